From an optimization exercise on the open Yosys and OpenROAD flow, aimed at small area, a short achievable clock period and few clock cycles; shortcuts taken in it are not production practice. At most, simulation tests tie the RTL to the original design; equivalence was not proved. Order is by start time. A run may have started before the one above it ended, and the first run may already hold edits. Not every run is shown, and edits may drop behaviour that the tests do not exercise. No functional check of the RTL was part of runs 1 to 6.

`flow/run.sh`:
```
#!/bin/bash
# synth_recipe.tcl (not shown) runs the flow's synth.tcl, then flattens the netlist and writes it again
# the make line also repeats each setting of config.mk as NAME=value (left out here)
make -C /OpenROAD-flow-scripts/flow DESIGN_CONFIG=/design/flow/config.mk WORK_HOME=/design/flow/orfs CLKGATE_MAP_FILE= SYNTH_SCRIPT=/design/flow/synth_recipe.tcl finish
```
`flow/config.mk`:
```
export PLATFORM = sky130hd
export DESIGN_NAME = mm_top
export DESIGN_NICKNAME = mm_top
export VERILOG_FILES = /design/flow/design.v
export SDC_FILE = /design/flow/constraint.sdc
export NUM_CORES = 4
export LEC_CHECK = 0
export CAP_MARGIN = 20
export CORE_MARGIN = 2
export CORE_UTILIZATION = 40
export SLEW_MARGIN = 20
```
`flow/constraint.sdc`:
```
create_clock -name core_clock -period 6.0 [get_ports {clk_i}]
set_input_delay 1.2000 -clock core_clock [delete_from_list [all_inputs] [get_ports {clk_i}]]
set_output_delay 1.2000 -clock core_clock [all_outputs]
set_load 0.01 [all_outputs]
```
`flow/design.v`:
```
package mm_pkg;
  localparam int DATA_WIDTH = 8;                        
  localparam int N = 4;                                 
  localparam int MULTIPLY_DATA_WIDTH = 2 * DATA_WIDTH;  
  localparam int ACCUM_DATA_WIDTH = 16;                 
  localparam int ACC_WIDTH = MULTIPLY_DATA_WIDTH + ACCUM_DATA_WIDTH;
  localparam int ADDR_WIDTH = 16;                       
  localparam int MAX_MATRIX_LENGTH = 4096;              
  localparam int LEN_WIDTH = $clog2(MAX_MATRIX_LENGTH + 1);  
  localparam int FIFO_DEPTH = 4;                        
  typedef logic [DATA_WIDTH-1:0] data_t;                
  typedef logic [ACC_WIDTH-1:0]  acc_t;                 
  typedef logic [ADDR_WIDTH-1:0] addr_t;                
  typedef logic [LEN_WIDTH-1:0]  len_t;                 
  typedef data_t [N-1:0] operand_vec_t;
  typedef acc_t [N-1:0] result_row_t;
endpackage
`timescale 1ns/1ps
`timescale 1ns/1ps
`timescale 1ns/1ps
`timescale 1ns/1ps
`timescale 1ns/1ps
`timescale 1ns/1ps
module mm_top (
  input  logic         clk_i,
  input  logic         rst_n_i,
  input  logic         instr_valid_i,
  input  logic [15:0]  a_addr_i,
  input  logic [15:0]  b_addr_i,
  input  logic [15:0]  c_addr_i,
  input  logic [12:0]  len_i,
  output logic         instr_ready_o,
  output logic         done_o,
  output logic         a_rd_req_o,
  output logic [15:0]  a_rd_addr_o,
  input  logic         a_rd_valid_i,
  input  logic [31:0]  a_rd_data_i,
  output logic         b_rd_req_o,
  output logic [15:0]  b_rd_addr_o,
  input  logic         b_rd_valid_i,
  input  logic [31:0]  b_rd_data_i,
  output logic         wr_valid_o,
  output logic [15:0]  wr_addr_o,
  output logic [127:0] wr_data_o,
  input  logic         wr_ready_i
);
  localparam int D  = 2;    
  localparam int AW = 28;   
  logic busy_q, clr_q, done_q;
  logic accept;
  assign instr_ready_o = !busy_q;
  assign accept        = instr_valid_i && !busy_q;
  assign done_o        = done_q;
  logic [15:0]   a_addr_q, b_addr_q;
  logic [12:0]   a_rem_q, b_rem_q;
  logic          a_more_q, b_more_q;
  logic [D-1:0]  av_q, bv_q;            
  logic [31:0]   ad_q [D];
  logic [31:0]   bd_q [D];
  logic          a_take, b_take, fire;
  assign fire       = av_q[0] && bv_q[0];
  assign a_rd_req_o = a_more_q && (!av_q[D-1] || fire);
  assign b_rd_req_o = b_more_q && (!bv_q[D-1] || fire);
  assign a_rd_addr_o = a_addr_q;
  assign b_rd_addr_o = b_addr_q;
  assign a_take     = a_rd_req_o && a_rd_valid_i;
  assign b_take     = b_rd_req_o && b_rd_valid_i;
  always_ff @(posedge clk_i or negedge rst_n_i) begin
    if (!rst_n_i) begin
      a_more_q <= 1'b0;
      b_more_q <= 1'b0;
      av_q     <= '0;
      bv_q     <= '0;
    end else begin
      if (accept) begin
        a_more_q <= 1'b1;
        b_more_q <= 1'b1;
      end else begin
        if (a_take && a_rem_q == 13'd1) a_more_q <= 1'b0;
        if (b_take && b_rem_q == 13'd1) b_more_q <= 1'b0;
      end
      case ({fire, a_take})
        2'b01: av_q <= {av_q[D-2:0], 1'b1};
        2'b10: av_q <= {1'b0, av_q[D-1:1]};
        default: ;
      endcase
      case ({fire, b_take})
        2'b01: bv_q <= {bv_q[D-2:0], 1'b1};
        2'b10: bv_q <= {1'b0, bv_q[D-1:1]};
        default: ;
      endcase
    end
  end
  always_ff @(posedge clk_i) begin
    if (accept) begin
      a_addr_q <= a_addr_i;
      b_addr_q <= b_addr_i;
      a_rem_q  <= len_i;
      b_rem_q  <= len_i;
    end else begin
      if (a_take) begin
        a_addr_q <= a_addr_q + 16'd1;
        a_rem_q  <= a_rem_q - 13'd1;
      end
      if (b_take) begin
        b_addr_q <= b_addr_q + 16'd1;
        b_rem_q  <= b_rem_q - 13'd1;
      end
    end
  end
  function automatic logic lands(input logic [D-1:0] v, input logic pop, input integer e);
    logic below, above;
    begin
      below = (e == 0) ? 1'b1 : v[(e == 0) ? 0 : e-1];
      above = (e == D-1) ? 1'b0 : v[(e == D-1) ? e : e+1];
      lands = pop ? (v[e] && !above) : (!v[e] && below);
    end
  endfunction
  always_ff @(posedge clk_i) begin
    for (int e = 0; e < D; e++) begin
      if (a_take && lands(av_q, fire, e)) ad_q[e] <= a_rd_data_i;
      else if (fire && e < D-1)           ad_q[e] <= ad_q[(e < D-1) ? e+1 : e];
      if (b_take && lands(bv_q, fire, e)) bd_q[e] <= b_rd_data_i;
      else if (fire && e < D-1)           bd_q[e] <= bd_q[(e < D-1) ? e+1 : e];
    end
  end
  logic [31:0]   a_op, b_op;
  logic [AW-1:0] acc_q [16];
  logic          last_fire;
  assign a_op = fire ? ad_q[0] : 32'd0;    
  assign b_op = bd_q[0];
  assign last_fire = fire && !a_more_q && !b_more_q &&
                     (D == 1 || (!av_q[(D > 1) ? 1 : 0] && !bv_q[(D > 1) ? 1 : 0]));
  always_ff @(posedge clk_i) begin
    for (int i = 0; i < 4; i++)
      for (int j = 0; j < 4; j++)
        acc_q[i*4+j] <= (clr_q ? {AW{1'b0}} : acc_q[i*4+j]) +
                        AW'(a_op[8*i +: 8] * b_op[8*j +: 8]);
  end
  logic        wr_valid_q;
  logic [1:0]  row_q;
  logic [15:0] c_addr_q;
  logic        wr_done;
  assign wr_valid_o = wr_valid_q;
  assign wr_addr_o  = c_addr_q;
  assign wr_done    = wr_valid_q && wr_ready_i;
  always_comb begin
    for (int j = 0; j < 4; j++)
      wr_data_o[32*j +: 32] = 32'(acc_q[int'(row_q)*4 + j]);
  end
  always_ff @(posedge clk_i or negedge rst_n_i) begin
    if (!rst_n_i) begin
      busy_q     <= 1'b0;
      clr_q      <= 1'b0;
      done_q     <= 1'b0;
      wr_valid_q <= 1'b0;
      row_q      <= 2'd0;
    end else begin
      clr_q  <= accept;
      done_q <= 1'b0;
      if (accept) begin
        busy_q <= 1'b1;
        row_q  <= 2'd0;
      end
      if (last_fire) wr_valid_q <= 1'b1;
      if (wr_done) begin
        row_q <= row_q + 2'd1;
        if (row_q == 2'd3) begin
          wr_valid_q <= 1'b0;
          done_q     <= 1'b1;
          busy_q     <= 1'b0;
        end
      end
    end
  end
  always_ff @(posedge clk_i) begin
    if (accept) c_addr_q <= c_addr_i;
    else if (wr_done) c_addr_q <= c_addr_q + 16'd1;
  end
endmodule
```
==> results.py, run 1 <==
metrics = {
    "clock_network": {
        "cts.sinks": 662,
        "root_buffer": "clkbuf_16",
        "cts.clk_slew.worst_paths_ns": 0.06,
        "insertion_delay_ns": 0.73,
        "postCtsHoldBufs": 0,
        "cts_tree": "built",
        "numCtsBuffers": 85,
        "clk_path_buf_depth": 3,
        "htree_levels": 3,
    },
    "global_routing": {
        "grt_max_degree": 114,
        "grt_pass1_wl_mm": 327,
        "grt_antenna_before_repair": 12,
        "grt_pass1_vias": 56700,
        "grt_use_total_pct": 24.4,
        "grt-ovfl-total": 0,
    },
    "drt": {
        "vias": 53400,
        "drtPass1Iterations": 8,
        "wire_per_inst_um": 20.8,
        "drc_errors": 0,
        "maxUsedRoutingLayer": "met5",
        "post_drt_via_cell_ratio": 5.26,
        "drtIter0Drc": 3292,
        "wl_met2_mm": 106,
        "drt-met1-wl_mm": 83.4,
        "final_antenna_net_count": 0,
        "wl_mm": 212,
        "wl_met3_mm": 11.3,
    },
    "floorplan": {
        "io_pins": 312,
        "start_util_pct": 40.1,
        "core_mm2": 0.171,
        "die-area_mm2": 0.175,
        "dieHeight_um": 418,
        "chipWidth_um": 418,
        "rows": 152,
    },
    "critical_path": {
        "cp_max_fo": 24,
        "critical-path-max-stage-delay_ns": 0.59,
        "crit_top_cell": "fa_1",
        "required_ns": 6.65,
        "start_kind": "register",
        "critical_path_class": "reg2reg",
        "path_cells": "buf_12 > and3_1 > buf_12 > nand2_1 > fa_1 > inv_1 > fa_1 > fa_1 > inv_1 > fa_1 > inv_1 > ha_1 > o21a_1 > o31a_1 > o311ai_1 > a21oi_1 > o211ai_1 > nand2_1 > nand3_1 > xnor2_1",
        "cp.arrival_ns": 6.49,
        "endpoint_kind": "register",
        "crit_slowest_cell": "o311ai_1",
    },
    "synthesis": {
        "avgSynthCellArea_um2": 9.00,
        "synthFlopType": "dfxtp_1",
        "syn-cell-area_mm2": 0.0687,
        "ys_types": 87,
        "synth-async-reset-ratio_pct": 1.81,
        "ys_seq_elements": 662,
        "yosys_warnings": 4,
        "ys_seq_area_share_pct": 22.3,
        "synth_edf_count": 202,
        "synth_cells": 7632,
    },
    "place": {
        "hpwl_mm": 162,
        "pre_cts_ws_ns": -0.0110,
        "portBuffers": 295,
        "routabilityCongestion": 0.914,
    },
    "timing": {
        "finalHoldViolCount": 0,
        "report.final.slew_viol_count": 0,
        "timing.fmax_mhz": 171,
        "period_minus_slack_ns": 5.83,
        "worst_slack_ns": 0.166,
        "rsz0062_at_grt": "false",
        "setup-violations-final": 0,
        "tightest_slew_ns": 1.03,
        "clock_skew_ns": 0.0342,
        "slew_headroom_pct": 31.4,
        "min_period_over_period_pct": 97.2,
    },
    "cells_and_area": {
        "layout-drive-gt1-share_pct": 5.65,
        "fin_nets": 9463,
        "layout_common_cells": "inv_1, nand2_1, fa_1",
        "layout_commonest_cell": "inv_1",
        "n_fill_cell": 16400,
        "final_util_pct": 45.6,
        "area_growth_pct": 13.7,
    },
    "status": {
        "status": "timing/DRC/antenna clean",
    },
    "job": {
        "maxCapViolCount": 0,
    },
    "min_path": {
        "hold_class": "reg2reg",
    },
}
path summary, 6_finish.rpt:
| check | startpoint | endpoint | slack, ns | depth (start not counted) |
|---|---|---|---|---|
| max | bv_q[0] | acc_q[10][21] | 0.17 | 20 |
| min | acc_q[9][24] | acc_q[9][24] | 0.48 | 1 |
| max reg2reg | bv_q[0] | acc_q[10][21] | 0.17 | 20 |
| min reg2reg | acc_q[9][24] | acc_q[9][24] | 0.48 | 1 |
| max in group asynchronous | rst_n_i | clr_q | 4.46 | 1 |
| min in group asynchronous | rst_n_i | done_q | 0.95 | 1 |
sequential cells by signal (all words and copies together), names as in the netlist:
| name | flops |
|---|---|
| a_addr_q | 16 |
| ad_q | 64 |
| busy_q | 1 |
| done_q | 1 |
| bd_q | 64 |
| wr_valid_q | 1 |
| row_q | 2 |
| acc_q | 448 |
| bv_q | 2 |
| a_more_q | 1 |
| c_addr_q | 16 |
| av_q | 2 |
| a_rem_q | 13 |
| clr_q | 1 |
| b_rem_q | 13 |
| b_addr_q | 16 |
| b_more_q | 1 |
cells by family (layout without fill, tap and decap cells):
kind of cell	count (synthesis)	after routing	share of synthesized area (%)
compound gates	955	955	9.19
xor+xnor	347	347	4.43
fa+ha+maj	1469	1469	35.5
buf+inv	1715	2003	9.48
flops	662	662	22.3
mux	102	102	1.61
other cells	1	17	0.00546
simple gates	2381	2381	17.5
through the flow:
stage                     instances  hold WS, ns  setup TNS [ns]  cell area, µm²
after global routing          10200        0.514               0           78100
after detailed placement      10000        0.464         -0.0216           75000
after global placement        10000        0.458               0           75000
after floorplan                7647        0.438               0           68700
final                         10200        0.475               0           78100
after CTS                     10200        0.474               0           78100
final cells by class:
type	count	area, µm²	area share [%]
diodes	1	2.50	0.00320
clock buffers	114	2480	3.17
clock inverters	45	543	0.695
inverters	1366	5130	6.57
multi-input cells	5270	47000	60.2
flip-flops and latches	662	15300	19.6
well taps	2233	2790	3.58
repair buffers	478	4800	6.15
critical path, delay by kind of cell, from the launching register on:
family / cells / cell delay, ns
compound gates: 5 / 1.47
flops: 1 / 0.38
buf+inv: 5 / 0.56
simple gates: 4 / 0.90
fa+ha+maj: 5 / 2.32
xor+xnor: 1 / 0.11
repair_timing:
action                     4_1_cts  5_1_grt
setup buffers                    0        1
gates resized for setup          0       10
setup endpoints to repair        0       22
routing by layer:
metal	vias up	GRT usage, %
li1	24700	-
met1	26800	28.7
met2	1470	43.6
met3	455	3.73
met4	4	11.2
met5	-	0
synthesized netlist by cell type (all sizes together) (42+ instances only):
library cell / n / area, µm²
inv: 1366 / 5130
nand2: 816 / 3060
fa: 800 / 16000
ha: 669 / 8370
and2: 655 / 4100
dfxtp: 448 / 8970
clkbuf: 290 / 1090
nor2: 264 / 991
xnor2: 238 / 2080
a21oi: 224 / 1140
o21ai: 207 / 1040
edfxtp: 202 / 6070
nor2b: 193 / 1210
nand3: 177 / 886
a22oi: 168 / 1260
xor2: 109 / 955
a21o: 80 / 601
and3: 80 / 500
mux2: 65 / 732
buf: 59 / 295
o21a: 50 / 375
nor3: 42 / 210
Power of run 1 is not shown: default switching activity piles up to over one toggle a cycle in this logic, so the estimate is an artifact.
==> run 2: changes to the inputs <==
==> flow/design.v (replaced) <==
package mm_pkg;
  localparam int DATA_WIDTH = 8;                        
  localparam int N = 4;                                 
  localparam int MULTIPLY_DATA_WIDTH = 2 * DATA_WIDTH;  
  localparam int ACCUM_DATA_WIDTH = 16;                 
  localparam int ACC_WIDTH = MULTIPLY_DATA_WIDTH + ACCUM_DATA_WIDTH;
  localparam int ADDR_WIDTH = 16;                       
  localparam int MAX_MATRIX_LENGTH = 4096;              
  localparam int LEN_WIDTH = $clog2(MAX_MATRIX_LENGTH + 1);  
  localparam int FIFO_DEPTH = 4;                        
  typedef logic [DATA_WIDTH-1:0] data_t;                
  typedef logic [ACC_WIDTH-1:0]  acc_t;                 
  typedef logic [ADDR_WIDTH-1:0] addr_t;                
  typedef logic [LEN_WIDTH-1:0]  len_t;                 
  typedef data_t [N-1:0] operand_vec_t;
  typedef acc_t [N-1:0] result_row_t;
endpackage
`timescale 1ns/1ps
`timescale 1ns/1ps
`timescale 1ns/1ps
`timescale 1ns/1ps
module pp_reduce (
  input  logic [7:0]  a_i,
  input  logic [9:0]  t_i,    
  input  logic [7:0]  b_i,
  output logic [15:0] s_o,
  output logic [15:0] c_o
);
  logic [9:0] row0, row1, row2, row3;
  logic f0s, f0c, f1s, f1c, f2s, f2c, f3s, f3c, f4s, f4c, f5s, f5c, f6s, f6c, f7s, f7c, f8s, f8c, f9s, f9c, f10s, f10c, f11s, f11c, f12s, f12c, f13s, f13c, f14s, f14c, f15s, f15c;
  always_comb begin
    case (b_i[1:0])
      2'd1:    row0 = {2'b00, a_i};
      2'd2:    row0 = {1'b0, a_i, 1'b0};
      2'd3:    row0 = t_i;
      default: row0 = 10'd0;
    endcase
    case (b_i[3:2])
      2'd1:    row1 = {2'b00, a_i};
      2'd2:    row1 = {1'b0, a_i, 1'b0};
      2'd3:    row1 = t_i;
      default: row1 = 10'd0;
    endcase
    case (b_i[5:4])
      2'd1:    row2 = {2'b00, a_i};
      2'd2:    row2 = {1'b0, a_i, 1'b0};
      2'd3:    row2 = t_i;
      default: row2 = 10'd0;
    endcase
    case (b_i[7:6])
      2'd1:    row3 = {2'b00, a_i};
      2'd2:    row3 = {1'b0, a_i, 1'b0};
      2'd3:    row3 = t_i;
      default: row3 = 10'd0;
    endcase
  end
  assign f0s = row0[6] ^ row1[4];
  assign f0c = row0[6] & row1[4];
  assign f1s = row0[7] ^ row1[5] ^ row2[3];
  assign f1c = (row0[7] & row1[5]) | (row0[7] & row2[3]) | (row1[5] & row2[3]);
  assign f2s = row0[8] ^ row1[6] ^ row2[4];
  assign f2c = (row0[8] & row1[6]) | (row0[8] & row2[4]) | (row1[6] & row2[4]);
  assign f3s = row0[9] ^ row1[7] ^ row2[5];
  assign f3c = (row0[9] & row1[7]) | (row0[9] & row2[5]) | (row1[7] & row2[5]);
  assign f4s = row1[8] ^ row2[6];
  assign f4c = row1[8] & row2[6];
  assign f5s = row1[9] ^ row2[7];
  assign f5c = row1[9] & row2[7];
  assign f6s = row0[4] ^ row1[2];
  assign f6c = row0[4] & row1[2];
  assign f7s = row0[5] ^ row1[3] ^ row2[1];
  assign f7c = (row0[5] & row1[3]) | (row0[5] & row2[1]) | (row1[3] & row2[1]);
  assign f8s = row2[2] ^ row3[0] ^ f0s;
  assign f8c = (row2[2] & row3[0]) | (row2[2] & f0s) | (row3[0] & f0s);
  assign f9s = row3[1] ^ f0c ^ f1s;
  assign f9c = (row3[1] & f0c) | (row3[1] & f1s) | (f0c & f1s);
  assign f10s = row3[2] ^ f1c ^ f2s;
  assign f10c = (row3[2] & f1c) | (row3[2] & f2s) | (f1c & f2s);
  assign f11s = row3[3] ^ f2c ^ f3s;
  assign f11c = (row3[3] & f2c) | (row3[3] & f3s) | (f2c & f3s);
  assign f12s = row3[4] ^ f3c ^ f4s;
  assign f12c = (row3[4] & f3c) | (row3[4] & f4s) | (f3c & f4s);
  assign f13s = row3[5] ^ f4c ^ f5s;
  assign f13c = (row3[5] & f4c) | (row3[5] & f5s) | (f4c & f5s);
  assign f14s = row2[8] ^ row3[6] ^ f5c;
  assign f14c = (row2[8] & row3[6]) | (row2[8] & f5c) | (row3[6] & f5c);
  assign f15s = row2[9] ^ row3[7];
  assign f15c = row2[9] & row3[7];
  assign s_o = {row3[9], row3[8], f14c, f13c, f12c, f11c, f10c, f9c, f8c, f7c, f6c, row2[0], row0[3], row0[2], row0[1], row0[0]};
  assign c_o = {1'b0, f15c, f15s, f14s, f13s, f12s, f11s, f10s, f9s, f8s, f7s, f6s, row1[1], row1[0], 1'b0, 1'b0};
endmodule
`timescale 1ns/1ps
`timescale 1ns/1ps
module mm_top (
  input  logic         clk_i,
  input  logic         rst_n_i,
  input  logic         instr_valid_i,
  input  logic [15:0]  a_addr_i,
  input  logic [15:0]  b_addr_i,
  input  logic [15:0]  c_addr_i,
  input  logic [12:0]  len_i,
  output logic         instr_ready_o,
  output logic         done_o,
  output logic         a_rd_req_o,
  output logic [15:0]  a_rd_addr_o,
  input  logic         a_rd_valid_i,
  input  logic [31:0]  a_rd_data_i,
  output logic         b_rd_req_o,
  output logic [15:0]  b_rd_addr_o,
  input  logic         b_rd_valid_i,
  input  logic [31:0]  b_rd_data_i,
  output logic         wr_valid_o,
  output logic [15:0]  wr_addr_o,
  output logic [127:0] wr_data_o,
  input  logic         wr_ready_i
);
  localparam int AW = 28;   
  function automatic logic [39:0] triple(input logic [31:0] w);
    for (int i = 0; i < 4; i++)
      triple[10*i +: 10] = {2'b00, w[8*i +: 8]} + {1'b0, w[8*i +: 8], 1'b0};
  endfunction
  logic busy_q, clr_q, done_q;
  logic accept;
  assign instr_ready_o = !busy_q;
  assign accept        = instr_valid_i && !busy_q;
  assign done_o        = done_q;
  logic [15:0] a_addr_q, b_addr_q;
  logic [12:0] a_rem_q, b_rem_q;
  logic        a_more_q, b_more_q;
  logic        ahv_q, atv_q, bhv_q, btv_q;
  logic [31:0] ah_q, at_q, bh_q, bt_q;
  logic [39:0] a3h_q;                     
  logic        a_take, b_take, fire;
  assign fire        = ahv_q && bhv_q;
  assign a_rd_req_o  = a_more_q && (!atv_q || fire);
  assign b_rd_req_o  = b_more_q && (!btv_q || fire);
  assign a_rd_addr_o = a_addr_q;
  assign b_rd_addr_o = b_addr_q;
  assign a_take      = a_rd_req_o && a_rd_valid_i;
  assign b_take      = b_rd_req_o && b_rd_valid_i;
  always_ff @(posedge clk_i or negedge rst_n_i) begin
    if (!rst_n_i) begin
      a_more_q <= 1'b0;
      b_more_q <= 1'b0;
      ahv_q <= 1'b0; atv_q <= 1'b0; ah_q <= '0; a3h_q <= '0; at_q <= '0;
      bhv_q <= 1'b0; btv_q <= 1'b0; bh_q <= '0; bt_q <= '0;
    end else begin
      if (accept) begin
        a_more_q <= 1'b1;
        b_more_q <= 1'b1;
      end else begin
        if (a_take && a_rem_q == 13'd1) a_more_q <= 1'b0;
        if (b_take && b_rem_q == 13'd1) b_more_q <= 1'b0;
      end
      if (fire) begin
        ahv_q <= atv_q || a_take;
        ah_q  <= atv_q ? at_q : (a_take ? a_rd_data_i : 32'd0);
        a3h_q <= atv_q ? triple(at_q) : (a_take ? triple(a_rd_data_i) : 40'd0);
        atv_q <= atv_q && a_take;
        at_q  <= (atv_q && a_take) ? a_rd_data_i : 32'd0;
      end else if (a_take) begin
        if (!ahv_q) begin
          ahv_q <= 1'b1;
          ah_q  <= a_rd_data_i;
          a3h_q <= triple(a_rd_data_i);
        end else begin
          atv_q <= 1'b1;
          at_q  <= a_rd_data_i;
        end
      end
      if (fire) begin
        bhv_q <= btv_q || b_take;
        bh_q  <= btv_q ? bt_q : (b_take ? b_rd_data_i : 32'd0);
        btv_q <= btv_q && b_take;
        bt_q  <= (btv_q && b_take) ? b_rd_data_i : 32'd0;
      end else if (b_take) begin
        if (!bhv_q) begin
          bhv_q <= 1'b1;
          bh_q  <= b_rd_data_i;
        end else begin
          btv_q <= 1'b1;
          bt_q  <= b_rd_data_i;
        end
      end
    end
  end
  always_ff @(posedge clk_i) begin
    if (!busy_q) begin
      a_addr_q <= a_addr_i;
      b_addr_q <= b_addr_i;
      a_rem_q  <= len_i;
      b_rem_q  <= len_i;
    end else begin
      if (a_take) begin
        a_addr_q <= a_addr_q + 16'd1;
        a_rem_q  <= a_rem_q - 13'd1;
      end
      if (b_take) begin
        b_addr_q <= b_addr_q + 16'd1;
        b_rem_q  <= b_rem_q - 13'd1;
      end
    end
  end
  logic [15:0]   ps [16];
  logic [15:0]   pc [16];
  logic [15:0]   ps_q [16];
  logic [15:0]   pc_q [16];
  logic [AW-1:0] acc_q [16];
  logic [AW-1:0] sum3_x [16];
  logic [AW-1:0] sum3_y [16];
  logic          last_fire, last1_q;
  for (genvar i = 0; i < 4; i++) begin : g_row
    for (genvar j = 0; j < 4; j++) begin : g_col
      pp_reduce u_pp (.a_i(ah_q[8*i +: 8]), .t_i(a3h_q[10*i +: 10]), .b_i(bh_q[8*j +: 8]),
                      .s_o(ps[i*4+j]), .c_o(pc[i*4+j]));
    end
  end
  assign last_fire = fire && !a_more_q && !b_more_q && !atv_q && !btv_q;
  always_comb begin
    for (int l = 0; l < 16; l++) begin
      sum3_x[l] = acc_q[l] ^ AW'(ps_q[l]) ^ AW'(pc_q[l]);
      sum3_y[l] = {(acc_q[l][AW-2:0] & AW'(ps_q[l])) | (acc_q[l][AW-2:0] & AW'(pc_q[l])) |
                   (AW'(ps_q[l]) & AW'(pc_q[l])), 1'b0};
    end
  end
  always_ff @(posedge clk_i) begin
    for (int l = 0; l < 16; l++) begin
      ps_q[l]  <= ps[l];
      pc_q[l]  <= pc[l];
      acc_q[l] <= clr_q ? {AW{1'b0}} : sum3_x[l] + sum3_y[l];
    end
  end
  logic        wr_valid_q;
  logic [1:0]  row_q;
  logic [3:0]  row_oh_q;                  
  logic [15:0] c_addr_q;
  logic        wr_done;
  assign wr_valid_o = wr_valid_q;
  assign wr_addr_o  = c_addr_q;
  assign wr_done    = wr_valid_q && wr_ready_i;
  always_comb begin
    wr_data_o = '0;
    for (int r = 0; r < 4; r++)
      for (int j = 0; j < 4; j++)
        wr_data_o[32*j +: AW] = wr_data_o[32*j +: AW] | (acc_q[r*4+j] & {AW{row_oh_q[r]}});
  end
  always_ff @(posedge clk_i or negedge rst_n_i) begin
    if (!rst_n_i) begin
      busy_q     <= 1'b0;
      clr_q      <= 1'b0;
      last1_q    <= 1'b0;
      done_q     <= 1'b0;
      wr_valid_q <= 1'b0;
      row_q      <= 2'd0;
      row_oh_q   <= 4'b0001;
    end else begin
      clr_q   <= accept;
      last1_q <= last_fire;
      done_q  <= 1'b0;
      if (accept) busy_q <= 1'b1;
      if (last1_q) wr_valid_q <= 1'b1;
      if (wr_done) begin
        row_q    <= row_q + 2'd1;
        row_oh_q <= {row_oh_q[2:0], row_oh_q[3]};
        if (row_q == 2'd3) begin
          wr_valid_q <= 1'b0;
          done_q     <= 1'b1;
          busy_q     <= 1'b0;
        end
      end
    end
  end
  always_ff @(posedge clk_i) begin
    if (!busy_q) c_addr_q <= c_addr_i;
    else if (wr_done) c_addr_q <= c_addr_q + 16'd1;
  end
endmodule
==> run 2 against run 1 <==
- still clean
- utilization up 0.11 points
- synthesized area up 8.6%
- design area up 8.5%
- global-route usage up 1.3 points
- final cell count up 2.9%
- sequential cell count up 505
- clock-buffer cell count up 99
==> results.py, run 2 <==
metrics = {
    "status": {
        "status": "timing/DRC/antenna clean",
    },
    "synthesis": {
        "yosys-top-cells-count": "dfxtp_1, nor2_1, nand2_1",
        "yosys_warnings": 14,
        "synth_mux_area_share_pct": 8.25,
        "synth_edf_count": 74,
        "synth_cells": 7814,
        "ys_seq_area_share_pct": 33.5,
        "synth_fa_ha_area_share_pct": 18.7,
        "netlist.area_leader.share_pct": 24.5,
        "synth-async-reset-ratio_pct": 15.5,
        "synth-xor-area-share_pct": 4.32,
        "synth_compound_area_share_pct": 17.7,
        "synth-simple-area-share_pct": 12.3,
        "avgSynthCellArea_um2": 9.54,
        "ys_seq_elements": 1167,
        "syn-cell-area_mm2": 0.0746,
        "ys_top_cells_by_area": "dfxtp_1, fa_1, ha_1",
        "synth_comb_area_leader": "adder cells",
        "synth_area_leader_cell": "dfxtp_1",
        "yosysMostFrequentCell": "dfxtp_1",
        "synthFlopType": "dfxtp_1",
        "ys_types": 97,
    },
    "place": {
        "routabilityCongestion": 0.905,
        "portBuffers": 295,
        "hpwl_mm": 171,
    },
    "drt": {
        "drtIter0Drc": 5937,
        "wl_mm": 251,
        "vias": 60800,
        "post_drt_via_cell_ratio": 5.81,
        "drc_errors": 0,
        "drtPass1Iterations": 6,
        "final_antenna_net_count": 0,
        "wire_per_inst_um": 24.0,
    },
    "clock_network": {
        "cts_setup_buffers": 0,
        "numCtsBuffers": 141,
        "insertion_delay_ns": 0.81,
        "cts.clk_slew.worst_paths_ns": 0.06,
        "cts_tree": "built",
        "root_buffer": "clkbuf_16",
        "cts.sinks": 1167,
        "htree_levels": 4,
        "postCtsHoldBufs": 0,
        "clk_path_buf_depth": 3,
        "cts_resized": 0,
    },
    "timing": {
        "report.final.slew_viol_count": 0,
        "rsz0062_at_grt": "false",
        "period_minus_slack_ns": 4.50,
        "min_period_over_period_pct": 74.9,
        "clock_skew_ns": 0.0371,
        "slew_headroom_pct": 21.7,
        "timing.fmax_mhz": 222,
        "setup-violations-final": 0,
        "fin_setup_tns_ns": 0,
        "finalHoldViolCount": 0,
        "tightest_slew_ns": 1.17,
    },
    "critical_path": {
        "path_cells": "buf_4 > a22oi_1 > nand2_1 > clkdlybuf4s50_1",
        "crit_slowest_cell": "dfrtp_4",
        "cp.arrival_ns": 3.30,
        "endpoint_kind": "output pin",
        "cp_max_fo": 50,
        "critical_path_class": "reg2out",
        "required_ns": 4.80,
        "critical-path-max-stage-delay_ns": 1.06,
        "start_kind": "register",
    },
    "global_routing": {
        "grt-ovfl-total": 0,
        "grt_pass1_wl_mm": 377,
        "grt_use_total_pct": 25.8,
        "grt_antenna_before_repair": 25,
        "grt_pass1_vias": 60400,
        "grt_max_degree": 142,
    },
    "job": {
        "maxCapViolCount": 0,
    },
    "floorplan": {
        "start_util_pct": 40.3,
        "core_mm2": 0.185,
        "dieHeight_um": 436,
        "chipWidth_um": 436,
        "die-area_mm2": 0.190,
        "rows": 158,
        "io_pins": 312,
    },
    "cells_and_area": {
        "layout-drive-gt1-share_pct": 11.8,
        "layout_common_cells": "dfxtp_1, nor2_1, nand2_1",
        "top_register": "acc_q",
        "layout_commonest_cell": "dfxtp_1",
        "fin_nets": 8856,
        "area_growth_pct": 13.6,
        "largest_reg_flops": 448,
    },
    "min_path": {
        "hold_class": "reg2reg",
    },
}
run 2: cell types whose count changed after synthesis, sizes merged, moves of 205 or more:
cell | previous run | this run
a22o | 2 | 261
a22oi | 168 | 434
and2 | 655 | 68
dfxtp | 448 | 912
fa | 800 | 408
ha | 669 | 464
inv | 1366 | 454
mux2 | 65 | 516
nand2 | 816 | 527
nor2 | 264 | 714
run 2: critical path, delay by kind of cell, from the launching register on:
kind | cells | cell delay (ns)
flops | 1 | 1.06
compound gates | 1 | 0.14
buf+inv | 2 | 1.14
simple gates | 1 | 0.11
run 2: routing by layer:
metal / up-vias / GRT usage [%] / part of all wire (%)
met4: 24 / 11.4 / 4.7
li1: 27600 / - / -
met3: 596 / 6.44 / 9.3
met5: - / 0 / 0.061
met1: 29900 / 33.7 / 42
met2: 2649 / 40.2 / 44
run 2: path summary, 6_finish.rpt:
kind	slack (ns)	startpoint	endpoint	cells past startpoint
setup / recovery	1.50	row_oh_q[1]	wr_data_o[103]	4
hold / removal	0.48	row_q[0]	row_q[0]	1
setup reg to reg	2.56	ps_q[11][1]	acc_q[11][21]	10
hold reg to reg	0.48	row_q[0]	row_q[0]	1
max in group asynchronous	4.25	rst_n_i	bh_q[22]	2
min in group asynchronous	0.51	rst_n_i	done_q	1
run 2: through the flow:
step                hold slack [ns]  cell area [µm²]  setup WS [ns]  cells  util (%)
detailed placement            0.470            79800           2.27  10200      43.1
CTS                           0.480            84700           1.43  10400      45.7
global route                  0.493            84700           1.37  10400      45.7
finish                        0.478            84700           1.50  10500      45.7
global placement              0.464            79800           2.33  10200      43.1
floorplan                     0.437            74600           3.07   7829         -
run 2: layout make-up:
cell class              count  area [µm²]
multi-input cells        5655       45900
clock inverters            46         687
inverters                 454        1710
diodes                     13        32.5
well taps                2480        3100
clock buffers             213        4230
repair buffers            434        4060
fillers                 17500      101000
flip-flops and latches   1167       25100
run 2: kinds of logic after synthesis:
| group | count (synthesis) |
|---|---|
| buffers and inverters | 1007 |
| multiplexers | 550 |
| AO/OA/AOI/OAI | 1870 |
| XOR/XNOR | 368 |
| other | 1 |
| AND/OR/NAND/NOR | 1979 |
| flip-flops | 1167 |
| adder cells (fa/ha/maj) | 872 |
Power of run 2 is not shown: the default activity estimate is doubtful for this run.
==> run 3: changes to the inputs <==
--- a/flow/config.mk
+++ b/flow/config.mk
@@ -8,4 +8,5 @@
 export CAP_MARGIN = 20
 export CORE_MARGIN = 2
 export CORE_UTILIZATION = 40
+export SETUP_SLACK_MARGIN = 3.0
 export SLEW_MARGIN = 20
==> run 3 against run 2 <==
- still clean
- worst hold slack gained 0.0024 ns
- routed wire length grew 7.7%
- via count grew 3.0%
- clock-buffer cell count is the same
- critical path type unchanged
- critical endpoint is now wr_data_o[96]
- highest routed layer unchanged
==> results.py, run 3 <==
metrics = {
    "status": {
        "status": "timing/DRC/antenna clean",
    },
    "drt": {
        "vias": 62700,
        "final_antenna_net_count": 0,
        "post_drt_via_cell_ratio": 5.88,
        "drc_errors": 0,
        "drtIter0Drc": 6243,
        "wire_per_inst_um": 25.4,
        "drtPass1Iterations": 6,
        "wl_mm": 270,
    },
    "synthesis": {
        "synth_comb_area_leader": "adder cells",
        "synth_mux_area_share_pct": 8.25,
        "syn-cell-area_mm2": 0.0746,
        "yosysMostFrequentCell": "dfxtp_1",
        "synthFlopType": "dfxtp_1",
        "synth-xor-area-share_pct": 4.32,
        "synth_compound_area_share_pct": 17.7,
        "yosys-top-cells-count": "dfxtp_1, nor2_1, nand2_1",
        "synth_area_leader_cell": "dfxtp_1",
        "synth-simple-area-share_pct": 12.3,
        "synth_cells": 7814,
        "synth-async-reset-ratio_pct": 15.5,
        "synth_fa_ha_area_share_pct": 18.7,
        "ys_types": 97,
        "ys_seq_elements": 1167,
        "synth_edf_count": 74,
        "netlist.area_leader.share_pct": 24.5,
        "avgSynthCellArea_um2": 9.54,
        "yosys_warnings": 14,
        "ys_top_cells_by_area": "dfxtp_1, fa_1, ha_1",
        "ys_seq_area_share_pct": 33.5,
    },
    "cells_and_area": {
        "area_growth_pct": 19.8,
        "top_register": "acc_q",
        "seq_area_mm2": 0.0251,
        "layout_common_cells": "dfxtp_1, nor2_1, nand2_1",
        "layout_commonest_cell": "dfxtp_1",
        "layout-drive-gt1-share_pct": 19.7,
        "multi_input_area_mm2": 0.0479,
        "fin_nets": 9053,
        "largest_reg_flops": 448,
        "n_fill_cell": 17000,
    },
    "timing": {
        "slew_headroom_pct": 19.0,
        "min_period_over_period_pct": 59.3,
        "clock_skew_ns": 0.0366,
        "fin_setup_tns_ns": 0,
        "rsz0062_at_grt": "true",
        "timing.fmax_mhz": 281,
        "tightest_slew_ns": 1.22,
        "period_minus_slack_ns": 3.56,
        "worst_slack_ns": 2.44,
        "finalHoldViolCount": 0,
        "whs_ns": 0.480,
        "setup-violations-final": 0,
        "report.final.slew_viol_count": 0,
    },
    "place": {
        "routabilityCongestion": 0.905,
        "portBuffers": 295,
        "pre_cts_ws_ns": 2.27,
        "hpwl_mm": 171,
    },
    "critical_path": {
        "cp_max_fo": 7,
        "crit_buf_inv": 5,
        "required_ns": 4.80,
        "crit_slowest_cell": "dfstp_4",
        "rr_startpoint": "acc_q[14][12]",
        "path_cells": "buf_12 > buf_16 > buf_12 > buf_8 > a22oi_2 > nand2_1 > buf_2",
        "critical_path_class": "reg2out",
        "critical-path-max-stage-delay_ns": 0.69,
        "start_kind": "register",
        "regToRegEndpoint": "acc_q[14][27]",
        "endpoint_kind": "output pin",
        "rrSetupSlack_ns": 3.02,
        "crit_top_cell": "buf_12",
        "reg2regPathDepth": 10,
        "crit_family": "buffers and inverters",
        "cp.arrival_ns": 2.36,
    },
    "floorplan": {
        "dieHeight_um": 436,
        "io_pins": 312,
        "start_util_pct": 40.3,
        "die-area_mm2": 0.190,
        "rows": 158,
        "core_mm2": 0.185,
        "chipWidth_um": 436,
    },
    "clock_network": {
        "cts.clk_slew.worst_paths_ns": 0.06,
        "htree_levels": 4,
        "cts.sinks": 1167,
        "cts_tree": "built",
        "clk_path_buf_depth": 3,
        "root_buffer": "clkbuf_16",
        "numCtsBuffers": 141,
        "insertion_delay_ns": 0.82,
    },
    "global_routing": {
        "grt_antenna_before_repair": 25,
        "grt_use_total_pct": 27.2,
        "grt_pass1_vias": 61600,
        "grt-ovfl-total": 0,
        "grt_pass1_wl_mm": 394,
        "grt_max_degree": 142,
    },
    "min_path": {
        "hp-start": "last1_q",
        "hold_end": "wr_valid_q",
        "hold_class": "reg2reg",
        "hold_depth": 2,
    },
    "job": {
        "maxCapViolCount": 0,
    },
}
==> run 3: through the flow <==
step / std cells / cell area [µm²] / utilization [%]
6_report: 10700 / 89300 / 48.2
4_1_cts: 10600 / 87300 / 47.2
5_1_grt: 10600 / 89300 / 48.2
2_1_floorplan: 7829 / 74600 / -
3_5_place_dp: 10200 / 79800 / 43.1
3_3_place_gp: 10200 / 79800 / 43.1
==> run 3: how the worst max path moves through the flow <==
stage / startpoint / to / slack, ns / cells past startpoint
floorplan: ps_q[3][2] / acc_q[3][21] / 3.07 / 11
global placement: a_rd_valid_i / a3h_q[39] / 2.33 / 6
detailed placement: row_oh_q[0] / wr_data_o[32] / 2.27 / 4
CTS: row_oh_q[3] / wr_data_o[103] / 2.38 / 6
global route: row_oh_q[0] / wr_data_o[96] / 2.37 / 7
finish: row_oh_q[0] / wr_data_o[96] / 2.44 / 7
==> run 3: cell families after synthesis <==
| kind of cell | after synthesis |
|---|---|
| compound gates | 1870 |
| xor+xnor | 368 |
| fa+ha+maj | 872 |
| buf+inv | 1007 |
| flops | 1167 |
| mux | 550 |
| other cells | 1 |
| simple gates | 1979 |
==> run 3: layout make-up <==
class                           count  share of cell area, %
Multi-Input combinational cell   5656                   53.6
Inverter                          454                   1.91
Clock buffer                      213                   4.73
Sequential cell                  1167                   28.1
Timing Repair Buffer              630                   7.38
Antenna cell                        4                 0.0112
Clock inverter                     46                  0.769
Tap cell                         2480                   3.47
==> run 3: per-layer routing <==
metal,vias to the layer above,part of all wire [%],routed length [µm],GRT usage [%]
met3,676,9.7,26300,6.88
met5,-,0.045,122,0
met4,20,5.3,14200,12.7
li1,28000,-,-,-
met2,2919,44,118000,42.0
met1,31000,41,112000,35.7
==> run 3: repair_timing <==
action / in CTS / in global routing
hold buffers: 0 / 0
setup buffers: 120 / 50
pin swaps: 126 / 139
cloned: 19 / 8
gates resized for setup: 752 / 302
setup endpoints to repair: 351 / 323
==> run 3: tightest hold or removal path, stage by stage, from the launching register on <==
cell	delay, ns
dfrtp_1	0.33
nor2_1	0.04
nor2_1	0.07
Power of run 3 is not shown: the default activity estimate is doubtful for this run.
==> run 4: changes to the inputs <==
--- a/flow/design.v
+++ b/flow/design.v
@@ -119,69 +119,93 @@
     for (int i = 0; i < 4; i++)
       triple[10*i +: 10] = {2'b00, w[8*i +: 8]} + {1'b0, w[8*i +: 8], 1'b0};
   endfunction
-  logic busy_q, clr_q, done_q;
+  logic busy_q, ready_q, clr_q, done_q;
   logic accept;
-  assign instr_ready_o = !busy_q;
-  assign accept        = instr_valid_i && !busy_q;
+  assign instr_ready_o = ready_q;         
+  assign accept        = instr_valid_i && ready_q;
   assign done_o        = done_q;
   logic [15:0] a_addr_q, b_addr_q;
   logic [12:0] a_rem_q, b_rem_q;
-  logic        a_more_q, b_more_q;
-  logic        ahv_q, atv_q, bhv_q, btv_q;
-  logic [31:0] ah_q, at_q, bh_q, bt_q;
+  logic        a_more_q, b_more_q, a_req_q, b_req_q;
+  logic        ahv_q, bhv_q;
+  logic [31:0] ah_q, bh_q;
   logic [39:0] a3h_q;                     
+  logic [31:0] p0_q, p1_q;                
+  logic [1:0]  pcnt_q;                    
+  logic        pown_q;                    
   logic        a_take, b_take, fire;
+  logic        a_pool, b_pool;            
+  logic        a_more_d, b_more_d, ahv_d, bhv_d;
+  logic [1:0]  pcnt_d;
+  logic        pown_d;
   assign fire        = ahv_q && bhv_q;
-  assign a_rd_req_o  = a_more_q && (!atv_q || fire);
-  assign b_rd_req_o  = b_more_q && (!btv_q || fire);
+  assign a_rd_req_o  = a_req_q;
+  assign b_rd_req_o  = b_req_q;
   assign a_rd_addr_o = a_addr_q;
   assign b_rd_addr_o = b_addr_q;
-  assign a_take      = a_rd_req_o && a_rd_valid_i;
-  assign b_take      = b_rd_req_o && b_rd_valid_i;
+  assign a_take      = a_req_q && a_rd_valid_i;
+  assign b_take      = b_req_q && b_rd_valid_i;
+  assign a_pool      = pcnt_q != 2'd0 && !pown_q;
+  assign b_pool      = pcnt_q != 2'd0 && pown_q;
+  always_comb begin
+    a_more_d = accept || (a_more_q && !(a_take && a_rem_q == 13'd1));
+    b_more_d = accept || (b_more_q && !(b_take && b_rem_q == 13'd1));
+    pown_d   = pown_q;
+    if (fire) begin
+      ahv_d  = a_pool || a_take;
+      bhv_d  = b_pool || b_take;
+      pcnt_d = pcnt_q - 2'(a_pool && !a_take) - 2'(b_pool && !b_take);
+    end else begin
+      ahv_d  = ahv_q || a_take;
+      bhv_d  = bhv_q || b_take;
+      pcnt_d = pcnt_q + 2'(ahv_q && a_take) + 2'(bhv_q && b_take);
+      if (ahv_q && a_take) pown_d = 1'b0;
+      if (bhv_q && b_take) pown_d = 1'b1;
+    end
+  end
   always_ff @(posedge clk_i or negedge rst_n_i) begin
     if (!rst_n_i) begin
-      a_more_q <= 1'b0;
-      b_more_q <= 1'b0;
-      ahv_q <= 1'b0; atv_q <= 1'b0; ah_q <= '0; a3h_q <= '0; at_q <= '0;
-      bhv_q <= 1'b0; btv_q <= 1'b0; bh_q <= '0; bt_q <= '0;
+      a_more_q <= 1'b0; b_more_q <= 1'b0;
+      a_req_q  <= 1'b0; b_req_q  <= 1'b0;
+      ahv_q <= 1'b0; ah_q <= '0; a3h_q <= '0;
+      bhv_q <= 1'b0; bh_q <= '0;
+      pcnt_q <= 2'd0; pown_q <= 1'b0;
     end else begin
-      if (accept) begin
-        a_more_q <= 1'b1;
-        b_more_q <= 1'b1;
+      a_more_q <= a_more_d;
+      b_more_q <= b_more_d;
+      ahv_q  <= ahv_d;
+      bhv_q  <= bhv_d;
+      pcnt_q <= pcnt_d;
+      pown_q <= pown_d;
+      a_req_q <= a_more_d && (!ahv_d || bhv_d || pcnt_d != 2'd2);
+      b_req_q <= b_more_d && (!bhv_d || ahv_d || pcnt_d != 2'd2);
+      if (fire) begin
+        ah_q  <= a_pool ? p0_q : (a_take ? a_rd_data_i : 32'd0);
+        a3h_q <= a_pool ? triple(p0_q) : (a_take ? triple(a_rd_data_i) : 40'd0);
+        bh_q  <= b_pool ? p0_q : (b_take ? b_rd_data_i : 32'd0);
       end else begin
-        if (a_take && a_rem_q == 13'd1) a_more_q <= 1'b0;
-        if (b_take && b_rem_q == 13'd1) b_more_q <= 1'b0;
-      end
-      if (fire) begin
-        ahv_q <= atv_q || a_take;
-        ah_q  <= atv_q ? at_q : (a_take ? a_rd_data_i : 32'd0);
-        a3h_q <= atv_q ? triple(at_q) : (a_take ? triple(a_rd_data_i) : 40'd0);
-        atv_q <= atv_q && a_take;
-        at_q  <= (atv_q && a_take) ? a_rd_data_i : 32'd0;
-      end else if (a_take) begin
-        if (!ahv_q) begin
-          ahv_q <= 1'b1;
+        if (a_take && !ahv_q) begin
           ah_q  <= a_rd_data_i;
           a3h_q <= triple(a_rd_data_i);
-        end else begin
-          atv_q <= 1'b1;
-          at_q  <= a_rd_data_i;
         end
-      end
-      if (fire) begin
-        bhv_q <= btv_q || b_take;
-        bh_q  <= btv_q ? bt_q : (b_take ? b_rd_data_i : 32'd0);
-        btv_q <= btv_q && b_take;
-        bt_q  <= (btv_q && b_take) ? b_rd_data_i : 32'd0;
-      end else if (b_take) begin
-        if (!bhv_q) begin
-          bhv_q <= 1'b1;
-          bh_q  <= b_rd_data_i;
-        end else begin
-          btv_q <= 1'b1;
-          bt_q  <= b_rd_data_i;
-        end
-      end
+        if (b_take && !bhv_q) bh_q <= b_rd_data_i;
+      end
+    end
+  end
+  logic        p_push, p_pop;
+  logic [31:0] p_in;
+  assign p_pop  = fire && pcnt_q != 2'd0;
+  assign p_push = fire ? ((a_pool && a_take) || (b_pool && b_take))
+                       : ((ahv_q && a_take) || (bhv_q && b_take));
+  assign p_in   = (fire ? b_pool : bhv_q) ? b_rd_data_i : a_rd_data_i;
+  always_ff @(posedge clk_i) begin
+    if (p_pop) begin
+      if (p_push && pcnt_q == 2'd1) p0_q <= p_in;
+      else                          p0_q <= p1_q;
+      if (p_push && pcnt_q == 2'd2) p1_q <= p_in;
+    end else if (p_push) begin
+      if (pcnt_q == 2'd0) p0_q <= p_in;
+      else                p1_q <= p_in;
     end
   end
   always_ff @(posedge clk_i) begin
@@ -208,6 +232,7 @@
   logic [AW-1:0] acc_q [16];
   logic [AW-1:0] sum3_x [16];
   logic [AW-1:0] sum3_y [16];
+  logic [AW-1:0] acc_d [16];
   logic          last_fire, last1_q;
   for (genvar i = 0; i < 4; i++) begin : g_row
     for (genvar j = 0; j < 4; j++) begin : g_col
@@ -215,57 +240,70 @@
                       .s_o(ps[i*4+j]), .c_o(pc[i*4+j]));
     end
   end
-  assign last_fire = fire && !a_more_q && !b_more_q && !atv_q && !btv_q;
+  assign last_fire = fire && !a_more_q && !b_more_q && pcnt_q == 2'd0;
   always_comb begin
     for (int l = 0; l < 16; l++) begin
       sum3_x[l] = acc_q[l] ^ AW'(ps_q[l]) ^ AW'(pc_q[l]);
       sum3_y[l] = {(acc_q[l][AW-2:0] & AW'(ps_q[l])) | (acc_q[l][AW-2:0] & AW'(pc_q[l])) |
                    (AW'(ps_q[l]) & AW'(pc_q[l])), 1'b0};
+      acc_d[l]  = {AW{!clr_q}} & (sum3_x[l] + sum3_y[l]);
     end
   end
   always_ff @(posedge clk_i) begin
     for (int l = 0; l < 16; l++) begin
       ps_q[l]  <= ps[l];
       pc_q[l]  <= pc[l];
-      acc_q[l] <= clr_q ? {AW{1'b0}} : sum3_x[l] + sum3_y[l];
+      acc_q[l] <= acc_d[l];
     end
   end
   logic        wr_valid_q;
   logic [1:0]  row_q;
-  logic [3:0]  row_oh_q;                  
+  logic [2:0]  nxt_oh_q;                  
   logic [15:0] c_addr_q;
+  logic [AW-1:0] wd_q [4];
   logic        wr_done;
   assign wr_valid_o = wr_valid_q;
   assign wr_addr_o  = c_addr_q;
   assign wr_done    = wr_valid_q && wr_ready_i;
   always_comb begin
-    wr_data_o = '0;
-    for (int r = 0; r < 4; r++)
-      for (int j = 0; j < 4; j++)
-        wr_data_o[32*j +: AW] = wr_data_o[32*j +: AW] | (acc_q[r*4+j] & {AW{row_oh_q[r]}});
+    for (int j = 0; j < 4; j++) wr_data_o[32*j +: 32] = 32'(wd_q[j]);
+  end
+  always_ff @(posedge clk_i) begin
+    for (int j = 0; j < 4; j++) begin
+      if (last1_q) wd_q[j] <= acc_d[j];
+      else if (wr_done)
+        wd_q[j] <= ({AW{nxt_oh_q[0]}} & acc_q[4+j]) | ({AW{nxt_oh_q[1]}} & acc_q[8+j]) |
+                   ({AW{nxt_oh_q[2]}} & acc_q[12+j]);
+    end
   end
   always_ff @(posedge clk_i or negedge rst_n_i) begin
     if (!rst_n_i) begin
       busy_q     <= 1'b0;
+      ready_q    <= 1'b1;
       clr_q      <= 1'b0;
       last1_q    <= 1'b0;
       done_q     <= 1'b0;
       wr_valid_q <= 1'b0;
       row_q      <= 2'd0;
-      row_oh_q   <= 4'b0001;
+      nxt_oh_q   <= 3'b001;
     end else begin
       clr_q   <= accept;
       last1_q <= last_fire;
       done_q  <= 1'b0;
-      if (accept) busy_q <= 1'b1;
+      if (accept) begin
+        busy_q  <= 1'b1;
+        ready_q <= 1'b0;
+      end
       if (last1_q) wr_valid_q <= 1'b1;
       if (wr_done) begin
         row_q    <= row_q + 2'd1;
-        row_oh_q <= {row_oh_q[2:0], row_oh_q[3]};
+        nxt_oh_q <= {nxt_oh_q[1:0], nxt_oh_q[2]};
         if (row_q == 2'd3) begin
+          nxt_oh_q   <= 3'b001;
           wr_valid_q <= 1'b0;
           done_q     <= 1'b1;
           busy_q     <= 1'b0;
+          ready_q    <= 1'b1;
         end
       end
     end
--- a/flow/config.mk
+++ b/flow/config.mk
@@ -8,5 +8,5 @@
 export CAP_MARGIN = 20
 export CORE_MARGIN = 2
 export CORE_UTILIZATION = 40
-export SETUP_SLACK_MARGIN = 3.0
+export SETUP_SLACK_MARGIN = 3.5
 export SLEW_MARGIN = 20
==> run 4 against run 3 <==
- global-route usage down 0.96 points
- critical path depth up 6
- final cell count up 2.1%
- sequential cell count up 115
- design area up 10%
- clock skew up 0.00060 ns
- critical endpoint is now wd_q[2][27]
- largest cell class unchanged
==> results.py, run 4 <==
metrics = {
    "status": {
        "status": "timing/DRC/antenna clean",
    },
    "synthesis": {
        "yosys_warnings": 18,
        "ys_top_cells_by_area": "dfxtp_1, fa_1, edfxtp_1",
        "ys_types": 94,
        "synth_fa_ha_area_share_pct": 18.2,
        "synthFlopType": "dfxtp_1",
        "synth_comb_area_leader": "adder cells",
        "synth_area_leader_cell": "dfxtp_1",
        "ys_seq_elements": 1282,
        "synth-xor-area-share_pct": 5.04,
        "synth_compound_area_share_pct": 15.1,
        "synth-simple-area-share_pct": 11.4,
        "synth_edf_count": 250,
        "ys_seq_area_share_pct": 37.4,
        "synth-async-reset-ratio_pct": 9.36,
        "netlist.area_leader.share_pct": 23.7,
        "synth_mux_area_share_pct": 8.46,
        "avgSynthCellArea_um2": 10.2,
        "syn-cell-area_mm2": 0.0770,
        "synth_cells": 7583,
        "yosys-top-cells-count": "dfxtp_1, nor2_1, mux2_2",
        "yosysMostFrequentCell": "dfxtp_1",
    },
    "drt": {
        "wl_mm": 271,
        "vias": 62900,
        "drtIter0Drc": 5819,
        "wire_per_inst_um": 24.9,
        "drc_errors": 0,
        "drtPass1Iterations": 7,
        "final_antenna_net_count": 0,
        "post_drt_via_cell_ratio": 5.78,
    },
    "critical_path": {
        "critical_path_class": "reg2reg",
        "rr_startpoint": "acc_q[2][2]",
        "regToRegEndpoint": "wd_q[2][27]",
        "cp_max_fo": 6,
        "required_ns": 6.56,
        "start_kind": "register",
        "rrSetupSlack_ns": 2.58,
        "reg2regPathDepth": 13,
        "cp.arrival_ns": 3.98,
        "endpoint_kind": "register",
    },
    "floorplan": {
        "rows": 161,
        "io_pins": 312,
        "dieHeight_um": 443,
        "core_mm2": 0.192,
        "die-area_mm2": 0.196,
        "chipWidth_um": 443,
        "start_util_pct": 40.1,
    },
    "clock_network": {
        "root_buffer": "clkbuf_16",
        "numCtsBuffers": 154,
        "cts.clk_slew.worst_paths_ns": 0.06,
        "htree_levels": 4,
        "cts.sinks": 1282,
        "cts_tree": "built",
        "insertion_delay_ns": 0.82,
        "clk_path_buf_depth": 3,
    },
    "global_routing": {
        "grt_antenna_before_repair": 22,
        "grt_pass1_vias": 63600,
        "grt_pass1_wl_mm": 395,
        "grt_use_total_pct": 26.3,
        "grt_max_degree": 142,
        "grt-ovfl-total": 0,
    },
    "place": {
        "hpwl_mm": 161,
        "portBuffers": 295,
        "routabilityCongestion": 0.867,
    },
    "cells_and_area": {
        "layout-drive-gt1-share_pct": 29.9,
        "layout_common_cells": "dfxtp_1, nor2_1, mux2_2",
        "largest_reg_flops": 448,
        "layout_commonest_cell": "dfxtp_1",
        "top_register": "acc_q",
        "fin_nets": 9215,
        "area_growth_pct": 27.9,
    },
    "timing": {
        "setup-violations-final": 0,
        "slew_headroom_pct": 14.4,
        "period_minus_slack_ns": 3.42,
        "timing.fmax_mhz": 292,
        "clock_skew_ns": 0.0372,
        "tightest_slew_ns": 1.27,
        "fin_setup_tns_ns": 0,
        "report.final.slew_viol_count": 0,
        "min_period_over_period_pct": 57.0,
        "rsz0062_at_grt": "true",
        "finalHoldViolCount": 0,
    },
    "min_path": {
        "hold_class": "in2async",
    },
    "job": {
        "maxCapViolCount": 0,
    },
}
==> run 4: cell count changes in the layout (fill, tap and decap cells not counted), sizes merged, moves of 38 or more <==
cell and change:
inv -91, o21ai -65, nand2 -85, dfrtp -62, a222oi +112, o21a +61, clkdlybuf4s50 -38, a22oi -310
buf +390, a211oi -44, xor2 +40, edfxtp +176, a21oi +52
==> run 4: metrics by stage <==
stage	util, %	std cells	setup WS [ns]	hold slack [ns]	instance area [µm²]
floorplan	-	7598	2.81	0.407	78800
global placement	43.7	10000	2.14	0.419	83900
detailed placement	43.7	10000	2.12	0.422	83900
CTS	49.3	10600	2.55	0.439	94600
global route	51.3	10900	2.44	0.436	98500
finish	51.3	10900	2.58	0.406	98500
==> run 4: worst max-delay path, cell delays in order, from the launching register on <==
cell	delay, ns
dfxtp_2	0.32
fa_1	0.51
inv_2	0.08
fa_2	0.19
and2b_2	0.23
o2111ai_2	0.18
nand4b_1	0.20
a311o_1	0.44
a311oi_4	0.32
buf_6	0.18
nor4b_2	0.06
xnor2_1	0.20
nor2_1	0.07
o21a_1	0.19
==> run 4: area by class of cell <==
class	count	area [µm²]
Clock inverter	62	632
Sequential cell	1282	29000
Clock buffer	223	4650
Multi-Input combinational cell	5438	50400
Inverter	357	1350
Fill cell	16900	93500
Tap cell	2526	3160
Timing Repair Buffer	975	9330
Antenna cell	14	35.0
==> run 4: kinds of logic after synthesis <==
logic type	after synthesis
DFF	1282
buffers and inverters	887
muxes	584
xor gates and xnor gates	443
AOI/OAI and AO/OA	1621
other	1
adders and majority gates	876
and+or+nand+nor	1889
==> run 4: what timing repair did <==
item                                    in CTS  in global routing
cloned                                      28                 12
setup buffers                              308                210
endpoints found under the setup margin     965                774
hold buffers                                 0                  0
resized for setup                         1367                455
pin swaps                                  384                339
==> run 4: routing by layer <==
| layer | wire, µm | up-vias | GRT usage (%) |
|---|---|---|---|
| met2 | 120000 | 2858 | 41.3 |
| met5 | 249 | - | 0.488 |
| met4 | 16500 | 20 | 13.4 |
| met1 | 108000 | 31100 | 33.4 |
| met3 | 26000 | 813 | 6.42 |
| li1 | - | 28100 | - |
==> run 4: worst max-delay path by stage <==
stage | startpoint | slack [ns] | to | cells after the start
5_1_grt | acc_q[2][2] | 2.44 | wd_q[2][27] | 13
3_3_place_gp | a_rd_valid_i | 2.14 | a3h_q[19] | 7
4_1_cts | ps_q[2][3] | 2.55 | wd_q[2][27] | 12
3_5_place_dp | a_rd_valid_i | 2.12 | a3h_q[6] | 7
2_1_floorplan | acc_q[0][2] | 2.81 | wd_q[0][21] | 12
6_report | acc_q[2][2] | 2.58 | wd_q[2][27] | 13
Power of run 4 is left out: the tool's default activity adds up to more than one toggle a clock period on the data nets, which glitch-free logic cannot reach.
==> run 5: changes to the inputs <==
--- a/flow/config.mk
+++ b/flow/config.mk
@@ -8,5 +8,5 @@
 export CAP_MARGIN = 20
 export CORE_MARGIN = 2
 export CORE_UTILIZATION = 40
-export SETUP_SLACK_MARGIN = 3.5
+export SETUP_SLACK_MARGIN = 3.0
 export SLEW_MARGIN = 20
==> run 5 against run 4 <==
- largest cell class unchanged
- highest routed layer unchanged
- synthesized area unchanged
- non-clock buffer count decreased by 357
- still clean on timing, DRC and antenna
- critical endpoint is now wd_q[2][21]
- sequential share of layout area rose by 1.9 points
==> results.py, run 5 <==
metrics = {
    "status": {
        "status": "timing/DRC/antenna clean",
    },
    "drt": {
        "final_antenna_net_count": 0,
        "drc_errors": 0,
        "post_drt_via_cell_ratio": 5.75,
        "vias": 60500,
        "drtPass1Iterations": 10,
        "drtIter0Drc": 5246,
        "wire_per_inst_um": 23.5,
        "wl_mm": 247,
    },
    "clock_network": {
        "cts.sinks": 1282,
        "numCtsBuffers": 153,
        "cts_tree": "built",
        "clk_path_buf_depth": 3,
        "htree_levels": 4,
        "insertion_delay_ns": 0.83,
        "cts.clk_slew.worst_paths_ns": 0.06,
        "root_buffer": "clkbuf_16",
    },
    "floorplan": {
        "start_util_pct": 40.1,
        "rows": 161,
        "dieHeight_um": 443,
        "io_pins": 312,
        "core_mm2": 0.192,
        "chipWidth_um": 443,
        "die-area_mm2": 0.196,
    },
    "synthesis": {
        "synthFlopType": "dfxtp_1",
        "synth_cells": 7583,
        "netlist.area_leader.share_pct": 23.7,
        "ys_seq_elements": 1282,
        "synth_edf_count": 250,
        "ys_seq_area_share_pct": 37.4,
        "yosysMostFrequentCell": "dfxtp_1",
        "synth-async-reset-ratio_pct": 9.36,
        "ys_top_cells_by_area": "dfxtp_1, fa_1, edfxtp_1",
        "avgSynthCellArea_um2": 10.2,
        "yosys-top-cells-count": "dfxtp_1, nor2_1, mux2_2",
        "ys_types": 94,
        "syn-cell-area_mm2": 0.0770,
        "yosys_warnings": 18,
        "synth_area_leader_cell": "dfxtp_1",
    },
    "cells_and_area": {
        "top_register": "acc_q",
        "area_growth_pct": 19.5,
        "fin_nets": 8848,
        "layout_commonest_cell": "dfxtp_1",
        "layout_common_cells": "dfxtp_1, nor2_1, mux2_2",
        "layout-drive-gt1-share_pct": 20.0,
        "largest_reg_flops": 448,
    },
    "timing": {
        "finalHoldViolCount": 0,
        "period_minus_slack_ns": 3.50,
        "report.final.slew_viol_count": 0,
        "min_period_over_period_pct": 58.3,
        "rsz0062_at_grt": "true",
        "slew_headroom_pct": 20.8,
        "tightest_slew_ns": 1.19,
        "setup-violations-final": 0,
        "fin_setup_tns_ns": 0,
        "timing.fmax_mhz": 286,
        "clock_skew_ns": 0.0385,
    },
    "critical_path": {
        "regToRegEndpoint": "wd_q[2][21]",
        "crit_buf_inv": 2,
        "cp_max_fo": 6,
        "path_cells": "fa_1 > inv_1 > fa_2 > and2b_1 > o2111ai_2 > nand4b_1 > a311o_1 > a311oi_4 > buf_12 > nor3_4 > xnor2_1 > nor2_1 > o21a_1",
        "required_ns": 6.55,
        "reg2regPathDepth": 13,
        "cp_num_cells": 13,
        "cp.arrival_ns": 4.05,
        "crit_slowest_cell": "fa_1",
        "rrSetupSlack_ns": 2.50,
        "start_kind": "register",
        "critical_path_class": "reg2reg",
        "critical-path-max-stage-delay_ns": 0.49,
        "crit_family": "compound AO/OA/AOI/OAI gates",
        "endpoint_kind": "register",
        "rr_startpoint": "ps_q[2][2]",
    },
    "place": {
        "routabilityCongestion": 0.881,
        "portBuffers": 295,
        "hpwl_mm": 159,
    },
    "global_routing": {
        "grt_antenna_before_repair": 13,
        "grt_pass1_vias": 61200,
        "grt_max_degree": 176,
        "grt_use_total_pct": 24.2,
        "grt-ovfl-total": 0,
        "grt_pass1_wl_mm": 367,
    },
    "min_path": {
        "hold_class": "reg2reg",
        "hp-start": "b_more_q",
        "hold_end": "last1_q",
        "hold_depth": 1,
    },
    "job": {
        "maxCapViolCount": 0,
    },
}
[run 5: cell counts after synthesis]
Identical to the previous run, type by type.
[run 5: how the worst max path moves through the flow]
stage / from / to / slack [ns]
after floorplan: acc_q[0][2] / wd_q[0][21] / 2.81
after global placement: a_rd_valid_i / p0_q[29] / 2.13
after detailed placement: a_rd_valid_i / p0_q[12] / 2.07
after CTS: acc_q[2][2] / wd_q[2][23] / 2.51
after global routing: ps_q[2][2] / wd_q[2][21] / 2.37
final: ps_q[2][2] / wd_q[2][21] / 2.50
[run 5: cells by family (layout without fill, tap and decap cells)]
family	after synthesis	count (layout)	synth area share [%]
adder cells (fa/ha/maj)	876	876	18.2
other	1	28	0.00487
multiplexers	584	584	8.46
XOR/XNOR	443	443	5.04
buffers and inverters	887	1261	4.42
AND/OR/NAND/NOR	1889	1889	11.4
AO/OA/AOI/OAI	1621	1621	15.1
flip-flops	1282	1282	37.4
[run 5: stage by stage]
stage | utilization (%) | instances | hold slack, ns | cell area (µm²) | setup slack [ns]
2_1_floorplan | - | 7598 | 0.407 | 77300 | 2.81
3_3_place_gp | 43.0 | 10000 | 0.426 | 82600 | 2.13
3_5_place_dp | 43.0 | 10000 | 0.421 | 82600 | 2.07
4_1_cts | 46.8 | 10400 | 0.409 | 89800 | 2.51
5_1_grt | 47.9 | 10500 | 0.456 | 92000 | 2.37
6_report | 48.0 | 10500 | 0.426 | 92100 | 2.50
[run 5: layer usage]
layer | part of all wire [%] | global-route usage [%] | wire length (µm) | vias up
li1 | - | - | - | 27300
met1 | 42 | 31.4 | 104000 | 30100
met2 | 45 | 38.5 | 111000 | 2395
met3 | 8.3 | 5.71 | 20500 | 622
met4 | 4.3 | 10.6 | 10700 | 4
met5 | 0.011 | 0 | 26 | -
[run 5: final cells by class]
class / count / area [µm²]
Antenna cell: 12 / 30.0
Tap cell: 2526 / 3160
Fill cell: 17400 / 99900
Multi-Input combinational cell: 5429 / 48000
Clock inverter: 53 / 587
Clock buffer: 233 / 4460
Inverter: 357 / 1350
Timing Repair Buffer: 618 / 5570
Sequential cell: 1282 / 28900
[run 5: timing repair]
item	CTS	global route
hold buffers	0	0
cloned	0	0
resized for setup	340	330
setup endpoints to repair	394	332
setup buffers	104	81
pin swaps	200	269
Power of run 5 is left out for the same reason.
==> run 6: changes to the inputs <==
--- a/flow/design.v
+++ b/flow/design.v
@@ -22,38 +22,20 @@
 module pp_reduce (
   input  logic [7:0]  a_i,
   input  logic [9:0]  t_i,    
-  input  logic [7:0]  b_i,
+  input  logic [11:0] b_i,    
   output logic [15:0] s_o,
   output logic [15:0] c_o
 );
   logic [9:0] row0, row1, row2, row3;
   logic f0s, f0c, f1s, f1c, f2s, f2c, f3s, f3c, f4s, f4c, f5s, f5c, f6s, f6c, f7s, f7c, f8s, f8c, f9s, f9c, f10s, f10c, f11s, f11c, f12s, f12c, f13s, f13c, f14s, f14c, f15s, f15c;
-  always_comb begin
-    case (b_i[1:0])
-      2'd1:    row0 = {2'b00, a_i};
-      2'd2:    row0 = {1'b0, a_i, 1'b0};
-      2'd3:    row0 = t_i;
-      default: row0 = 10'd0;
-    endcase
-    case (b_i[3:2])
-      2'd1:    row1 = {2'b00, a_i};
-      2'd2:    row1 = {1'b0, a_i, 1'b0};
-      2'd3:    row1 = t_i;
-      default: row1 = 10'd0;
-    endcase
-    case (b_i[5:4])
-      2'd1:    row2 = {2'b00, a_i};
-      2'd2:    row2 = {1'b0, a_i, 1'b0};
-      2'd3:    row2 = t_i;
-      default: row2 = 10'd0;
-    endcase
-    case (b_i[7:6])
-      2'd1:    row3 = {2'b00, a_i};
-      2'd2:    row3 = {1'b0, a_i, 1'b0};
-      2'd3:    row3 = t_i;
-      default: row3 = 10'd0;
-    endcase
-  end
+  assign row0 = ({10{b_i[0]}} & {2'b00, a_i}) | ({10{b_i[1]}} & {1'b0, a_i, 1'b0}) |
+                (({10{b_i[2]}}) & t_i);
+  assign row1 = ({10{b_i[3]}} & {2'b00, a_i}) | ({10{b_i[4]}} & {1'b0, a_i, 1'b0}) |
+                (({10{b_i[5]}}) & t_i);
+  assign row2 = ({10{b_i[6]}} & {2'b00, a_i}) | ({10{b_i[7]}} & {1'b0, a_i, 1'b0}) |
+                (({10{b_i[8]}}) & t_i);
+  assign row3 = ({10{b_i[9]}} & {2'b00, a_i}) | ({10{b_i[10]}} & {1'b0, a_i, 1'b0}) |
+                (({10{b_i[11]}}) & t_i);
   assign f0s = row0[6] ^ row1[4];
   assign f0c = row0[6] & row1[4];
   assign f1s = row0[7] ^ row1[5] ^ row2[3];
@@ -89,6 +71,45 @@
   assign s_o = {row3[9], row3[8], f14c, f13c, f12c, f11c, f10c, f9c, f8c, f7c, f6c, row2[0], row0[3], row0[2], row0[1], row0[0]};
   assign c_o = {1'b0, f15c, f15s, f14s, f13s, f12s, f11s, f10s, f9s, f8s, f7s, f6s, row1[1], row1[0], 1'b0, 1'b0};
 endmodule
+module acc_csa (
+  input  logic [27:0] acc_i,
+  input  logic [15:0] s_i,
+  input  logic [15:0] c_i,
+  output logic [27:0] x_o,
+  output logic [27:0] y_o
+);
+  logic h0s, h0c, h1s, h1c, h2s, h2c, h3s, h3c, h4s, h4c, h5s, h5c, h6s, h6c, h7s, h7c, h8s, h8c, h9s, h9c, h10s, h10c, h11s, h11c, h12s, h12c, h13s, h13c;
+  assign h0s = acc_i[2] ^ s_i[2] ^ c_i[2];
+  assign h0c = (acc_i[2] & s_i[2]) | (acc_i[2] & c_i[2]) | (s_i[2] & c_i[2]);
+  assign h1s = acc_i[3] ^ s_i[3] ^ c_i[3];
+  assign h1c = (acc_i[3] & s_i[3]) | (acc_i[3] & c_i[3]) | (s_i[3] & c_i[3]);
+  assign h2s = acc_i[4] ^ s_i[4] ^ c_i[4];
+  assign h2c = (acc_i[4] & s_i[4]) | (acc_i[4] & c_i[4]) | (s_i[4] & c_i[4]);
+  assign h3s = acc_i[5] ^ s_i[5] ^ c_i[5];
+  assign h3c = (acc_i[5] & s_i[5]) | (acc_i[5] & c_i[5]) | (s_i[5] & c_i[5]);
+  assign h4s = acc_i[6] ^ s_i[6] ^ c_i[6];
+  assign h4c = (acc_i[6] & s_i[6]) | (acc_i[6] & c_i[6]) | (s_i[6] & c_i[6]);
+  assign h5s = acc_i[7] ^ s_i[7] ^ c_i[7];
+  assign h5c = (acc_i[7] & s_i[7]) | (acc_i[7] & c_i[7]) | (s_i[7] & c_i[7]);
+  assign h6s = acc_i[8] ^ s_i[8] ^ c_i[8];
+  assign h6c = (acc_i[8] & s_i[8]) | (acc_i[8] & c_i[8]) | (s_i[8] & c_i[8]);
+  assign h7s = acc_i[9] ^ s_i[9] ^ c_i[9];
+  assign h7c = (acc_i[9] & s_i[9]) | (acc_i[9] & c_i[9]) | (s_i[9] & c_i[9]);
+  assign h8s = acc_i[10] ^ s_i[10] ^ c_i[10];
+  assign h8c = (acc_i[10] & s_i[10]) | (acc_i[10] & c_i[10]) | (s_i[10] & c_i[10]);
+  assign h9s = acc_i[11] ^ s_i[11] ^ c_i[11];
+  assign h9c = (acc_i[11] & s_i[11]) | (acc_i[11] & c_i[11]) | (s_i[11] & c_i[11]);
+  assign h10s = acc_i[12] ^ s_i[12] ^ c_i[12];
+  assign h10c = (acc_i[12] & s_i[12]) | (acc_i[12] & c_i[12]) | (s_i[12] & c_i[12]);
+  assign h11s = acc_i[13] ^ s_i[13] ^ c_i[13];
+  assign h11c = (acc_i[13] & s_i[13]) | (acc_i[13] & c_i[13]) | (s_i[13] & c_i[13]);
+  assign h12s = acc_i[14] ^ s_i[14] ^ c_i[14];
+  assign h12c = (acc_i[14] & s_i[14]) | (acc_i[14] & c_i[14]) | (s_i[14] & c_i[14]);
+  assign h13s = acc_i[15] ^ s_i[15];
+  assign h13c = acc_i[15] & s_i[15];
+  assign x_o = {acc_i[27], acc_i[26], acc_i[25], acc_i[24], acc_i[23], acc_i[22], acc_i[21], acc_i[20], acc_i[19], acc_i[18], acc_i[17], acc_i[16], h12c, h11c, h10c, h9c, h8c, h7c, h6c, h5c, h4c, h3c, h2c, h1c, h0c, h0s, acc_i[1], acc_i[0]};
+  assign y_o = {1'b0, 1'b0, 1'b0, 1'b0, 1'b0, 1'b0, 1'b0, 1'b0, 1'b0, 1'b0, 1'b0, h13c, h13s, h12s, h11s, h10s, h9s, h8s, h7s, h6s, h5s, h4s, h3s, h2s, h1s, 1'b0, s_i[1], s_i[0]};
+endmodule
 `timescale 1ns/1ps
 `timescale 1ns/1ps
 module mm_top (
@@ -119,16 +140,23 @@
     for (int i = 0; i < 4; i++)
       triple[10*i +: 10] = {2'b00, w[8*i +: 8]} + {1'b0, w[8*i +: 8], 1'b0};
   endfunction
+  function automatic logic [47:0] pick(input logic [31:0] w);
+    for (int k = 0; k < 16; k++)
+      pick[3*k +: 3] = {w[2*k+1] & w[2*k], w[2*k+1] & !w[2*k], !w[2*k+1] & w[2*k]};
+  endfunction
   logic busy_q, ready_q, clr_q, done_q;
   logic accept;
   assign instr_ready_o = ready_q;         
   assign accept        = instr_valid_i && ready_q;
   assign done_o        = done_q;
+  logic        wr_done;
+  logic [2:0]  nxt_oh_q;                  
   logic [15:0] a_addr_q, b_addr_q;
   logic [12:0] a_rem_q, b_rem_q;
   logic        a_more_q, b_more_q, a_req_q, b_req_q;
   logic        ahv_q, bhv_q;
-  logic [31:0] ah_q, bh_q;
+  logic [31:0] ah_q;
+  logic [47:0] bh_q;                      
   logic [39:0] a3h_q;                     
   logic [31:0] p0_q, p1_q;                
   logic [1:0]  pcnt_q;                    
@@ -182,13 +210,13 @@
       if (fire) begin
         ah_q  <= a_pool ? p0_q : (a_take ? a_rd_data_i : 32'd0);
         a3h_q <= a_pool ? triple(p0_q) : (a_take ? triple(a_rd_data_i) : 40'd0);
-        bh_q  <= b_pool ? p0_q : (b_take ? b_rd_data_i : 32'd0);
+        bh_q  <= b_pool ? pick(p0_q) : (b_take ? pick(b_rd_data_i) : 48'd0);
       end else begin
         if (a_take && !ahv_q) begin
           ah_q  <= a_rd_data_i;
           a3h_q <= triple(a_rd_data_i);
         end
-        if (b_take && !bhv_q) bh_q <= b_rd_data_i;
+        if (b_take && !bhv_q) bh_q <= pick(b_rd_data_i);
       end
     end
   end
@@ -236,45 +264,36 @@
   logic          last_fire, last1_q;
   for (genvar i = 0; i < 4; i++) begin : g_row
     for (genvar j = 0; j < 4; j++) begin : g_col
-      pp_reduce u_pp (.a_i(ah_q[8*i +: 8]), .t_i(a3h_q[10*i +: 10]), .b_i(bh_q[8*j +: 8]),
+      pp_reduce u_pp (.a_i(ah_q[8*i +: 8]), .t_i(a3h_q[10*i +: 10]), .b_i(bh_q[12*j +: 12]),
                       .s_o(ps[i*4+j]), .c_o(pc[i*4+j]));
     end
   end
   assign last_fire = fire && !a_more_q && !b_more_q && pcnt_q == 2'd0;
-  always_comb begin
-    for (int l = 0; l < 16; l++) begin
-      sum3_x[l] = acc_q[l] ^ AW'(ps_q[l]) ^ AW'(pc_q[l]);
-      sum3_y[l] = {(acc_q[l][AW-2:0] & AW'(ps_q[l])) | (acc_q[l][AW-2:0] & AW'(pc_q[l])) |
-                   (AW'(ps_q[l]) & AW'(pc_q[l])), 1'b0};
-      acc_d[l]  = {AW{!clr_q}} & (sum3_x[l] + sum3_y[l]);
-    end
+  for (genvar l = 0; l < 16; l++) begin : g_lane
+    acc_csa u_csa (.acc_i(acc_q[l]), .s_i(ps_q[l]), .c_i(pc_q[l]),
+                   .x_o(sum3_x[l]), .y_o(sum3_y[l]));
+    assign acc_d[l] = {AW{!clr_q}} & (sum3_x[l] + sum3_y[l]);
   end
   always_ff @(posedge clk_i) begin
     for (int l = 0; l < 16; l++) begin
       ps_q[l]  <= ps[l];
       pc_q[l]  <= pc[l];
-      acc_q[l] <= acc_d[l];
+      if (l < 4 && wr_done)
+        acc_q[l] <= ({AW{nxt_oh_q[0]}} & acc_q[(l < 4) ? 4+l : l]) |
+                    ({AW{nxt_oh_q[1]}} & acc_q[(l < 4) ? 8+l : l]) |
+                    ({AW{nxt_oh_q[2]}} & acc_q[(l < 4) ? 12+l : l]);
+      else
+        acc_q[l] <= acc_d[l];
     end
   end
   logic        wr_valid_q;
   logic [1:0]  row_q;
-  logic [2:0]  nxt_oh_q;                  
   logic [15:0] c_addr_q;
-  logic [AW-1:0] wd_q [4];
-  logic        wr_done;
   assign wr_valid_o = wr_valid_q;
   assign wr_addr_o  = c_addr_q;
   assign wr_done    = wr_valid_q && wr_ready_i;
   always_comb begin
-    for (int j = 0; j < 4; j++) wr_data_o[32*j +: 32] = 32'(wd_q[j]);
-  end
-  always_ff @(posedge clk_i) begin
-    for (int j = 0; j < 4; j++) begin
-      if (last1_q) wd_q[j] <= acc_d[j];
-      else if (wr_done)
-        wd_q[j] <= ({AW{nxt_oh_q[0]}} & acc_q[4+j]) | ({AW{nxt_oh_q[1]}} & acc_q[8+j]) |
-                   ({AW{nxt_oh_q[2]}} & acc_q[12+j]);
-    end
+    for (int j = 0; j < 4; j++) wr_data_o[32*j +: 32] = 32'(acc_q[j]);
   end
   always_ff @(posedge clk_i or negedge rst_n_i) begin
     if (!rst_n_i) begin
--- a/flow/config.mk
+++ b/flow/config.mk
@@ -10,3 +10,4 @@
 export CORE_UTILIZATION = 40
 export SETUP_SLACK_MARGIN = 3.0
 export SLEW_MARGIN = 20
+export TNS_END_PERCENT = 5
==> run 6 against run 5 <==
- still clean on timing, DRC and antenna
- design area shrank 11%
- final cell count shrank 6.8%
- sequential cell count shrank 96
- register-to-register slack gained 0.40 ns
- routed wire length grew 1.8%
- maximum frequency grew 13%
- first-iteration DRC count grew 80%
- worst hold slack gained 0.012 ns
- critical path depth shrank 12
- utilization shrank 1.5 points
- via count shrank 0.76%
- critical path type is now reg2out
==> results.py, run 6 <==
metrics = {
    "synthesis": {
        "synth-simple-area-share_pct": 11.1,
        "ys_seq_area_share_pct": 36.3,
        "synth_comb_area_leader": "compound AO/OA/AOI/OAI gates",
        "yosys_warnings": 13,
        "synth_mux_area_share_pct": 1.30,
        "synth_compound_area_share_pct": 20.0,
        "ys_types": 86,
        "synth_area_leader_cell": "dfxtp_1",
        "ys_seq_elements": 1186,
        "yosysMostFrequentCell": "dfxtp_1",
        "avgSynthCellArea_um2": 9.74,
        "synth_edf_count": 138,
        "synth-xor-area-share_pct": 5.25,
        "synth_cells": 7294,
        "synth-async-reset-ratio_pct": 11.5,
        "synth_fa_ha_area_share_pct": 19.6,
        "yosys-top-cells-count": "dfxtp_1, nor2_1, inv_1",
        "syn-cell-area_mm2": 0.0710,
        "ys_top_cells_by_area": "dfxtp_1, fa_1, ha_1",
        "netlist.area_leader.share_pct": 25.7,
        "synthFlopType": "dfxtp_1",
    },
    "drt": {
        "drtIter0Drc": 9443,
        "post_drt_via_cell_ratio": 6.13,
        "drtPass1Iterations": 12,
        "vias": 60000,
        "final_antenna_net_count": 0,
        "wl_mm": 251,
        "wire_per_inst_um": 25.6,
        "drc_errors": 0,
    },
    "cells_and_area": {
        "layout-drive-gt1-share_pct": 9.08,
        "layout_commonest_cell": "dfxtp_1",
        "top_register": "acc_q",
        "fin_nets": 8330,
        "final_cells": 9795,
        "layout_common_cells": "dfxtp_1, nor2_1, inv_1",
        "area_growth_pct": 15.2,
        "final_area_mm2": 0.0818,
        "largest_reg_flops": 448,
    },
    "global_routing": {
        "grt-ovfl-total": 0,
        "grt_pass1_wl_mm": 374,
        "grt_pass1_vias": 59200,
        "grt_antenna_before_repair": 7,
        "grt_max_degree": 105,
        "grt_use_total_pct": 26.9,
    },
    "min_path": {
        "hold_class": "reg2reg",
        "hold_end": "last1_q",
        "hp-start": "b_more_q",
        "hold_depth": 1,
    },
    "floorplan": {
        "core_mm2": 0.176,
        "die-area_mm2": 0.181,
        "start_util_pct": 40.3,
        "rows": 154,
        "io_pins": 312,
        "chipWidth_um": 425,
        "dieHeight_um": 425,
    },
    "clock_network": {
        "htree_levels": 4,
        "cts_tree": "built",
        "cts.clk_slew.worst_paths_ns": 0.06,
        "clk_path_buf_depth": 3,
        "root_buffer": "clkbuf_16",
        "numCtsBuffers": 141,
        "cts.sinks": 1186,
        "insertion_delay_ns": 0.81,
    },
    "critical_path": {
        "path_cells": "clkdlybuf4s50_1",
        "cp_max_fo": 8,
        "required_ns": 4.80,
        "rr_startpoint": "acc_q[4][13]",
        "start_kind": "register",
        "regToRegEndpoint": "acc_q[4][24]",
        "cp.arrival_ns": 1.91,
        "crit_buf_inv": 1,
        "critical-path-max-stage-delay_ns": 0.60,
        "endpoint_kind": "output pin",
        "critical_path_class": "reg2out",
        "reg2regPathDepth": 9,
        "rrSetupSlack_ns": 2.90,
        "crit_family": "buffers and inverters",
        "crit_slowest_cell": "clkdlybuf4s50_1",
    },
    "timing": {
        "setup-violations-final": 0,
        "period_minus_slack_ns": 3.11,
        "finalHoldViolCount": 0,
        "min_period_over_period_pct": 51.8,
        "report.final.slew_viol_count": 0,
        "slew_headroom_pct": 16.2,
        "rsz0062_at_grt": "true",
        "whs_ns": 0.438,
        "fin_setup_tns_ns": 0,
        "timing.fmax_mhz": 322,
        "tightest_slew_ns": 1.26,
        "clock_skew_ns": 0.0380,
    },
    "status": {
        "status": "timing/DRC/antenna clean",
    },
    "job": {
        "maxCapViolCount": 0,
    },
    "place": {
        "routabilityCongestion": 0.917,
        "placed_cell_area_mm2": 0.0760,
        "portBuffers": 295,
        "hpwl_mm": 168,
        "dp_cells": 9499,
    },
}
[run 6: cell types whose count changed in the layout (fill, tap and decap cells not counted), sizes merged, moves of 157 or more]
cell | previous run | this run
inv | 369 | 606
nand2 | 438 | 258
buf | 324 | 167
a222oi | 112 | 560
a22o | 281 | 54
mux2 | 533 | 77
[run 6: routing by layer]
metal	global-route usage, %	up-vias	routed length [µm]
met5	0	-	34
met3	7.01	652	27100
met1	36.0	29500	103000
li1	-	26600	-
met4	13.2	4	13000
met2	40.2	3356	108000
[run 6: cell families (layout without fill, tap and decap cells)]
group / Yosys count / in the layout
other: 1 / 28
AO/OA/AOI/OAI: 1883 / 1883
flip-flops: 1186 / 1186
XOR/XNOR: 426 / 426
multiplexers: 82 / 82
buffers and inverters: 1178 / 1312
adder cells (fa/ha/maj): 869 / 869
AND/OR/NAND/NOR: 1669 / 1669
[run 6: what timing repair did]
action	4_1_cts	5_1_grt
setup buffers	11	16
resized for setup	71	111
hold buffers	0	0
endpoints found under the hold margin	0	0
pin swaps	14	23
setup endpoints to repair	323	352
[run 6: worst max-delay path by stage]
stage	cells past startpoint	slack, ns	endpoint	from
finish	1	2.89	a_rd_addr_o[2]	a_addr_q[2]
global route	9	2.78	acc_q[14][14]	acc_q[14][3]
CTS	8	2.81	acc_q[8][21]	acc_q[8][6]
detailed placement	10	2.13	a3h_q[7]	a_rd_data_i[1]
global placement	10	2.12	a3h_q[7]	a_rd_data_i[1]
floorplan	9	2.90	b_req_q	b_rd_valid_i
[run 6: area by class of cell]
cell class	instances	area (µm²)
multi-input combinational	4945	41800
clock inverter	59	727
inverter	595	2230
timing repair buffer	461	4260
clock buffer	197	4000
tap	2340	2930
sequential	1186	25900
antenna	12	30.0
fill	16400	94500
[run 6: worst reg2reg max path, cell delays in order, from the launching register on]
cell	delay, ns
dfxtp_1	0.35
fa_1	0.48
ha_1	0.39
and3_1	0.20
a31oi_1	0.20
o21ai_0	0.17
a211oi_1	0.56
a21oi_2	0.17
nand3_1	0.13
mux2_2	0.33
[run 6: per-stage QoR]
step | setup slack (ns) | utilization (%)
2_1_floorplan | 2.90 | -
3_3_place_gp | 2.12 | 43.1
3_5_place_dp | 2.13 | 43.1
4_1_cts | 2.81 | 46.0
5_1_grt | 2.78 | 46.4
6_report | 2.89 | 46.4
Power of run 6 is left out for the same reason.
==> run 7: changes to the inputs <==
--- a/flow/design.v
+++ b/flow/design.v
@@ -135,7 +135,8 @@
   output logic [127:0] wr_data_o,
   input  logic         wr_ready_i
 );
-  localparam int AW = 28;   
+  localparam int AW  = 28;   
+  localparam int SPL = 13;   
   function automatic logic [39:0] triple(input logic [31:0] w);
     for (int i = 0; i < 4; i++)
       triple[10*i +: 10] = {2'b00, w[8*i +: 8]} + {1'b0, w[8*i +: 8], 1'b0};
@@ -261,7 +262,7 @@
   logic [AW-1:0] sum3_x [16];
   logic [AW-1:0] sum3_y [16];
   logic [AW-1:0] acc_d [16];
-  logic          last_fire, last1_q;
+  logic          last_fire, last1_q, last2_q;
   for (genvar i = 0; i < 4; i++) begin : g_row
     for (genvar j = 0; j < 4; j++) begin : g_col
       pp_reduce u_pp (.a_i(ah_q[8*i +: 8]), .t_i(a3h_q[10*i +: 10]), .b_i(bh_q[12*j +: 12]),
@@ -269,15 +270,23 @@
     end
   end
   assign last_fire = fire && !a_more_q && !b_more_q && pcnt_q == 2'd0;
+  logic [15:0]   cy_q;
+  logic [15:0]   cy_d;
   for (genvar l = 0; l < 16; l++) begin : g_lane
+    logic [SPL:0]    lo;
+    logic [AW-SPL-1:0] hi;
     acc_csa u_csa (.acc_i(acc_q[l]), .s_i(ps_q[l]), .c_i(pc_q[l]),
                    .x_o(sum3_x[l]), .y_o(sum3_y[l]));
-    assign acc_d[l] = {AW{!clr_q}} & (sum3_x[l] + sum3_y[l]);
+    assign lo = {1'b0, sum3_x[l][SPL-1:0]} + {1'b0, sum3_y[l][SPL-1:0]};
+    assign hi = sum3_x[l][AW-1:SPL] + sum3_y[l][AW-1:SPL] + (AW-SPL)'(cy_q[l]);
+    assign acc_d[l] = {AW{!clr_q}} & {hi, lo[SPL-1:0]};
+    assign cy_d[l]  = !clr_q && lo[SPL];
   end
   always_ff @(posedge clk_i) begin
     for (int l = 0; l < 16; l++) begin
       ps_q[l]  <= ps[l];
       pc_q[l]  <= pc[l];
+      cy_q[l]  <= cy_d[l];
       if (l < 4 && wr_done)
         acc_q[l] <= ({AW{nxt_oh_q[0]}} & acc_q[(l < 4) ? 4+l : l]) |
                     ({AW{nxt_oh_q[1]}} & acc_q[(l < 4) ? 8+l : l]) |
@@ -301,6 +310,7 @@
       ready_q    <= 1'b1;
       clr_q      <= 1'b0;
       last1_q    <= 1'b0;
+      last2_q    <= 1'b0;
       done_q     <= 1'b0;
       wr_valid_q <= 1'b0;
       row_q      <= 2'd0;
@@ -308,12 +318,13 @@
     end else begin
       clr_q   <= accept;
       last1_q <= last_fire;
+      last2_q <= last1_q;                
       done_q  <= 1'b0;
       if (accept) begin
         busy_q  <= 1'b1;
         ready_q <= 1'b0;
       end
-      if (last1_q) wr_valid_q <= 1'b1;
+      if (last2_q) wr_valid_q <= 1'b1;
       if (wr_done) begin
         row_q    <= row_q + 2'd1;
         nxt_oh_q <= {nxt_oh_q[1:0], nxt_oh_q[2]};
--- a/flow/config.mk
+++ b/flow/config.mk
@@ -7,7 +7,7 @@
 export LEC_CHECK = 0
 export CAP_MARGIN = 20
 export CORE_MARGIN = 2
-export CORE_UTILIZATION = 40
+export CORE_UTILIZATION = 60
 export SETUP_SLACK_MARGIN = 3.0
 export SLEW_MARGIN = 20
 export TNS_END_PERCENT = 5
==> run 7 against run 6 <==
- via count down 8.2%
- setup slack worse by 0.075 ns
- design area down 5.4%
- die area down 35%
- clock-buffer cell count down 1
- synthesized cell count down 5.5%
- final cell count down 13%
- sequential cell count up 17
- utilization up 21 points
- critical path type is now reg2reg
- still clean on timing, DRC and antenna
- register-to-register slack worse by 0.08 ns
- routed wire length down 12%
==> results.py, run 7 <==
metrics = {
    "status": {
        "status": "timing/DRC/antenna clean",
    },
    "clock_network": {
        "htree_levels": 4,
        "postCtsHoldBufs": 0,
        "cts_setup_buffers": 0,
        "clk_path_buf_depth": 3,
        "numCtsBuffers": 136,
        "root_buffer": "clkbuf_16",
        "cts.sinks": 1203,
        "cts.clk_slew.worst_paths_ns": 0.06,
        "cts_tree": "built",
        "insertion_delay_ns": 0.76,
    },
    "synthesis": {
        "netlist.area_leader.share_pct": 26.9,
        "syn-cell-area_mm2": 0.0690,
        "yosys_warnings": 13,
        "yosysMostFrequentCell": "dfxtp_1",
        "ys_seq_area_share_pct": 37.9,
        "synth_area_leader_cell": "dfxtp_1",
        "synth-xor-area-share_pct": 5.80,
        "synth-simple-area-share_pct": 9.78,
        "synth_mux_area_share_pct": 1.10,
        "synth_fa_ha_area_share_pct": 20.9,
        "ys_top_cells_by_area": "dfxtp_1, fa_1, a222oi_1",
        "synth_cells": 6890,
        "avgSynthCellArea_um2": 10.0,
        "synthFlopType": "dfxtp_1",
        "yosys-top-cells-count": "dfxtp_1, inv_1, nor2_1",
        "synth_compound_area_share_pct": 17.6,
        "ys_types": 80,
        "synth_edf_count": 138,
        "synth-async-reset-ratio_pct": 11.4,
        "synth_comb_area_leader": "adder cells",
        "ys_seq_elements": 1203,
    },
    "critical_path": {
        "cp.arrival_ns": 3.84,
        "critical_path_class": "reg2reg",
        "critical-path-max-stage-delay_ns": 0.54,
        "cp_max_fo": 6,
        "required_ns": 6.65,
        "endpoint_kind": "register",
        "rrSetupSlack_ns": 2.82,
        "crit_family": "adder cells",
        "crit_buf_inv": 0,
        "crit_top_cell": "nor3_1",
        "crit_slowest_cell": "ha_1",
        "start_kind": "register",
        "path_cells": "fa_1 > ha_1 > nand4_1 > o211ai_1 > o21ai_0 > nor3_1 > nor4_1 > o21a_1 > nor3_1",
    },
    "job": {
        "maxCapViolCount": 0,
    },
    "drt": {
        "wl_mm": 221,
        "post_drt_via_cell_ratio": 6.46,
        "drtIter0Drc": 9201,
        "final_antenna_net_count": 0,
        "drtPass1Iterations": 15,
        "wire_per_inst_um": 25.9,
        "vias": 55100,
        "drc_errors": 0,
    },
    "cells_and_area": {
        "largest_reg_flops": 448,
        "layout_commonest_cell": "dfxtp_1",
        "fin_nets": 7923,
        "layout-drive-gt1-share_pct": 7.08,
        "top_register": "acc_q",
        "multi_input_area_mm2": 0.0383,
        "area_growth_pct": 12.2,
        "seq_area_mm2": 0.0262,
        "n_fill_cell": 9079,
        "layout_common_cells": "dfxtp_1, inv_1, nor2_1",
    },
    "timing": {
        "rsz0062_at_grt": "true",
        "fin_setup_tns_ns": 0,
        "tightest_slew_ns": 1.22,
        "period_minus_slack_ns": 3.18,
        "report.final.slew_viol_count": 0,
        "setup-violations-final": 0,
        "clock_skew_ns": 0.0279,
        "timing.fmax_mhz": 314,
        "slew_headroom_pct": 18.9,
        "min_period_over_period_pct": 53.0,
        "finalHoldViolCount": 0,
    },
    "global_routing": {
        "grt_use_total_pct": 37.1,
        "grt_max_degree": 126,
        "grt_pass1_vias": 54700,
        "grt_antenna_before_repair": 10,
        "grt-ovfl-total": 0,
        "grt_pass1_wl_mm": 333,
    },
    "floorplan": {
        "io_pins": 312,
        "core_mm2": 0.114,
        "die-area_mm2": 0.118,
        "start_util_pct": 60.4,
        "dieHeight_um": 343,
        "rows": 124,
        "chipWidth_um": 343,
    },
    "place": {
        "routabilityCongestion": 0.898,
        "hpwl_mm": 142,
        "portBuffers": 295,
    },
    "min_path": {
        "hold_class": "reg2reg",
    },
}
==> run 7: cell families (layout without fill, tap and decap cells) <==
group,count (synthesis),after routing
AO/OA/AOI/OAI,1579,1579
multiplexers,58,58
AND/OR/NAND/NOR,1461,1461
buffers and inverters,1246,1359
adder cells (fa/ha/maj),885,885
other,1,24
flip-flops,1203,1203
XOR/XNOR,457,457
==> run 7: layout make-up <==
cell class	count	share of cell area [%]
diodes	8	0.0259
clock buffers	196	5.08
well taps	1512	2.44
flip-flops and latches	1203	33.8
multi-input cells	4456	49.4
clock inverters	53	0.750
inverters	684	3.32
repair buffers	426	5.13
==> run 7: final timing paths <==
check,startpoint,end,cells after the start
max,g_lane[14].u_csa.c_i[4],cy_q[14],9
min,last1_q,last2_q,0
max reg2reg,g_lane[14].u_csa.c_i[4],cy_q[14],9
min reg2reg,last1_q,last2_q,0
max in group asynchronous,rst_n_i,nxt_oh_q[2],2
min in group asynchronous,rst_n_i,bh_q[36],1
==> run 7: timing repair <==
action                     CTS  global route
setup endpoints to repair  154           224
gates cloned                 0             0
resized for setup            2            21
==> run 7: layer usage <==
metal / vias to the layer above / part of all wire [%] / GRT usage [%]
met5: - / 0.018 / 0
met4: 6 / 4.6 / 16.5
met3: 520 / 13 / 10.9
met2: 3375 / 42 / 54.3
met1: 26800 / 40 / 51.1
li1: 24500 / - / -
==> run 7: through the flow <==
stage | utilization, % | instances | cell area, µm² | worst slack (ns) | hold WS (ns)
after floorplan | - | 6905 | 69100 | 2.90 | 0.331
after global placement | 63.7 | 8280 | 72800 | 2.02 | 0.334
after detailed placement | 63.7 | 8280 | 72800 | 2.01 | 0.335
after CTS | 67.7 | 8529 | 77300 | 2.86 | 0.348
after global routing | 67.8 | 8534 | 77400 | 2.79 | 0.368
final | 67.8 | 8538 | 77400 | 2.82 | 0.349
Testbench counts for the RTL of run 7, summed over its fixed seeds: cycles 19,415.
Power of run 7 is left out for the same reason.
==> run 8: changes to the inputs <==
--- a/flow/design.v
+++ b/flow/design.v
@@ -145,10 +145,10 @@
     for (int k = 0; k < 16; k++)
       pick[3*k +: 3] = {w[2*k+1] & w[2*k], w[2*k+1] & !w[2*k], !w[2*k+1] & w[2*k]};
   endfunction
-  logic busy_q, ready_q, clr_q, done_q;
+  logic busy_q, ready_n_q, clr_q, done_q;
   logic accept;
-  assign instr_ready_o = ready_q;         
-  assign accept        = instr_valid_i && ready_q;
+  assign instr_ready_o = !ready_n_q;      
+  assign accept        = instr_valid_i && !ready_n_q;
   assign done_o        = done_q;
   logic        wr_done;
   logic [2:0]  nxt_oh_q;                  
@@ -278,7 +278,9 @@
     acc_csa u_csa (.acc_i(acc_q[l]), .s_i(ps_q[l]), .c_i(pc_q[l]),
                    .x_o(sum3_x[l]), .y_o(sum3_y[l]));
     assign lo = {1'b0, sum3_x[l][SPL-1:0]} + {1'b0, sum3_y[l][SPL-1:0]};
-    assign hi = sum3_x[l][AW-1:SPL] + sum3_y[l][AW-1:SPL] + (AW-SPL)'(cy_q[l]);
+    logic [AW-SPL:0] hi2;                
+    assign hi2 = {sum3_x[l][AW-1:SPL], cy_q[l]} + {sum3_y[l][AW-1:SPL], cy_q[l]};
+    assign hi  = hi2[AW-SPL:1];
     assign acc_d[l] = {AW{!clr_q}} & {hi, lo[SPL-1:0]};
     assign cy_d[l]  = !clr_q && lo[SPL];
   end
@@ -307,7 +309,7 @@
   always_ff @(posedge clk_i or negedge rst_n_i) begin
     if (!rst_n_i) begin
       busy_q     <= 1'b0;
-      ready_q    <= 1'b1;
+      ready_n_q  <= 1'b0;
       clr_q      <= 1'b0;
       last1_q    <= 1'b0;
       last2_q    <= 1'b0;
@@ -322,7 +324,7 @@
       done_q  <= 1'b0;
       if (accept) begin
         busy_q  <= 1'b1;
-        ready_q <= 1'b0;
+        ready_n_q <= 1'b1;
       end
       if (last2_q) wr_valid_q <= 1'b1;
       if (wr_done) begin
@@ -333,7 +335,7 @@
           wr_valid_q <= 1'b0;
           done_q     <= 1'b1;
           busy_q     <= 1'b0;
-          ready_q    <= 1'b1;
+          ready_n_q  <= 1'b0;
         end
       end
     end
==> flow/flow/run.sh (new file) <==
#!/bin/bash
# Layout: the standard flow (standard.sh) unchanged, except that the port
# buffers are sky130_fd_sc_hd__buf_2 instead of the resizer's default pick (a
# clkdlybuf4s50 delay cell, which the timing repair then cannot resize). Every
# port still gets its own buffer.
set -euo pipefail
bash standard.sh "BUFFER_PORTS_ARGS=-buffer_cell sky130_fd_sc_hd__buf_2" finish > standard_flow.log 2>&1
==> flow/standard.sh (new file) <==
#!/bin/bash
# synth_recipe.tcl (not shown) runs the flow's synth.tcl, then flattens the netlist and writes it again
# the make line also repeats each setting of config.mk as NAME=value (left out here)
make -C /OpenROAD-flow-scripts/flow DESIGN_CONFIG=/design/flow/config.mk WORK_HOME=/design/flow/orfs CLKGATE_MAP_FILE= SYNTH_SCRIPT=/design/flow/synth_recipe.tcl "${@:-finish}"
--- a/flow/config.mk
+++ b/flow/config.mk
@@ -7,7 +7,7 @@
 export LEC_CHECK = 0
 export CAP_MARGIN = 20
 export CORE_MARGIN = 2
-export CORE_UTILIZATION = 60
-export SETUP_SLACK_MARGIN = 3.0
+export CORE_UTILIZATION = 55
+export SETUP_SLACK_MARGIN = 3.3
 export SLEW_MARGIN = 20
-export TNS_END_PERCENT = 5
+export TNS_END_PERCENT = 100
removed: flow/run.sh
==> run 8 against run 7 <==
- still clean on timing, DRC and antenna
- clock-buffer cell count up 17
- register-to-register slack gained 0.42 ns
- maximum frequency up 15%
- largest cell class unchanged
- highest routed layer unchanged
==> results.py, run 8 <==
metrics = {
    "critical_path": {
        "path_cells": "buf_4 > a222oi_1 > fa_1 > inv_1 > fa_1",
        "cp_max_fo": 10,
        "critical-path-max-stage-delay_ns": 0.97,
        "cp.arrival_ns": 3.39,
        "rrSetupSlack_ns": 3.24,
        "crit_slowest_cell": "dfrtp_1",
        "critical_path_class": "reg2reg",
        "endpoint_kind": "register",
        "required_ns": 6.63,
        "crit_family": "adder cells",
        "crit_top_cell": "fa_1",
        "start_kind": "register",
        "crit_buf_inv": 2,
    },
    "clock_network": {
        "cts_tree": "built",
        "numCtsBuffers": 137,
        "cts.clk_slew.worst_paths_ns": 0.06,
        "postCtsHoldBufs": 0,
        "htree_levels": 4,
        "root_buffer": "clkbuf_16",
        "clk_path_buf_depth": 3,
        "insertion_delay_ns": 0.79,
        "cts.sinks": 1203,
    },
    "floorplan": {
        "core_mm2": 0.125,
        "die-area_mm2": 0.129,
        "rows": 130,
        "chipWidth_um": 359,
        "start_util_pct": 55.4,
        "io_pins": 312,
        "dieHeight_um": 359,
    },
    "drt": {
        "final_antenna_net_count": 0,
        "drc_errors": 0,
        "post_drt_via_cell_ratio": 6.35,
        "wl_mm": 230,
        "wire_per_inst_um": 26.0,
        "drtPass1Iterations": 14,
        "drtIter0Drc": 8006,
        "vias": 56100,
    },
    "cells_and_area": {
        "layout-drive-gt1-share_pct": 13.2,
        "fin_nets": 8100,
        "largest_reg_flops": 448,
        "final_cells": 8843,
        "seq_area_mm2": 0.0262,
        "layout_common_cells": "dfxtp_1, inv_1, nor2_1",
        "final_util_pct": 62.2,
        "top_register": "acc_q",
        "n_fill_cell": 10600,
        "layout_commonest_cell": "dfxtp_1",
        "area_growth_pct": 12.4,
        "multi_input_area_mm2": 0.0398,
    },
    "place": {
        "dp_cells": 8548,
        "portBuffers": 295,
        "routabilityCongestion": 0.886,
        "hpwl_mm": 150,
    },
    "timing": {
        "report.final.slew_viol_count": 0,
        "setup-violations-final": 0,
        "min_period_over_period_pct": 46.0,
        "tightest_slew_ns": 1.19,
        "clock_skew_ns": 0.0223,
        "fin_setup_tns_ns": 0,
        "rsz0062_at_grt": "true",
        "slew_headroom_pct": 20.6,
        "period_minus_slack_ns": 2.76,
        "finalHoldViolCount": 0,
        "timing.fmax_mhz": 362,
    },
    "synthesis": {
        "synth_area_leader_cell": "dfxtp_1",
        "synth_edf_count": 138,
        "synth_cells": 7017,
        "netlist.area_leader.share_pct": 26.8,
        "ys_seq_elements": 1203,
        "yosysMostFrequentCell": "dfxtp_1",
        "ys_top_cells_by_area": "dfxtp_1, fa_1, ha_1",
        "yosys_warnings": 13,
        "ys_seq_area_share_pct": 37.7,
        "yosys-top-cells-count": "dfxtp_1, inv_1, nor2_1",
        "synthFlopType": "dfxtp_1",
        "syn-cell-area_mm2": 0.0694,
        "ys_types": 77,
        "synth-async-reset-ratio_pct": 11.4,
        "avgSynthCellArea_um2": 9.90,
    },
    "global_routing": {
        "grt-ovfl-total": 0,
        "grt_antenna_before_repair": 8,
        "grt_use_total_pct": 35.0,
        "grt_pass1_vias": 56100,
        "grt_max_degree": 163,
        "grt_pass1_wl_mm": 346,
    },
    "min_path": {
        "hold_class": "reg2reg",
    },
    "status": {
        "status": "timing/DRC/antenna clean",
    },
    "job": {
        "maxCapViolCount": 0,
    },
}
-- run 8: area by class of cell --
class,count,area share (%)
Multi-Input combinational cell,4605,51.0
Sequential cell,1203,33.6
Clock buffer,213,5.35
Timing Repair Buffer,479,3.83
Inverter,658,3.16
Tap cell,1650,2.64
Clock inverter,29,0.373
Antenna cell,6,0.0192
-- run 8: final timing paths --
kind	start	to	cells past startpoint
worst max-delay path	a3h_q[23]	g_lane[11].u_csa.c_i[7]	5
worst min-delay path	last1_q	last2_q	0
worst max register to register	a3h_q[23]	g_lane[11].u_csa.c_i[7]	5
worst min register to register	last1_q	last2_q	0
max in group asynchronous	rst_n_i	bh_q[22]	2
min in group asynchronous	rst_n_i	a3h_q[29]	1
-- run 8: repair_timing --
item                                    4_1_cts  5_1_grt
gates cloned                                  1        2
gates resized for setup                     118      134
setup buffers                                 9       35
pin swaps                                    20       68
endpoints found under the setup margin      336      242
-- run 8: stage by stage --
step | hold slack (ns) | cell area (µm²) | setup slack (ns)
floorplan | 0.331 | 69600 | 3.12
detailed placement | 0.358 | 72000 | 2.54
CTS | 0.369 | 77100 | 3.14
global route | 0.385 | 78000 | 3.23
finish | 0.365 | 78100 | 3.24
global placement | 0.337 | 72000 | 2.54
-- run 8: worst register-to-register path, delay by kind of cell (launching register included) --
family	cells	cell delay, ns
compound gates	1	0.13
buf+inv	2	0.45
flops	1	0.97
fa+ha+maj	2	1.08
-- run 8: cells by family after synthesis --
logic type      after synthesis  synth area share, %
compound gates             1621                 17.6
simple gates               1579                 10.7
buf+inv                    1227                 6.85
flops                      1203                 37.7
fa+ha+maj                   885                 20.6
xor+xnor                    465                 5.87
mux                          36                0.744
other cells                   1              0.00540
-- run 8: layer usage --
layer	part of all wire (%)	up-vias	track usage (%)
met5	0.0035	-	0
met4	5.1	2	16.8
met3	11	637	7.56
met2	45	2969	54.7
met1	39	27500	46.2
li1	-	25000	-
Testbench counts for the RTL of run 8, summed over its fixed seeds: cycles 19,415.
Power of run 8 is left out for the same reason.
==> run 9: changes to the inputs <==
--- a/flow/config.mk
+++ b/flow/config.mk
@@ -7,7 +7,7 @@
 export LEC_CHECK = 0
 export CAP_MARGIN = 20
 export CORE_MARGIN = 2
-export CORE_UTILIZATION = 55
-export SETUP_SLACK_MARGIN = 3.3
+export CORE_UTILIZATION = 65
+export SETUP_SLACK_MARGIN = 3.4
 export SLEW_MARGIN = 20
 export TNS_END_PERCENT = 100
==> run 9 against run 8 <==
- first-iteration DRC count rose by 14%
- routed wire length fell by 0.51%
- critical path depth rose by 6
- clock-buffer cell count fell by 29
- final cell count fell by 2.1%
- highest routed layer unchanged
==> results.py, run 9 <==
metrics = {
    "status": {
        "status": "timing/DRC/antenna clean",
    },
    "cells_and_area": {
        "top_register": "acc_q",
        "n_fill_cell": 7533,
        "layout_common_cells": "dfxtp_1, inv_1, nor2_1",
        "area_growth_pct": 13.8,
        "final_util_pct": 74.9,
        "layout-drive-gt1-share_pct": 16.2,
        "layout_commonest_cell": "dfxtp_1",
        "largest_reg_flops": 448,
        "fin_nets": 8171,
    },
    "drt": {
        "post_drt_via_cell_ratio": 6.64,
        "drc_errors": 0,
        "drt-met1-wl_mm": 84.4,
        "drtPass1Iterations": 17,
        "wl_met2_mm": 100,
        "wl_mm": 229,
        "maxUsedRoutingLayer": "met5",
        "wl_met3_mm": 30.2,
        "vias": 57500,
        "drtIter0Drc": 9149,
        "wire_per_inst_um": 26.5,
        "final_antenna_net_count": 0,
    },
    "synthesis": {
        "yosysMostFrequentCell": "dfxtp_1",
        "synth_cells": 7017,
        "synth_edf_count": 138,
        "avgSynthCellArea_um2": 9.90,
        "yosys_warnings": 13,
        "yosys-top-cells-count": "dfxtp_1, inv_1, nor2_1",
        "netlist.area_leader.share_pct": 26.8,
        "ys_types": 77,
        "syn-cell-area_mm2": 0.0694,
        "synthFlopType": "dfxtp_1",
        "ys_seq_elements": 1203,
        "ys_seq_area_share_pct": 37.7,
        "synth_area_leader_cell": "dfxtp_1",
        "ys_top_cells_by_area": "dfxtp_1, fa_1, ha_1",
        "synth-async-reset-ratio_pct": 11.4,
    },
    "place": {
        "routabilityCongestion": 0.951,
        "hpwl_mm": 146,
        "portBuffers": 295,
    },
    "floorplan": {
        "dieHeight_um": 331,
        "start_util_pct": 65.8,
        "core_mm2": 0.106,
        "die-area_mm2": 0.109,
        "chipWidth_um": 331,
        "io_pins": 312,
        "rows": 119,
    },
    "clock_network": {
        "postCtsHoldBufs": 0,
        "cts.clk_slew.worst_paths_ns": 0.06,
        "root_buffer": "clkbuf_16",
        "clk_path_buf_depth": 3,
        "cts_tree": "built",
        "cts.sinks": 1203,
        "numCtsBuffers": 132,
        "insertion_delay_ns": 0.77,
        "htree_levels": 4,
    },
    "critical_path": {
        "cp.arrival_ns": 3.30,
        "required_ns": 6.67,
        "cp_max_fo": 2,
        "critical_path_class": "reg2reg",
        "endpoint_kind": "register",
        "start_kind": "register",
    },
    "timing": {
        "slew_headroom_pct": 20.5,
        "rsz0062_at_grt": "true",
        "min_period_over_period_pct": 43.9,
        "setup-violations-final": 0,
        "timing.fmax_mhz": 380,
        "report.final.slew_viol_count": 0,
        "period_minus_slack_ns": 2.63,
        "finalHoldViolCount": 0,
        "tightest_slew_ns": 1.19,
        "clock_skew_ns": 0.0349,
        "fin_setup_tns_ns": 0,
    },
    "global_routing": {
        "grt_use_total_pct": 40.8,
        "grt_antenna_before_repair": 10,
        "grt_pass1_wl_mm": 339,
        "grt-ovfl-total": 0,
        "grt_max_degree": 145,
        "grt_pass1_vias": 56600,
    },
    "job": {
        "maxCapViolCount": 0,
    },
    "min_path": {
        "hold_class": "reg2reg",
    },
}
==> run 9: stage by stage <==
step / cell area [µm²] / hold WS [ns] / cells / setup slack, ns
4_1_cts: 77500 / 0.365 / 8588 / 3.38
5_1_grt: 79000 / 0.373 / 8659 / 3.29
6_report: 79000 / 0.362 / 8661 / 3.37
3_5_place_dp: 71700 / 0.350 / 8286 / 2.79
2_1_floorplan: 69600 / 0.331 / 7032 / 3.12
3_3_place_gp: 71700 / 0.333 / 8286 / 2.80
==> run 9: cell families after synthesis <==
logic type	after synthesis	synth area share, %
DFF	1203	37.7
xor gates and xnor gates	465	5.87
other	1	0.00540
AOI/OAI and AO/OA	1621	17.6
buffers and inverters	1227	6.85
and+or+nand+nor	1579	10.7
adders and majority gates	885	20.6
muxes	36	0.744
==> run 9: critical path, cell delays in order, from the launching register on <==
cell	delay [ns]
dfxtp_2	0.32
inv_2	0.03
fa_1	0.54
inv_2	0.06
fa_2	0.35
a21o_1	0.21
a21oi_4	0.22
o21bai_4	0.14
nor2b_1	0.16
xnor2_1	0.12
or3_1	0.29
o21ai_0	0.09
==> run 9: area by class of cell <==
type	count	area, µm²	area share [%]
diodes	5	12.5	0.0158
clock buffers	184	3890	4.92
clock inverters	60	712	0.901
inverters	658	2470	3.13
multi-input cells	4606	40300	51.0
flip-flops and latches	1203	26300	33.2
well taps	1391	1740	2.20
repair buffers	554	3620	4.58
==> run 9: worst paths after layout <==
| check | start | end | slack (ns) | depth (start not counted) |
|---|---|---|---|---|
| worst min register to register | last1_q | last2_q | 0.36 | 0 |
| worst max-delay path | ps_q[3][13] | acc_q[3][26] | 3.37 | 11 |
| worst min-delay path | last1_q | last2_q | 0.36 | 0 |
| min in group asynchronous | rst_n_i | a3h_q[21] | 0.53 | 1 |
| max in group asynchronous | rst_n_i | bh_q[47] | 4.11 | 2 |
| worst max register to register | ps_q[3][13] | acc_q[3][26] | 3.37 | 11 |
==> run 9: metal layers <==
metal	track usage (%)	vias up
li1	-	25200
met1	52.3	27800
met2	61.9	3593
met3	12.3	866
met4	22.4	8
met5	0.0870	-
==> run 9: what timing repair did <==
item / CTS / global route
gates cloned: 2 / 2
endpoints found under the setup margin: 428 / 308
pin swaps: 60 / 166
setup buffers: 56 / 65
resized for setup: 176 / 229
Power of run 9 is left out for the same reason.
==> run 10: changes to the inputs <==
--- a/flow/design.v
+++ b/flow/design.v
@@ -196,8 +196,7 @@
     if (!rst_n_i) begin
       a_more_q <= 1'b0; b_more_q <= 1'b0;
       a_req_q  <= 1'b0; b_req_q  <= 1'b0;
-      ahv_q <= 1'b0; ah_q <= '0; a3h_q <= '0;
-      bhv_q <= 1'b0; bh_q <= '0;
+      ahv_q <= 1'b0; bhv_q <= 1'b0;
       pcnt_q <= 2'd0; pown_q <= 1'b0;
     end else begin
       a_more_q <= a_more_d;
@@ -208,17 +207,23 @@
       pown_q <= pown_d;
       a_req_q <= a_more_d && (!ahv_d || bhv_d || pcnt_d != 2'd2);
       b_req_q <= b_more_d && (!bhv_d || ahv_d || pcnt_d != 2'd2);
-      if (fire) begin
-        ah_q  <= a_pool ? p0_q : (a_take ? a_rd_data_i : 32'd0);
-        a3h_q <= a_pool ? triple(p0_q) : (a_take ? triple(a_rd_data_i) : 40'd0);
-        bh_q  <= b_pool ? pick(p0_q) : (b_take ? pick(b_rd_data_i) : 48'd0);
-      end else begin
-        if (a_take && !ahv_q) begin
-          ah_q  <= a_rd_data_i;
-          a3h_q <= triple(a_rd_data_i);
-        end
-        if (b_take && !bhv_q) bh_q <= pick(b_rd_data_i);
+    end
+  end
+  always_ff @(posedge clk_i) begin
+    if (!busy_q) begin
+      ah_q  <= 32'd0;
+      a3h_q <= 40'd0;
+      bh_q  <= 48'd0;
+    end else if (fire) begin
+      ah_q  <= a_pool ? p0_q : (a_take ? a_rd_data_i : 32'd0);
+      a3h_q <= a_pool ? triple(p0_q) : (a_take ? triple(a_rd_data_i) : 40'd0);
+      bh_q  <= b_pool ? pick(p0_q) : (b_take ? pick(b_rd_data_i) : 48'd0);
+    end else begin
+      if (a_take && !ahv_q) begin
+        ah_q  <= a_rd_data_i;
+        a3h_q <= triple(a_rd_data_i);
       end
+      if (b_take && !bhv_q) bh_q <= pick(b_rd_data_i);
     end
   end
   logic        p_push, p_pop;
==> run 10 against run 9 <==
- setup slack better by 0.0030 ns
- register-to-register slack about the same
- critical path depth down 7
- highest routed layer unchanged
- design area down 1.7%
- clock skew down 0.0084 ns
- still clean
- routed wire length down 1.6%
- synthesized area up 0.46%
==> results.py, run 10 <==
metrics = {
    "global_routing": {
        "grt-ovfl-total": 0,
        "grt_max_degree": 131,
        "grt_use_total_pct": 40.0,
        "grt_pass1_wl_mm": 340,
        "grt_antenna_before_repair": 12,
        "grt_pass1_vias": 56500,
    },
    "critical_path": {
        "cp_max_fo": 38,
        "crit_family": "adder cells",
        "start_kind": "register",
        "crit_buf_inv": 1,
        "critical-path-max-stage-delay_ns": 1.06,
        "path_cells": "a222oi_1 > fa_1 > inv_1 > fa_1",
        "rr_startpoint": "bh_q[5]",
        "endpoint_kind": "register",
        "critical_path_class": "reg2reg",
        "required_ns": 6.62,
        "crit_slowest_cell": "dfxtp_2",
        "crit_top_cell": "fa_1",
        "crit_start": "bh_q[5]",
        "cp.arrival_ns": 3.25,
    },
    "cells_and_area": {
        "layout_commonest_cell": "dfxtp_1",
        "layout-drive-gt1-share_pct": 14.2,
        "fin_nets": 8147,
        "area_growth_pct": 11.4,
        "top_register": "acc_q",
        "final_cells": 8656,
        "layout_common_cells": "dfxtp_1, inv_1, nor2_1",
        "largest_reg_flops": 448,
    },
    "timing": {
        "report.final.slew_viol_count": 0,
        "finalHoldViolCount": 0,
        "timing.fmax_mhz": 380,
        "min_period_over_period_pct": 43.9,
        "setup-violations-final": 0,
        "clock_skew_ns": 0.0265,
        "fin_setup_tns_ns": 0,
        "slew_headroom_pct": 23.1,
        "period_minus_slack_ns": 2.63,
        "rsz0062_at_grt": "true",
        "tightest_slew_ns": 1.15,
    },
    "drt": {
        "vias": 57800,
        "wl_mm": 226,
        "post_drt_via_cell_ratio": 6.67,
        "drc_errors": 0,
        "wire_per_inst_um": 26.1,
        "drtPass1Iterations": 17,
        "final_antenna_net_count": 0,
        "drtIter0Drc": 10100,
    },
    "place": {
        "portBuffers": 295,
        "hpwl_mm": 143,
        "routabilityCongestion": 0.943,
        "dp_cells": 8324,
    },
    "synthesis": {
        "netlist.area_leader.share_pct": 30.0,
        "synth_edf_count": 138,
        "yosysMostFrequentCell": "dfxtp_1",
        "avgSynthCellArea_um2": 9.89,
        "synthFlopType": "dfxtp_1",
        "ys_top_cells_by_area": "dfxtp_1, fa_1, ha_1",
        "synth-async-reset-ratio_pct": 1.75,
        "synth_cells": 7055,
        "ys_types": 80,
        "syn-cell-area_mm2": 0.0698,
        "synth_area_leader_cell": "dfxtp_1",
        "ys_seq_elements": 1203,
        "yosys-top-cells-count": "dfxtp_1, inv_1, nor2_1",
        "yosys_warnings": 13,
        "ys_seq_area_share_pct": 36.7,
    },
    "min_path": {
        "hp-start": "last1_q",
        "hold_class": "reg2reg",
    },
    "job": {
        "maxCapViolCount": 0,
    },
    "floorplan": {
        "chipWidth_um": 332,
        "start_util_pct": 65.3,
        "core_mm2": 0.107,
        "io_pins": 312,
        "die-area_mm2": 0.110,
        "rows": 120,
        "dieHeight_um": 332,
    },
    "clock_network": {
        "cts_tree": "built",
        "insertion_delay_ns": 0.77,
        "root_buffer": "clkbuf_16",
        "cts.clk_slew.worst_paths_ns": 0.06,
        "htree_levels": 4,
        "numCtsBuffers": 135,
        "clk_path_buf_depth": 3,
        "cts.sinks": 1203,
    },
    "status": {
        "status": "timing/DRC/antenna clean",
    },
}
[run 10: cell count changes after synthesis, sizes merged, moves of 29 or more]
cell | before | now
a221oi | 13 | 46
o211ai | 7 | 45
nor2b | 168 | 135
inv | 658 | 700
a211oi | 16 | 54
nand2 | 275 | 227
xor2 | 179 | 210
a21oi | 388 | 317
dfxtp | 928 | 1044
dfrtp | 136 | 20
a31oi | 48 | 19
[run 10: through the flow]
| step | hold slack [ns] | area, µm² | util [%] | setup slack, ns |
|---|---|---|---|---|
| 6_report | 0.363 | 77700 | 72.8 | 3.37 |
| 5_1_grt | 0.368 | 77700 | 72.8 | 3.32 |
| 4_1_cts | 0.366 | 76800 | 72.0 | 3.37 |
| 3_5_place_dp | 0.354 | 71900 | 67.4 | 2.62 |
| 3_3_place_gp | 0.336 | 71900 | 67.4 | 2.62 |
| 2_1_floorplan | 0.331 | 69900 | - | 3.09 |
[run 10: path summary, 6_finish.rpt]
check	to	slack (ns)	cells after the start
setup reg to reg	g_lane[8].u_csa.c_i[7]	3.37	4
hold reg to reg	last2_q	0.36	0
hold / removal	last2_q	0.36	0
max in group asynchronous	nxt_oh_q[1]	5.14	1
min in group asynchronous	clr_q	0.43	1
setup / recovery	g_lane[8].u_csa.c_i[7]	3.37	4
[run 10: cell families (layout without fill, tap and decap cells)]
group / after synthesis / in the layout / synth area share, %
and+or+nand+nor: 1470 / 1471 / 9.91
xor gates and xnor gates: 484 / 484 / 6.08
adders and majority gates: 885 / 885 / 20.5
other: 1 / 29 / 0.00538
AOI/OAI and AO/OA: 1679 / 1680 / 18.7
muxes: 58 / 58 / 1.10
DFF: 1203 / 1203 / 36.7
buffers and inverters: 1275 / 1443 / 7.11
[run 10: what timing repair did]
action | CTS | global route
pin swaps | 9 | 49
gates cloned | 0 | 2
setup buffers | 34 | 36
hold buffers | 0 | 0
setup endpoints to repair | 266 | 263
resized for setup | 68 | 119
[run 10: area by class of cell]
class,instances,area [µm²]
flip-flops and latches,1203,25600
diodes,13,32.5
well taps,1403,1760
fillers,7978,29100
inverters,700,2630
multi-input cells,4594,40200
repair buffers,497,3090
clock buffers,208,4080
clock inverters,38,293
[run 10: metal layers]
layer	GRT usage, %	share of wire [%]	vias up
met4	20.8	5.9	2
li1	-	-	25400
met2	59.0	43	3778
met3	11.5	13	715
met1	53.4	38	27900
met5	0	0.0058	-
[run 10: worst reg2reg max path, cell delays in order, from the launching register on]
cell	delay [ns]
dfxtp_2	1.06
a222oi_1	0.31
fa_1	0.59
inv_1	0.06
fa_1	0.48
Testbench counts for the RTL of run 10, summed over its fixed seeds: cycles 19,415.
Power of run 10 is not shown: the default activity estimate is doubtful for this run.

==> afterwards: timing with drivers on the ports <==
No port has a modelled driver above. Below, the same layouts with a new extraction and two added sets of constraints. Step 1 assumes that a clkbuf_16 drives the clock port and a buf_2 every other input. Step 2 adds t to the input delays and takes it off the output delays; t is the mean of the earliest and latest rising clock arrival at the registers after step 1. Input paths then give back, and output paths get back, about the clock's delay inside the block. Three values: ideal, step 1, step 2; two values: the first two.
| run | shift t [ns] | setup WS [ns] | worst slew at a driven data input, ns |
|---|---|---|---|
| run 1 | 0.796 | 0.166 / 0.166 / 0.166 | 0.08 |
| run 2 | 0.875 | 1.505 / 1.421 / 2.243 | 0.24 |
| run 3 | 0.885 | 2.444 / 2.355 / 2.357 | 0.24 |
| run 4 | 0.889 | 2.579 / 2.579 / 2.579 | 0.13 |
| run 5 | 0.897 | 2.502 / 2.502 / 2.283 | 0.06 |
| run 6 | 0.875 | 2.893 / 2.807 / 2.152 | 0.12 |
| run 7 | 0.831 | 2.818 / 2.818 / 2.245 | 0.11 |
| run 8 | 0.862 | 3.240 / 3.236 / 2.789 | 0.08 |
| run 9 | 0.830 | 3.366 / 3.346 / 2.799 | 0.09 |
| run 10 | 0.834 | 3.369 / 3.300 / 2.789 | 0.11 |
After both steps setup and hold are still met in every run listed. For run 6, which loses most, drivers alone change the setup slack by -0.086 ns; drivers and shift together by -0.741 ns.
